What follows belongs to an exercise in optimizing a design on an open flow for small area, a short achievable clock period and few clock cycles per item; a production flow would make more cautious choices.
Where RTL was checked, it was by simulation tests only, not by an equivalence proof against the original.
Runs are listed by start time; runs that overlapped did not see each other's results, and the first one shown may already differ from the original design.
The series may have gaps, and a smaller design here may also do less where the tests do not look.
Function not checked in runs 1, 2, 4, 5, 7, 8 and 13: the RTL went through the layout flow alone.
No activity file was given, so power comes from the tool's default toggle rates.

[flow/run.sh]
#!/bin/bash
# synth_recipe.tcl (not shown) runs the flow's synth.tcl, then flattens the netlist and writes it again
# the make line also repeats each setting of config.mk as NAME=value (left out here)
make -C /OpenROAD-flow-scripts/flow DESIGN_CONFIG=/design/flow/config.mk WORK_HOME=/design/flow/orfs CLKGATE_MAP_FILE= SYNTH_SCRIPT=/design/flow/synth_recipe.tcl finish
[flow/config.mk]
export PLATFORM = sky130hd
export DESIGN_NAME = clear_ram_top
export DESIGN_NICKNAME = clear_ram_top
export VERILOG_FILES = /design/flow/design.v
export SDC_FILE = /design/flow/constraint.sdc
export NUM_CORES = 4
export LEC_CHECK = 0
export CAP_MARGIN = 20
export CORE_MARGIN = 2
export CORE_UTILIZATION = 40
export SLEW_MARGIN = 20
[flow/constraint.sdc]
create_clock -name core_clock -period 4.5 [get_ports {CLK}]
set_input_delay 0.9000 -clock core_clock [delete_from_list [all_inputs] [get_ports {CLK}]]
set_output_delay 0.9000 -clock core_clock [all_outputs]
set_load 0.01 [all_outputs]
[flow/design.v]
module clear_ram #(
    parameter int                    ADDR_WIDTH    = 8,
    parameter int                    DATA_WIDTH    = 10,
    parameter int                    MEM_SIZE      = 256,
    parameter logic [DATA_WIDTH-1:0] CLR_VALUE     = '0,
    parameter bit                    INIT_ON_RESET = 1'b1
) (
    input  logic                  CLK,
    input  logic                  RST_N,
    input  logic                  EN,
    input  logic                  WE,
    input  logic [ADDR_WIDTH-1:0] ADDR,
    input  logic [DATA_WIDTH-1:0] Din,
    input  logic                  CLR,
    output logic [DATA_WIDTH-1:0] Dout,
    output logic                  DVALID,
    output logic                  ERR,
    output logic                  BUSY,
    output logic                  DBG_STATE
);
    typedef enum logic {
        S_IDLE  = 1'b0,
        S_CLEAR = 1'b1
    } state_t;
    localparam logic [ADDR_WIDTH:0]   MEM_SIZE_W  = (ADDR_WIDTH+1)'(MEM_SIZE);
    localparam logic [ADDR_WIDTH-1:0] CNT_LAST    = ADDR_WIDTH'(MEM_SIZE - 1);
    localparam logic                  RESET_STATE = INIT_ON_RESET ? S_CLEAR : S_IDLE;
    logic [DATA_WIDTH-1:0] mem [0:MEM_SIZE-1];
    state_t                state;
    state_t                state_nxt;
    logic [ADDR_WIDTH-1:0] cnt;
    logic [ADDR_WIDTH-1:0] cnt_nxt;
    logic                  addr_ok;
    logic                  mem_we;
    logic [ADDR_WIDTH-1:0] mem_waddr;
    logic [DATA_WIDTH-1:0] mem_wdata;
    logic                  rd_fire;
    logic                  err_fire;
    assign addr_ok   = ({1'b0, ADDR} < MEM_SIZE_W);
    assign BUSY      = (state == S_CLEAR);
    assign DBG_STATE = state;
    always_ff @(posedge CLK or negedge RST_N) begin
        if (!RST_N) begin
            state <= state_t'(RESET_STATE);
            cnt   <= '0;
        end else begin
            state <= state_nxt;
            cnt   <= cnt_nxt;
        end
    end
    always_comb begin
        state_nxt = state;
        cnt_nxt   = cnt;
        mem_we    = 1'b0;
        mem_waddr = cnt;
        mem_wdata = CLR_VALUE;
        rd_fire   = 1'b0;
        err_fire  = 1'b0;
        case (state)
            S_CLEAR: begin
                mem_we = 1'b1;
                if (cnt == CNT_LAST) begin
                    state_nxt = S_IDLE;
                    cnt_nxt   = '0;
                end else begin
                    cnt_nxt = cnt + 1'b1;
                end
            end
            default: begin
                if (CLR) begin
                    state_nxt = S_CLEAR;
                    cnt_nxt   = '0;
                end else if (EN) begin
                    if (addr_ok) begin
                        if (WE) begin
                            mem_we    = 1'b1;
                            mem_waddr = ADDR;
                            mem_wdata = Din;
                        end else begin
                            rd_fire = 1'b1;
                        end
                    end else begin
                        err_fire = 1'b1;
                        rd_fire  = !WE;
                    end
                end
            end
        endcase
    end
    always_ff @(posedge CLK) begin
        if (mem_we) begin
            mem[mem_waddr] <= mem_wdata;
        end
    end
    always_ff @(posedge CLK or negedge RST_N) begin
        if (!RST_N) begin
            Dout   <= '0;
            DVALID <= 1'b0;
            ERR    <= 1'b0;
        end else begin
            DVALID <= rd_fire;
            ERR    <= err_fire;
            if (rd_fire) begin
                Dout <= addr_ok ? mem[ADDR] : '0;
            end
        end
    end
endmodule
module clear_ram_top (
    input  logic       CLK,
    input  logic       RST_N,
    input  logic       EN,
    input  logic       WE,
    input  logic [7:0] ADDR,
    input  logic [9:0] Din,
    input  logic       CLR,
    output logic [9:0] Dout,
    output logic       DVALID,
    output logic       ERR,
    output logic       BUSY,
    output logic       DBG_STATE
);
    clear_ram #(
        .ADDR_WIDTH   (8),
        .DATA_WIDTH   (10),
        .MEM_SIZE     (200),
        .CLR_VALUE    (10'h000),
        .INIT_ON_RESET(1'b1)
    ) u_ram (
        .CLK      (CLK),
        .RST_N    (RST_N),
        .EN       (EN),
        .WE       (WE),
        .ADDR     (ADDR),
        .Din      (Din),
        .CLR      (CLR),
        .Dout     (Dout),
        .DVALID   (DVALID),
        .ERR      (ERR),
        .BUSY     (BUSY),
        .DBG_STATE(DBG_STATE)
    );
endmodule
==> run summary, run 1 <==
R2R Setup Slk=1.05 ns; Least-Margin Pin Slew=1.28 ns; CP arrival=4.11 ns; Setup TNS Final=0 ns; crit-path max FO=10; initial antenna violation count=5; async set-reset flop share out of synthesis=0.0104; H-Tree Level Count=4; clk root buf=clkbuf_16; area grow syn2layout=14.6%; crit path capture type=register; Routability Congestion=0.964; Hold WS=0.472 ns; post-cts resize count=0; EDFF count, synth=2000; final setup vio count=0; vias=42000; DRC violations left=0; fill count=16600; Die H=452 um; fin area=92000 um2; Synth Register Bits=2021; Boundary Pins=37; first-pass GRT wire length=316 mm; Seq/Total Area, Yosys=0.755; fin crit period=3.66 ns; via/cell ratio=5.90; Reg-to-Reg Start=u_ram.state; Yosys cell types=93; Non-Filler Instances=7120; Reg power frac=0.536; Clock Path Buffers=3; Post-Syn Area=80200 um2; number of global-route vias before repair=41200; Worst Reg-to-Reg Cells=9; placed cell area=85600 um2; # rows=164; Slew Viols, Final=0; First-pass DRT Iterations=8; clock skew=0.0367 ns; routed wire length=226 mm; Worst IR Drop VDD=0.402 mV; Leak=32.3 nW; global router's overall resource usage=0.218; # clock sinks=2021; wire per inst=31.7 um; hold-fix buffers at CTS=0; most common cell after layout, fill and taps aside=edfxtp_1; Placed Cells=6751; unrepaired setup endpoints after global routing=false; slew margin rel.=0.136; Max Used Layer=met5; largest net degree at the start of global routing=128; final hold viol count=0; FF-to-FF End=u_ram.mem[62][9]; nets=4322; Required @ worst endpoint=4.95 ns; clock network power share=0.430; Hold Crit Class=input port to asynchronous set/reset pin; Cells after Synth=3961; final core occ=0.461; type of origin of the critical path=input port; type of the worst setup path=input port to register; most frequent cells in the layout=edfxtp_1 (2000), mux4_2 (298), mux2i_1 (278); Die Area=204000 um2; CTS tree=done; total of max-cap violations=0; Logic pwr share=0.033; WL met1=92.1 mm; Setup Buffers After CTS=0; outcome=no timing/DRC/antenna violations; Synth Flop Type=edfxtp_1; initial drt markers=5595; PortBufs=36; Initial Util=0.402; Internal=30.0 mW; worst skew pair latency=0.85 ns; clock slew at reported path FFs=0.06 ns; die width=452 um; Switching Fraction=0.209; layout cell share with drive strength beyond 1=0.222; core area=200000 um2; met2 wire length=105 mm; fin crit share=0.813; antenna-violating nets left=0; metal3 WL=20.0 mm; CTS Buf Count=201; FMAX=0.273 GHz; Syn Nets=3985; Place WS=0.0773 ns; Ys Warns=1; hpwl dp=145 mm; Pwr Total=38.0 mW; total grt overflow=0; mean post-synth cell area=20.3 um2; Psw=7.93 mW; setup ws final=0.843 ns; Power Dens Cells=413 nW/um2
## routing by layer
layer,vias up,global-route usage
met3,394,0.0498
met4,4,0.0765
met2,2015,0.338
li1,17200,-
met1,22400,0.304
met5,-,0
## sequential cells by signal (all words and copies together), names as in the netlist
signal        cells
u_ram.mem      2000
u_ram.Dout       10
u_ram.state       1
u_ram.ERR         1
u_ram.cnt         8
u_ram.DVALID      1
## worst max-delay path: stages
cell and delay [ns]:
clkdlybuf4s50_1 0.51, nor2_2 0.19, nand2_1 0.13, nor2_4 0.34, buf_4 0.23, a21oi_1 0.14, or3_1 0.53, buf_4 0.25
buf_12 0.13, nor2_1 0.73
## cell type report
cell class              instances  area, um2  share of cell area
clock buffers                 247       5310              0.0577
clock inverters               121       1050              0.0115
well taps                    2656       3320              0.0361
repair buffers                378       3820              0.0416
flip-flops and latches       2021      60600               0.659
inverters                      11       46.3            0.000503
diodes                          1       2.50           0.0000272
multi-input cells            1685      17800               0.194
## Yosys cell counts, types with 7 or more instances
| cell type | n | area share |
|---|---|---|
| a22oi_1 | 43 | 0.0040 |
| buf_8 | 33 | 0.0062 |
| o21ai_0 | 63 | 0.0039 |
| o31ai_1 | 8 | 0.00075 |
| nor2b_1 | 8 | 0.00062 |
| o221ai_1 | 66 | 0.0072 |
| mux4_2 | 298 | 0.084 |
| a221oi_1 | 14 | 0.0015 |
| edfxtp_1 | 2000 | 0.75 |
| a31oi_1 | 11 | 0.00086 |
| a21oi_1 | 71 | 0.0044 |
| and2_1 | 17 | 0.0013 |
| a211oi_1 | 16 | 0.0015 |
| nand3_1 | 29 | 0.0018 |
| o211ai_1 | 7 | 0.00065 |
| inv_1 | 10 | 0.00047 |
| buf_2 | 74 | 0.0046 |
| a22o_1 | 11 | 0.0012 |
| and3_1 | 12 | 0.00094 |
| clkbuf_8 | 8 | 0.0014 |
| nor4_1 | 22 | 0.0017 |
| dfrtp_1 | 20 | 0.0062 |
| buf_4 | 12 | 0.0011 |
| mux4_1 | 87 | 0.028 |
| or3_1 | 20 | 0.0016 |
| mux2_2 | 17 | 0.0024 |
| buf_12 | 10 | 0.0025 |
| buf_1 | 10 | 0.00047 |
| nand2b_1 | 19 | 0.0015 |
| o22ai_1 | 57 | 0.0044 |
| buf_6 | 31 | 0.0044 |
| o32ai_1 | 7 | 0.00076 |
| nand2_1 | 112 | 0.0052 |
| clkbuf_1 | 60 | 0.0028 |
| nor2_1 | 250 | 0.012 |
| nand4_1 | 8 | 0.00062 |
| nor3_1 | 44 | 0.0027 |
| mux2i_1 | 278 | 0.035 |
## cells by family after synthesis
group	count (synthesis)	share of synthesized area
DFF	2021	0.755
muxes	680	0.149
and+or+nand+nor	574	0.0333
AOI/OAI and AO/OA	430	0.0379
buffers and inverters	255	0.0245
adders and majority gates	1	0.000156
## power by group through the flow
stage | registers (mW) | clock network [mW] | logic (mW)
2_1_floorplan | 20.8 | 0 | 0.763
3_5_place_dp | 20.8 | 0 | 1.25
5_1_grt | 20.4 | 17.3 | 1.30
6_report | 20.4 | 16.3 | 1.27
4_1_cts | 20.4 | 16.6 | 1.25
3_3_place_gp | 20.8 | 0 | 1.25
## how the worst max path moves through the flow
stage	endpoint	startpoint	depth (start not counted)
2_1_floorplan	u_ram.mem[0][0]	ADDR[5]	7
3_3_place_gp	u_ram.mem[30][9]	ADDR[7]	10
3_5_place_dp	u_ram.mem[142][1]	ADDR[7]	11
4_1_cts	u_ram.mem[62][5]	CLR	10
5_1_grt	u_ram.mem[62][9]	CLR	9
6_report	u_ram.mem[62][9]	CLR	10
==> run 2, diff against run 1 <==
==> flow/design.v (replaced) <==
module clear_ram #(
    parameter int                    ADDR_WIDTH    = 8,
    parameter int                    DATA_WIDTH    = 10,
    parameter int                    MEM_SIZE      = 256,
    parameter logic [DATA_WIDTH-1:0] CLR_VALUE     = '0,
    parameter bit                    INIT_ON_RESET = 1'b1
) (
    input  logic                  CLK,
    input  logic                  RST_N,
    input  logic                  EN,
    input  logic                  WE,
    input  logic [ADDR_WIDTH-1:0] ADDR,
    input  logic [DATA_WIDTH-1:0] Din,
    input  logic                  CLR,
    output logic [DATA_WIDTH-1:0] Dout,
    output logic                  DVALID,
    output logic                  ERR,
    output logic                  BUSY,
    output logic                  DBG_STATE
);
    logic [DATA_WIDTH-1:0] mem [0:MEM_SIZE-1];
    logic                  busy_q;
    logic                  idle;
    logic                  clr_all;
    logic                  addr_ok;
    logic                  wr_fire;
    logic                  rd_fire;
    logic                  err_fire;
    logic [DATA_WIDTH-1:0] wdata;
    localparam int NLEAF = 1 << ADDR_WIDTH;
    logic [2*NLEAF-1:1][DATA_WIDTH-1:0] node;
    always_ff @(posedge CLK or negedge RST_N) begin
        if (!RST_N) busy_q <= INIT_ON_RESET;
        else        busy_q <= 1'b0;
    end
    assign BUSY      = busy_q;
    assign DBG_STATE = busy_q;
    assign addr_ok  = (ADDR < ADDR_WIDTH'(MEM_SIZE));
    assign idle     = !busy_q && !CLR;
    assign clr_all  = busy_q || CLR;
    assign wr_fire  = idle && EN && WE;
    assign rd_fire  = idle && EN && !WE;
    assign err_fire = idle && EN && !addr_ok;
    assign wdata    = clr_all ? CLR_VALUE : Din;
    always_ff @(posedge CLK) begin
        for (int i = 0; i < MEM_SIZE; i++) begin
            if (clr_all || (wr_fire && ADDR == ADDR_WIDTH'(i))) mem[i] <= wdata;
        end
    end
    for (genvar a = 0; a < NLEAF; a++) begin : g_leaf
        if (a < MEM_SIZE) begin : g_word
            assign node[NLEAF + a] = mem[a];
        end else begin : g_none
            assign node[NLEAF + a] = '0;
        end
    end
    for (genvar n = 1; n < NLEAF; n++) begin : g_node
        assign node[n] = ADDR[ADDR_WIDTH - $clog2(n + 1)] ? node[2*n + 1] : node[2*n];
    end
    always_ff @(posedge CLK or negedge RST_N) begin
        if (!RST_N) begin
            Dout   <= '0;
            DVALID <= 1'b0;
            ERR    <= 1'b0;
        end else begin
            DVALID <= rd_fire;
            ERR    <= err_fire;
            if (rd_fire) Dout <= node[1];
        end
    end
endmodule
module clear_ram_top (
    input  logic       CLK,
    input  logic       RST_N,
    input  logic       EN,
    input  logic       WE,
    input  logic [7:0] ADDR,
    input  logic [9:0] Din,
    input  logic       CLR,
    output logic [9:0] Dout,
    output logic       DVALID,
    output logic       ERR,
    output logic       BUSY,
    output logic       DBG_STATE
);
    clear_ram #(
        .ADDR_WIDTH   (8),
        .DATA_WIDTH   (10),
        .MEM_SIZE     (200),
        .CLR_VALUE    (10'h000),
        .INIT_ON_RESET(1'b1)
    ) u_ram (
        .CLK      (CLK),
        .RST_N    (RST_N),
        .EN       (EN),
        .WE       (WE),
        .ADDR     (ADDR),
        .Din      (Din),
        .CLR      (CLR),
        .Dout     (Dout),
        .DVALID   (DVALID),
        .ERR      (ERR),
        .BUSY     (BUSY),
        .DBG_STATE(DBG_STATE)
    );
endmodule
--- a/flow/config.mk
+++ b/flow/config.mk
@@ -8,4 +8,6 @@
 export CAP_MARGIN = 20
 export CORE_MARGIN = 2
 export CORE_UTILIZATION = 40
+export SETUP_SLACK_MARGIN = 2.0
 export SLEW_MARGIN = 20
+export TNS_END_PERCENT = 20
==> run 2 against run 1 <==
Compared with the run above:
- sequential share of layout area rose by 0.094 points
- non-clock buffer count rose by 40
- core utilization rose by 1.0 points
- critical path depth fell by 2
- critical path type unchanged
- critical endpoint is now u_ram.Dout[7]
==> run summary, run 2 <==
crit-path max FO=20 (+10); Reg-to-Reg Start=u_ram.busy_q; die width=446 um (-1.4%); critical path endpoint=u_ram.Dout[7]; wire per inst=30.9 um (-2.6%); clock slew at reported path FFs=0.07 ns (about the same); type of origin of the critical path=input port; Placed Cells=6319 (-6.4%); outcome=no timing/DRC/antenna violations; type of the worst setup path=input port to register; Synth area leaders=edfxtp_1 (77%), mux4_2 (12%), mux2i_1 (2.3%); core area=194000 um2 (-2.6%); via/cell ratio=5.88 (-0.30%); Die H=446 um (-1.4%); Logic pwr share=0.072 (+0.039); Place WS=0.189 ns (+0.111 ns); biggest regs=u_ram.mem x2000, u_ram.Dout x10; EDFF count, synth=2000 (unchanged); vias=39500 (-6.0%); area grow syn2layout=17.3%; Leak=33.3 nW (+3.1%); first-pass GRT wire length=293 mm (-7.5%); initial drt markers=4813 (-14%); Reg power frac=0.533 (-0.003); # rows=162 (-1.2%); hpwl dp=127 mm (-12%); slowest stage delay, CP=0.50 ns (-0.23 ns); # clock sinks=2013 (-0.40%); Seq/Total Area, Yosys=0.773 (+0.0185); Worst Reg-to-Reg Cells=8 (-1); DRC violations left=0 (unchanged); Yosys top cell by area=edfxtp_1; final hold viol count=0 (unchanged); Cells after Synth=3626 (-8.5%); total grt overflow=0 (unchanged); global router's overall resource usage=0.205 (-0.0128); Required @ worst endpoint=5.26 ns (+0.31 ns); layout cell share with drive strength beyond 1=0.314 (+0.0914); critical path depth=8 (-2); Routability Congestion=0.933 (-3.2%); CTS tree=done; Least-Margin Pin Slew=1.02 ns (-0.261 ns); Setup TNS Final=0 ns (unchanged); worst skew pair latency=0.85 ns (about the same); antenna-violating nets left=0 (unchanged); Yosys cell types=48 (-48%); Critical Path Slowest Stage Cell=nor2b_2; Die Area=199000 um2 (-2.7%); mean post-synth cell area=21.5 um2 (+6.3%); most frequent cells in the layout=edfxtp_1 (2000), mux4_2 (431), buf_4 (291); fin crit period=2.61 ns (-1.05 ns); initial antenna violation count=1 (-4); max reg flops=2000 (unchanged); Psw=9.28 mW (+17%); Storage cell area=60400 um2 (-0.31%); total of max-cap violations=0 (unchanged); largest net degree at the start of global routing=137 (+7.0%); final setup vio count=0 (unchanged); Critical Path Source=ADDR[3]; Syn Nets=3649 (-8.4%); Boundary Pins=37 (unchanged); crit path capture type=register; CP arrival=3.37 ns (-0.74 ns); most common cell after layout, fill and taps aside=edfxtp_1; R2R Setup Slk=2.05 ns (+1.00 ns); Switching Fraction=0.224 (+0.0152); async set-reset flop share out of synthesis=0.00646 (-0.00393); fin crit share=0.580 (-0.233); Ys Warns=2 (+1); Power Dens Cells=452 nW/um2 (+9.5%); Internal=32.1 mW (+6.9%); clk root buf=clkbuf_16; Post-synth top cells=edfxtp_1 (2000), mux4_2 (431), o21ai_0 (211), mux2i_1 (182), a22oi_1 (139); nets=4030 (-6.8%); Yosys top cell area share=0.769 (+0.0208); fill count=15800 (-5.1%); setup ws final=1.89 ns (+1.05 ns); FF-to-FF End=u_ram.mem[7][3]; clock skew=0.0471 ns (+0.0104 ns); CP top delay family=buffers and inverters; slew margin rel.=0.316 (+0.179); top-count cell post-synth=edfxtp_1; Post-Syn Area=78100 um2 (-2.7%); largest register by flop count=u_ram.mem; critical-path cell list=clkdlybuf4s15_2, buf_12, nor2b_2, buf_4, a22oi_1, nand2_1, a221oi_4, a221oi_2; First-pass DRT Iterations=8 (unchanged); Synth Flop Type=edfxtp_1; clock network power share=0.394 (-0.036); unrepaired setup endpoints after global routing=true; Worst IR Drop VDD=0.443 mV (+10%); Non-Filler Instances=6716 (-5.7%); Multi-input gate area=17300 um2 (-2.7%); H-Tree Level Count=4 (unchanged); Clock Path Buffers=3 (unchanged); number of global-route vias before repair=38900 (-5.6%); FMAX=0.383 GHz (+40%); Slew Viols, Final=0 (unchanged); Hold Crit Class=input port to asynchronous set/reset pin; CTS Buf Count=199 (-1.0%); Initial Util=0.402 (about the same); PortBufs=36 (unchanged); Synth Register Bits=2013 (-0.40%); crit path buf inv count=3 (-1); routed wire length=207 mm (-8.1%)
[run 2: what timing repair did]
item / CTS / global route
hold buffers: 0 / 0
gates resized for setup: 232 / 92
endpoints found under the setup margin: 2061 / 1698
pin swaps: 12 / 6
setup buffers: 6 / 5
cloned: 6 / 12
[run 2: power by group through the flow]
| stage | clock [mW] | sequential, mW | combinational, mW |
|---|---|---|---|
| global route | 17.3 | 22.2 | 3.13 |
| finish | 16.3 | 22.1 | 3.00 |
| floorplan | 0 | 22.4 | 1.65 |
| global placement | 0 | 22.4 | 2.84 |
| CTS | 16.6 | 22.1 | 2.95 |
| detailed placement | 0 | 22.5 | 2.85 |
[run 2: area by class of cell]
class,count,area share
Antenna cell,1,0.0000273
Clock buffer,236,0.0559
Clock inverter,131,0.0142
Inverter,1,0.0000410
Multi-Input combinational cell,1374,0.189
Sequential cell,2013,0.660
Tap cell,2542,0.0347
Timing Repair Buffer,418,0.0460
[run 2: metal layers]
layer / vias to the layer above / share of wire / track usage
li1: 16200 / - / -
met1: 21100 / 0.41 / 0.290
met2: 1809 / 0.48 / 0.322
met3: 323 / 0.082 / 0.0397
met4: 0 / 0.032 / 0.0660
met5: - / 0 / 0
[run 2: how the worst min path moves through the flow]
stage                  start            end  slack, ns  depth (start not counted)
3_5_place_dp   u_ram.Dout[1]  u_ram.Dout[1]       0.63                          2
3_3_place_gp   u_ram.Dout[1]  u_ram.Dout[1]       0.62                          2
6_report               RST_N  u_ram.Dout[3]       0.53                          1
2_1_floorplan          RST_N   u_ram.DVALID       0.60                          0
5_1_grt              ADDR[7]      u_ram.ERR       0.52                          3
4_1_cts              ADDR[7]      u_ram.ERR       0.49                          3
[run 2: logic make-up (layout without fill, tap and decap cells)]
logic type             Yosys count  in the layout  share of synthesized area
AO/OA/AOI/OAI                  533            533                     0.0460
buffers and inverters          241            786                     0.0184
flip-flops                    2013           2013                      0.773
multiplexers                   617            617                      0.148
other                            1              2                  0.0000480
AND/OR/NAND/NOR                221            223                     0.0138
[run 2: worst register-to-register path, cell delays in order, from the launching register on]
cell and delay (ns):
dfstp_2 0.39, nor2_4 0.23, nand4_1 0.15, buf_4 0.19
nor2_4 0.19, nand2_2 0.23, buf_4 0.33, o21ai_1 0.18
buf_4 0.23
[run 2: through the flow]
step | instance area, um2 | power [mW] | utilization | hold slack, ns
after floorplan | 78100 | 24.0 | - | 0.604
after global placement | 83400 | 25.3 | 0.429 | 0.625
after detailed placement | 83400 | 25.3 | 0.429 | 0.630
after CTS | 90900 | 41.6 | 0.468 | 0.486
after global routing | 91500 | 42.6 | 0.471 | 0.517
final | 91600 | 41.4 | 0.471 | 0.533
==> run 3, diff against run 2 <==
--- a/flow/design.v
+++ b/flow/design.v
@@ -28,6 +28,12 @@
     logic                  err_fire;
     logic [DATA_WIDTH-1:0] wdata;
     localparam int NLEAF = 1 << ADDR_WIDTH;
+    function automatic int node_depth(input int n);
+        int d;
+        d = 0;
+        for (int k = 1; k < 31; k++) if ((n >> k) != 0) d = k;
+        node_depth = d;
+    endfunction
     logic [2*NLEAF-1:1][DATA_WIDTH-1:0] node;
     always_ff @(posedge CLK or negedge RST_N) begin
         if (!RST_N) busy_q <= INIT_ON_RESET;
@@ -55,7 +61,7 @@
         end
     end
     for (genvar n = 1; n < NLEAF; n++) begin : g_node
-        assign node[n] = ADDR[ADDR_WIDTH - $clog2(n + 1)] ? node[2*n + 1] : node[2*n];
+        assign node[n] = ADDR[ADDR_WIDTH - 1 - node_depth(n)] ? node[2*n + 1] : node[2*n];
     end
     always_ff @(posedge CLK or negedge RST_N) begin
         if (!RST_N) begin
==> run 3 against run 2 <==
Compared with the run above:
- still clean on timing, DRC and antenna
- setup slack stayed put
- register-to-register slack hardly changed
- via count stayed put
- synthesized cell count stayed put
- combinational power hardly changed
- non-clock buffer count stayed put
- fmax stayed put
- wire length stayed put
- sequential share of layout area stayed put
- power stayed put
- critical path type unchanged
- highest routed layer unchanged
==> run summary, run 3 <==
outcome=no timing/DRC/antenna violations; setup ws final=1.89 ns (unchanged); Place WS=0.189 ns (unchanged); fin crit period=2.61 ns (unchanged); max reg flops=2000 (unchanged); Yosys cell types=48 (unchanged); H-Tree Level Count=4 (unchanged); top-count cell post-synth=edfxtp_1; Syn Nets=3649 (unchanged); total grt overflow=0 (unchanged); fill count=15800 (unchanged); core area=194000 um2 (unchanged); First-pass DRT Iterations=8 (unchanged); final setup vio count=0 (unchanged); CP arrival=3.37 ns (about the same); clock skew=0.0471 ns (unchanged); # clock sinks=2013 (unchanged); Leak=33.3 nW (unchanged); Routability Congestion=0.933 (unchanged); final hold viol count=0 (unchanged); Initial Util=0.402 (unchanged); biggest regs=u_ram.mem x2000, u_ram.Dout x10; Synth Flop Type=edfxtp_1; crit-path max FO=20 (unchanged); DRC violations left=0 (unchanged); FMAX=0.383 GHz (unchanged); fin area=91600 um2 (unchanged); Seq/Total Area, Yosys=0.773 (unchanged); number of global-route vias before repair=38900 (unchanged); wire per inst=30.9 um (unchanged); Slew Viols, Final=0 (unchanged); fin crit share=0.580 (unchanged); Yosys top cell by area=edfxtp_1; Die Area=199000 um2 (unchanged); total of max-cap violations=0 (unchanged); Setup TNS Final=0 ns (unchanged); hpwl dp=127 mm (unchanged); type of origin of the critical path=input port; Post-synth top cells=edfxtp_1 (2000), mux4_2 (431), o21ai_0 (211), mux2i_1 (182), a22oi_1 (139); CTS tree=done; Die H=446 um (unchanged); most common cell after layout, fill and taps aside=edfxtp_1; Power Dens Cells=452 nW/um2 (unchanged); final core occ=0.471 (unchanged); Synth Register Bits=2013 (unchanged); worst skew pair latency=0.85 ns (about the same); Worst IR Drop VDD=0.443 mV (unchanged); vias=39500 (unchanged); # rows=162 (unchanged); global router's overall resource usage=0.205 (unchanged); most frequent cells in the layout=edfxtp_1 (2000), mux4_2 (431), buf_4 (291); routed wire length=207 mm (unchanged); type of the worst setup path=input port to register; Boundary Pins=37 (unchanged); largest register by flop count=u_ram.mem; layout cell share with drive strength beyond 1=0.314 (unchanged); largest net degree at the start of global routing=137 (unchanged); nets=4030 (unchanged); async set-reset flop share out of synthesis=0.00646 (unchanged); Yosys top cell area share=0.769 (unchanged); EDFF count, synth=2000 (unchanged); Required @ worst endpoint=5.26 ns (about the same); via/cell ratio=5.88 (unchanged); placed cell area=83400 um2 (unchanged); unrepaired setup endpoints after global routing=true; Ys Warns=2 (unchanged); initial drt markers=4813 (unchanged); Pwr Total=41.4 mW (unchanged); clock slew at reported path FFs=0.07 ns (about the same); antenna-violating nets left=0 (unchanged); Least-Margin Pin Slew=1.02 ns (unchanged); Clock Path Buffers=3 (unchanged); first-pass GRT wire length=293 mm (unchanged); CTS Buf Count=199 (unchanged); crit path capture type=register; die width=446 um (unchanged); PortBufs=36 (unchanged); area grow syn2layout=17.3% (unchanged); Hold Crit Class=input port to asynchronous set/reset pin; clk root buf=clkbuf_16; slew margin rel.=0.316 (unchanged); hold-fix buffers at CTS=0 (unchanged); Cells after Synth=3626 (unchanged); initial antenna violation count=1 (unchanged); Synth area leaders=edfxtp_1 (77%), mux4_2 (12%), mux2i_1 (2.3%); mean post-synth cell area=21.5 um2 (unchanged); Post-Syn Area=78100 um2 (unchanged)
run 3: per-stage QoR:
| stage | cells | hold slack, ns |
|---|---|---|
| 3_3_place_gp | 6319 | 0.625 |
| 3_5_place_dp | 6319 | 0.630 |
| 5_1_grt | 6715 | 0.517 |
| 6_report | 6716 | 0.533 |
| 4_1_cts | 6698 | 0.486 |
| 2_1_floorplan | 3626 | 0.604 |
run 3: what timing repair did:
action	in CTS	in global routing
setup endpoints to repair	2061	1698
hold endpoints to repair	0	0
cloned	6	12
pin swaps	12	6
resized for setup	232	92
setup buffers	6	5
run 3: cell type report:
type	count	area, um2	area share
Sequential cell	2013	60400	0.660
Timing Repair Buffer	418	4210	0.0460
Inverter	1	3.75	0.0000410
Antenna cell	1	2.50	0.0000273
Tap cell	2542	3180	0.0347
Multi-Input combinational cell	1374	17300	0.189
Clock buffer	236	5120	0.0559
Clock inverter	131	1300	0.0142
run 3: where the power goes:
group,switching [mW],internal (mW)
Sequential,0.300,21.8
Combinational,1.86,1.14
Clock,7.12,9.21
Total,9.28,32.1
run 3: routing by layer:
layer,wire [um],track usage,part of all wire,up-vias
li1,-,-,-,16200
met5,0,0,0,-
met2,98700,0.322,0.48,1809
met4,6730,0.0660,0.032,0
met1,84900,0.290,0.41,21100
met3,16900,0.0397,0.082,323
run 3: cell families after synthesis:
kind of cell,Yosys count,share of synthesized area
buffers and inverters,241,0.0184
and+or+nand+nor,221,0.0138
DFF,2013,0.773
other,1,0.0000480
AOI/OAI and AO/OA,533,0.0460
muxes,617,0.148
run 3: path summary, 6_finish.rpt:
check	startpoint	end	slack, ns	cells past startpoint
worst max-delay path	ADDR[3]	u_ram.Dout[7]	1.89	8
min in group core_clock	ADDR[7]	u_ram.ERR	0.57	3
worst max register to register	u_ram.busy_q	u_ram.mem[7][3]	2.05	8
worst min register to register	u_ram.Dout[1]	u_ram.Dout[1]	0.66	2
worst min-delay path	RST_N	u_ram.Dout[3]	0.53	1
max in group asynchronous	RST_N	u_ram.Dout[5]	3.38	1
run 3: critical path: stages:
cell	delay [ns]
clkdlybuf4s15_2	0.34
buf_12	0.20
nor2b_2	0.50
buf_4	0.42
a22oi_1	0.21
nand2_1	0.32
a221oi_4	0.15
a221oi_2	0.30
Testbench counts for the RTL of run 3, summed over its fixed seeds: cycles 27,073, accesses 26,977.
==> run 4, diff against run 3 <==
--- a/flow/design.v
+++ b/flow/design.v
@@ -37,13 +37,13 @@
     logic [2*NLEAF-1:1][DATA_WIDTH-1:0] node;
     always_ff @(posedge CLK or negedge RST_N) begin
         if (!RST_N) busy_q <= INIT_ON_RESET;
-        else        busy_q <= 1'b0;
+        else        busy_q <= !busy_q && CLR;
     end
     assign BUSY      = busy_q;
     assign DBG_STATE = busy_q;
     assign addr_ok  = (ADDR < ADDR_WIDTH'(MEM_SIZE));
     assign idle     = !busy_q && !CLR;
-    assign clr_all  = busy_q || CLR;
+    assign clr_all  = busy_q;
     assign wr_fire  = idle && EN && WE;
     assign rd_fire  = idle && EN && !WE;
     assign err_fire = idle && EN && !addr_ok;
--- a/flow/config.mk
+++ b/flow/config.mk
@@ -8,6 +8,8 @@
 export CAP_MARGIN = 20
 export CORE_MARGIN = 2
 export CORE_UTILIZATION = 40
-export SETUP_SLACK_MARGIN = 2.0
+export CTS_CLUSTER_DIAMETER = 100
+export CTS_CLUSTER_SIZE = 30
+export SETUP_SLACK_MARGIN = 2.1
 export SLEW_MARGIN = 20
-export TNS_END_PERCENT = 20
+export TNS_END_PERCENT = 30
==> run 4 against run 3 <==
Compared with the run above:
- clock power shrank 46%
- critical endpoint is now u_ram.Dout[1]
- design area down 0.45%
- combinational power up 35%
- sequential power is 2% higher
- largest power group unchanged
- fmax grew 0.77%
- sequential share of layout area rose by 0.31 points
- first-iteration DRC count grew 5.2%
- wire length up 1.5%
- flip-flop and latch count is the same
- clock skew increased by 0.0059 ns
==> run summary, run 4 <==
outcome=no timing/DRC/antenna violations; crit-path max FO=24 (+20%); Critical Path Slowest Stage Cell=mux4_2; type of the worst setup path=input port to register; First-pass DRT Iterations=6 (-2); Routability Congestion=0.862 (-7.6%); vias=38800 (-1.7%); most frequent cells in the layout=edfxtp_1 (2000), mux4_2 (462), buf_4 (225); top-count cell post-synth=edfxtp_1; antenna-violating nets left=0 (unchanged); biggest regs=u_ram.mem x2000, u_ram.Dout x10; Post-Syn Area=79100 um2 (+1.3%); final setup vio count=0 (unchanged); Leak=30.4 nW (-8.5%); Synth Flop Type=edfxtp_1; Clock Path Buffers=3 (unchanged); DRC violations left=0 (unchanged); crit path capture type=register; CP arrival=3.23 ns (-0.14 ns); clk root buf=clkbuf_16; Initial Util=0.402 (about the same); fill count=16100 (+2.2%); total grt overflow=0 (unchanged); unrepaired setup endpoints after global routing=true; PortBufs=36 (unchanged); Slew Viols, Final=0 (unchanged); first-pass GRT wire length=292 mm (-0.16%); CTS tree=done; Syn Nets=3641 (-0.22%); largest net degree at the start of global routing=201 (+47%); type of origin of the critical path=input port; Seq/Total Area, Yosys=0.764 (-0.00962); hpwl dp=119 mm (-6.1%); slowest stage delay, CP=0.49 ns (about the same); total of max-cap violations=0 (unchanged); Die Area=201000 um2 (+1.2%); number of global-route vias before repair=38300 (-1.7%); initial drt markers=5064 (+5.2%); most common cell after layout, fill and taps aside=edfxtp_1; initial antenna violation count=6 (+5); Yosys top cell area share=0.760 (-0.00957); Required @ worst endpoint=5.14 ns (-0.12 ns); routed wire length=210 mm (+1.5%); CTS Buf Count=77 (-61%); final hold viol count=0 (unchanged); most frequent CP cell=mux4_2; fin crit period=2.59 ns (-0.0200 ns); critical-path cell list=buf_16, buf_4, mux4_2, mux4_2, o211ai_1, o311a_1, a311oi_1; Synth area leaders=edfxtp_1 (76%), mux4_2 (13%), mux2i_1 (2.7%); Post-synth top cells=edfxtp_1 (2000), mux4_2 (462), mux2i_1 (213), a21o_1 (124), clkbuf_1 (77); Setup TNS Final=0 ns (unchanged); EDFF count, synth=2000 (unchanged); FMAX=0.386 GHz (+0.77%); core area=197000 um2 (+1.2%); # clock sinks=2013 (unchanged); H-Tree Level Count=3 (-1); Synth Register Bits=2013 (unchanged); max reg flops=2000 (unchanged); Worst IR Drop VDD=0.288 mV (-35%); setup ws final=1.91 ns (+0.0200 ns); Ys Warns=2 (unchanged); mean post-synth cell area=21.9 um2 (+1.5%); Place WS=0.397 ns (+0.209 ns); Die H=449 um (+0.62%); area grow syn2layout=15.3%; Boundary Pins=37 (unchanged); async set-reset flop share out of synthesis=0.00646 (unchanged); Least-Margin Pin Slew=1.18 ns (+0.155 ns); nets=3960 (-1.7%); Cells after Synth=3618 (-0.22%); wire per inst=31.8 um (+3.2%); via/cell ratio=5.88 (about the same); die width=449 um (+0.62%); largest register by flop count=u_ram.mem; worst skew pair latency=0.77 ns (-0.08 ns); slew margin rel.=0.215 (-0.101); clock skew=0.0530 ns (+0.00595 ns); Yosys cell types=47 (-2.1%); Yosys top cell by area=edfxtp_1; Power Dens Cells=387 nW/um2 (-14%); Hold Crit Class=input port to asynchronous set/reset pin; global router's overall resource usage=0.202 (-0.00360); clock slew at reported path FFs=0.12 ns (+0.05 ns); # rows=163 (+0.62%); layout cell share with drive strength beyond 1=0.337 (+0.0231); fin crit share=0.575 (-0.00445)
[run 4: cell count changes in the layout (fill, tap and decap cells not counted), sizes merged, moves of 32 or more]
| cell | previous run | this run |
|---|---|---|
| a21o | 0 | 142 |
| a22oi | 141 | 57 |
| clkbuf | 244 | 107 |
| clkinv | 99 | 4 |
| nor3 | 6 | 38 |
| o21ai | 231 | 31 |
| o21bai | 0 | 76 |
[run 4: logic make-up after synthesis]
kind of cell,after synthesis,synth area share
compound gates,446,0.0431
flops,2013,0.764
mux,697,0.162
buf+inv,227,0.0174
simple gates,235,0.0140
[run 4: final cells by class]
class	instances	area [um2]	area share
Antenna cell	4	10.0	0.000110
Clock buffer	95	2020	0.0221
Clock inverter	8	87.6	0.000961
Inverter	2	10.0	0.000110
Multi-Input combinational cell	1398	19700	0.216
Sequential cell	2013	60400	0.663
Tap cell	2640	3300	0.0362
Timing Repair Buffer	445	5650	0.0619
[run 4: where the power goes]
group | switching (mW) | internal [mW]
clock network | 5.54 | 3.24
logic | 2.38 | 1.66
registers | 0.346 | 22.1
[run 4: timing repair]
action / CTS / global route
hold buffers: 0 / 0
resized for setup: 316 / 245
gates cloned: 32 / 17
pin swaps: 45 / 36
setup endpoints to repair: 2172 / 2207
setup buffers: 54 / 71
[run 4: final timing paths]
| check | startpoint | end | slack [ns] | cells after the start |
|---|---|---|---|---|
| worst min-delay path | RST_N | u_ram.Dout[4] | 0.65 | 1 |
| max in group asynchronous | RST_N | u_ram.Dout[0] | 3.18 | 1 |
| worst min register to register | u_ram.Dout[5] | u_ram.Dout[5] | 0.69 | 2 |
| worst max-delay path | ADDR[1] | u_ram.Dout[1] | 1.91 | 7 |
| worst max register to register | u_ram.busy_q | u_ram.mem[112][5] | 1.96 | 4 |
| min in group core_clock | u_ram.Dout[5] | u_ram.Dout[5] | 0.69 | 2 |
[run 4: worst max-delay path, delay by kind of cell]
family	cells	cell delay, ns
buffers and inverters	2	0.58
AOI/OAI and AO/OA	3	0.80
muxes	2	0.91
[run 4: routing by layer]
layer	vias up	track usage	wire length [um]
met5	-	0	28
li1	15900	-	-
met2	1519	0.324	103000
met4	4	0.0567	6250
met3	249	0.0322	14200
met1	21100	0.286	87100
[run 4: through the flow]
stage               cell area, um2  power (mW)  instances  hold slack, ns   util
floorplan                    79800        24.9       3618           0.587      -
global placement             84500        26.4       6324           0.711  0.430
detailed placement           84500        26.5       6324           0.722  0.430
CTS                          88900        35.2       6513           0.617  0.452
global route                 91100        36.3       6604           0.651  0.463
finish                       91100        35.3       6605           0.653  0.463
==> run 5, diff against run 4 <==
--- a/flow/design.v
+++ b/flow/design.v
@@ -18,39 +18,55 @@
     output logic                  BUSY,
     output logic                  DBG_STATE
 );
+    localparam int NLEAF = 1 << ADDR_WIDTH;
     logic [DATA_WIDTH-1:0] mem [0:MEM_SIZE-1];
     logic                  busy_q;
+    logic                  clr_q;
     logic                  idle;
-    logic                  clr_all;
     logic                  addr_ok;
     logic                  wr_fire;
     logic                  rd_fire;
     logic                  err_fire;
+    logic                  pend_v;
+    logic [ADDR_WIDTH-1:0] pend_a;
+    logic [DATA_WIDTH-1:0] pend_d;
     logic [DATA_WIDTH-1:0] wdata;
-    localparam int NLEAF = 1 << ADDR_WIDTH;
+    logic [DATA_WIDTH-1:0] rdata;
+    logic [2*NLEAF-1:1][DATA_WIDTH-1:0] node;
     function automatic int node_depth(input int n);
         int d;
         d = 0;
         for (int k = 1; k < 31; k++) if ((n >> k) != 0) d = k;
         node_depth = d;
     endfunction
-    logic [2*NLEAF-1:1][DATA_WIDTH-1:0] node;
     always_ff @(posedge CLK or negedge RST_N) begin
-        if (!RST_N) busy_q <= INIT_ON_RESET;
-        else        busy_q <= !busy_q && CLR;
+        if (!RST_N) begin
+            busy_q <= INIT_ON_RESET;
+            clr_q  <= INIT_ON_RESET;
+        end else begin
+            busy_q <= !busy_q && CLR;
+            clr_q  <= !clr_q && CLR;
+        end
     end
     assign BUSY      = busy_q;
     assign DBG_STATE = busy_q;
     assign addr_ok  = (ADDR < ADDR_WIDTH'(MEM_SIZE));
     assign idle     = !busy_q && !CLR;
-    assign clr_all  = busy_q;
-    assign wr_fire  = idle && EN && WE;
+    assign wr_fire  = idle && EN && WE && addr_ok;
     assign rd_fire  = idle && EN && !WE;
     assign err_fire = idle && EN && !addr_ok;
-    assign wdata    = clr_all ? CLR_VALUE : Din;
+    always_ff @(posedge CLK or negedge RST_N) begin
+        if (!RST_N) pend_v <= 1'b0;
+        else        pend_v <= wr_fire;
+    end
+    always_ff @(posedge CLK) begin
+        pend_a <= ADDR;
+        pend_d <= Din;
+    end
+    assign wdata = clr_q ? CLR_VALUE : pend_d;
     always_ff @(posedge CLK) begin
         for (int i = 0; i < MEM_SIZE; i++) begin
-            if (clr_all || (wr_fire && ADDR == ADDR_WIDTH'(i))) mem[i] <= wdata;
+            if (clr_q || (pend_v && pend_a == ADDR_WIDTH'(i))) mem[i] <= wdata;
         end
     end
     for (genvar a = 0; a < NLEAF; a++) begin : g_leaf
@@ -63,6 +79,7 @@
     for (genvar n = 1; n < NLEAF; n++) begin : g_node
         assign node[n] = ADDR[ADDR_WIDTH - 1 - node_depth(n)] ? node[2*n + 1] : node[2*n];
     end
+    assign rdata = (pend_v && pend_a == ADDR) ? pend_d : node[1];
     always_ff @(posedge CLK or negedge RST_N) begin
         if (!RST_N) begin
             Dout   <= '0;
@@ -71,7 +88,7 @@
         end else begin
             DVALID <= rd_fire;
             ERR    <= err_fire;
-            if (rd_fire) Dout <= node[1];
+            if (rd_fire) Dout <= rdata;
         end
     end
 endmodule
==> run 5 against run 4 <==
Compared with the run above:
- critical path depth down 5
- core utilization fell by 0.70 points
- still clean on timing, DRC and antenna
- wire length increased by 11%
- register-to-register slack got worse by 0.08 ns
- highest routed layer unchanged
- setup slack worse by 0.035 ns
- design area shrank 1.1%
- fmax fell by 1.3%
- final cell count increased by 2.0%
- clock power rose by 3.9%
- clock skew rose by 0.0045 ns
- non-clock buffer count down 38
- largest cell class unchanged
==> run summary, run 5 <==
outcome=no timing/DRC/antenna violations; clock slew at reported path FFs=0.12 ns (about the same); total grt overflow=0 (unchanged); Slew Viols, Final=0 (unchanged); placed cell area=84300 um2 (-0.22%); final core occ=0.456 (-0.00698); initial antenna violation count=10 (+4); Critical Path Slowest Stage Cell=nor2b_4; die width=450 um (+0.43%); Synth area leaders=edfxtp_1 (75%), mux4_2 (12%), mux2i_1 (2.3%); FMAX=0.381 GHz (-1.3%); Synth Flop Type=edfxtp_1; wire per inst=34.8 um (+9.2%); crit-path max FO=162 (+580%); Non-Filler Instances=6735 (+2.0%); Hold Crit Class=input port to register; Cells after Synth=3814 (+5.4%); core area=198000 um2 (+0.41%); Boundary Pins=37 (unchanged); nets=4080 (+3.0%); Reg-to-Reg Start=u_ram.pend_d[4]; Least-Margin Pin Slew=1.09 ns (-0.0905 ns); Pwr Total=35.8 mW (+1.5%); most common cell after layout, fill and taps aside=edfxtp_1; hpwl dp=141 mm (+18%); clock skew=0.0575 ns (+0.00449 ns); fin area=90100 um2 (-1.1%); DRC violations left=0 (unchanged); antenna-violating nets left=0 (unchanged); Synth Register Bits=2033 (+0.99%); first-pass GRT wire length=323 mm (+11%); biggest regs=u_ram.mem x2000, u_ram.Dout x10, u_ram.pend_d x10; Cells on Worst Hold Path=1; most frequent cells in the layout=edfxtp_1 (2000), mux4_2 (429), buf_4 (235); area grow syn2layout=13.0%; clk root buf=clkbuf_16; Leak=30.4 nW (about the same); R2R Setup Slk=1.88 ns (-0.08 ns); Routability Congestion=0.902 (+4.6%); Yosys top cell by area=edfxtp_1; hold-fix buffers at CTS=0 (unchanged); Worst Reg-to-Reg Cells=2 (-2); CTS tree=done; crit path buf inv count=1 (-1); FF-to-FF End=u_ram.mem[13][4]; Post-Syn Area=79700 um2 (+0.86%); EDFF count, synth=2000 (unchanged); Post-synth top cells=edfxtp_1 (2000), mux4_2 (429), mux2i_1 (185), a21o_1 (184), clkbuf_1 (106); final setup vio count=0 (unchanged); # clock sinks=2033 (+0.99%); CP top delay family=simple AND/OR/NAND/NOR gates; worst skew pair latency=0.77 ns (about the same); Syn Nets=3837 (+5.4%); async set-reset flop share out of synthesis=0.00738 (+0.000920); vias=41300 (+6.4%); CP arrival=3.02 ns (-0.21 ns); via/cell ratio=6.13 (+4.4%); worst hold start=ADDR[4]; Worst IR Drop VDD=0.287 mV (about the same); Yosys top cell area share=0.753 (-0.00649); slowest stage delay, CP=0.74 ns (+0.25 ns); mean post-synth cell area=20.9 um2 (-4.3%); hold path endpoint=u_ram.pend_a[4]; # rows=163 (unchanged); Required @ worst endpoint=4.90 ns (-0.24 ns); max reg flops=2000 (unchanged); H-Tree Level Count=3 (unchanged); number of global-route vias before repair=39700 (+3.8%); final hold viol count=0 (unchanged); PortBufs=36 (unchanged); First-pass DRT Iterations=8 (+2); Die H=450 um (+0.43%); fin crit share=0.583 (+0.00780); top-count cell post-synth=edfxtp_1; Ys Warns=2 (unchanged); crit path capture type=register; Setup TNS Final=0 ns (unchanged); type of origin of the critical path=register; total of max-cap violations=0 (unchanged); fin crit period=2.62 ns (+0.0351 ns); unrepaired setup endpoints after global routing=true; type of the worst setup path=register to register; layout cell share with drive strength beyond 1=0.296 (-0.0407); slew margin rel.=0.274 (+0.0588); global router's overall resource usage=0.226 (+0.0242); largest register by flop count=u_ram.mem; critical-path cell list=nor2b_4, buf_12; Initial Util=0.403 (+0.00179); largest net degree at the start of global routing=201 (unchanged); Seq/Total Area, Yosys=0.762 (-0.00136); Power Dens Cells=398 nW/um2 (+2.7%); routed wire length=234 mm (+11%); Die Area=203000 um2 (+0.85%); Placed Cells=6476 (+2.4%); Clock Path Buffers=3 (unchanged); Yosys cell types=70 (+49%); CTS Buf Count=78 (+1.3%); initial drt markers=5959 (+18%)
run 5: power breakdown:
part / internal, mW / switching [mW] / total, mW
clock: 3.43 / 5.70 / 9.13
combinational: 1.49 / 2.55 / 4.04
sequential: 22.3 / 0.356 / 22.7
total: 27.2 / 8.60 / 35.8
run 5: layout make-up:
| cell class | count | area (um2) |
|---|---|---|
| Clock inverter | 7 | 77.6 |
| Inverter | 9 | 50.0 |
| Sequential cell | 2033 | 60800 |
| Timing Repair Buffer | 407 | 4900 |
| Clock buffer | 110 | 2160 |
| Fill cell | 16400 | 107000 |
| Antenna cell | 1 | 2.50 |
| Multi-Input combinational cell | 1528 | 18800 |
| Tap cell | 2640 | 3300 |
run 5: layer usage:
layer,GRT usage,up-vias,wire (um)
met3,0.0389,355,21800
met5,0,-,26
li1,-,16400,-
met4,0.0860,4,10300
met1,0.320,22300,93500
met2,0.350,2249,108000
run 5: kinds of logic (layout without fill, tap and decap cells):
kind of cell / count (synthesis) / count (layout) / share of synthesized area
AOI/OAI and AO/OA: 561 / 561 / 0.0506
xor gates and xnor gates: 8 / 8 / 0.000879
buffers and inverters: 257 / 533 / 0.0191
DFF: 2033 / 2033 / 0.762
muxes: 631 / 631 / 0.147
other: 0 / 1 / 0
and+or+nand+nor: 324 / 328 / 0.0202
run 5: through the flow:
step,hold slack (ns),setup slack (ns)
detailed placement,0.515,0.106
global route,0.397,1.87
floorplan,0.455,1.63
global placement,0.511,0.0722
finish,0.426,1.88
CTS,0.342,1.88
run 5: worst register-to-register path: stages, from the launching register on:
cell     delay (ns)
dfxtp_1        0.66
nor2b_4        0.75
buf_12         0.46
run 5: how the worst max path moves through the flow:
stage | start | depth (start not counted) | endpoint
6_report | u_ram.pend_d[4] | 2 | u_ram.mem[13][4]
2_1_floorplan | ADDR[0] | 9 | u_ram.Dout[2]
3_5_place_dp | ADDR[0] | 9 | u_ram.Dout[0]
5_1_grt | ADDR[0] | 10 | u_ram.Dout[6]
3_3_place_gp | ADDR[0] | 9 | u_ram.Dout[0]
4_1_cts | u_ram.clr_q | 2 | u_ram.mem[1][4]
run 5: repair_timing:
action,in CTS,in global routing
pin swaps,41,37
cloned,20,6
setup buffers,87,28
gates resized for setup,319,128
setup endpoints to repair,2645,2193
==> run 6, diff against run 5 <==
--- a/flow/design.v
+++ b/flow/design.v
@@ -18,27 +18,24 @@
     output logic                  BUSY,
     output logic                  DBG_STATE
 );
-    localparam int NLEAF = 1 << ADDR_WIDTH;
     logic [DATA_WIDTH-1:0] mem [0:MEM_SIZE-1];
     logic                  busy_q;
     logic                  clr_q;
     logic                  idle;
+    logic                  clr_all;
     logic                  addr_ok;
     logic                  wr_fire;
     logic                  rd_fire;
     logic                  err_fire;
-    logic                  pend_v;
-    logic [ADDR_WIDTH-1:0] pend_a;
-    logic [DATA_WIDTH-1:0] pend_d;
     logic [DATA_WIDTH-1:0] wdata;
-    logic [DATA_WIDTH-1:0] rdata;
-    logic [2*NLEAF-1:1][DATA_WIDTH-1:0] node;
+    localparam int NLEAF = 1 << ADDR_WIDTH;
     function automatic int node_depth(input int n);
         int d;
         d = 0;
         for (int k = 1; k < 31; k++) if ((n >> k) != 0) d = k;
         node_depth = d;
     endfunction
+    logic [2*NLEAF-1:1][DATA_WIDTH-1:0] node;
     always_ff @(posedge CLK or negedge RST_N) begin
         if (!RST_N) begin
             busy_q <= INIT_ON_RESET;
@@ -52,21 +49,14 @@
     assign DBG_STATE = busy_q;
     assign addr_ok  = (ADDR < ADDR_WIDTH'(MEM_SIZE));
     assign idle     = !busy_q && !CLR;
-    assign wr_fire  = idle && EN && WE && addr_ok;
+    assign clr_all  = clr_q;
+    assign wr_fire  = idle && EN && WE;
     assign rd_fire  = idle && EN && !WE;
     assign err_fire = idle && EN && !addr_ok;
-    always_ff @(posedge CLK or negedge RST_N) begin
-        if (!RST_N) pend_v <= 1'b0;
-        else        pend_v <= wr_fire;
-    end
-    always_ff @(posedge CLK) begin
-        pend_a <= ADDR;
-        pend_d <= Din;
-    end
-    assign wdata = clr_q ? CLR_VALUE : pend_d;
+    assign wdata    = clr_all ? CLR_VALUE : Din;
     always_ff @(posedge CLK) begin
         for (int i = 0; i < MEM_SIZE; i++) begin
-            if (clr_q || (pend_v && pend_a == ADDR_WIDTH'(i))) mem[i] <= wdata;
+            if (clr_all || (wr_fire && ADDR == ADDR_WIDTH'(i))) mem[i] <= wdata;
         end
     end
     for (genvar a = 0; a < NLEAF; a++) begin : g_leaf
@@ -79,7 +69,6 @@
     for (genvar n = 1; n < NLEAF; n++) begin : g_node
         assign node[n] = ADDR[ADDR_WIDTH - 1 - node_depth(n)] ? node[2*n + 1] : node[2*n];
     end
-    assign rdata = (pend_v && pend_a == ADDR) ? pend_d : node[1];
     always_ff @(posedge CLK or negedge RST_N) begin
         if (!RST_N) begin
             Dout   <= '0;
@@ -88,7 +77,7 @@
         end else begin
             DVALID <= rd_fire;
             ERR    <= err_fire;
-            if (rd_fire) Dout <= rdata;
+            if (rd_fire) Dout <= node[1];
         end
     end
 endmodule
--- a/flow/config.mk
+++ b/flow/config.mk
@@ -8,8 +8,8 @@
 export CAP_MARGIN = 20
 export CORE_MARGIN = 2
 export CORE_UTILIZATION = 40
-export CTS_CLUSTER_DIAMETER = 100
-export CTS_CLUSTER_SIZE = 30
-export SETUP_SLACK_MARGIN = 2.1
+export CTS_CLUSTER_DIAMETER = 90
+export CTS_CLUSTER_SIZE = 25
+export SETUP_SLACK_MARGIN = 2.6
 export SLEW_MARGIN = 20
-export TNS_END_PERCENT = 30
+export TNS_END_PERCENT = 5
==> run 6 against run 5 <==
Compared with the run above:
- still clean
- via count fell by 3.8%
- area after synthesis fell by 0.72%
- combinational power rose by 3%
==> run summary, run 6 <==
outcome=no timing/DRC/antenna violations; Initial Util=0.402 (-0.00164); Worst IR Drop VDD=0.283 mV (-1.7%); clock slew at reported path FFs=0.10 ns (-0.02 ns); Synth Register Bits=2014 (-0.93%); First-pass DRT Iterations=5 (-3); CP top delay family=buffers and inverters; final core occ=0.470 (+0.0139); slowest stage delay, CP=0.61 ns (-0.13 ns); total of max-cap violations=0 (unchanged); routed wire length=213 mm (-9.0%); top-count cell post-synth=edfxtp_1; Syn Nets=3767 (-1.8%); total grt overflow=0 (unchanged); largest net degree at the start of global routing=201 (unchanged); DRC violations left=0 (unchanged); EDFF count, synth=2000 (unchanged); final setup vio count=0 (unchanged); Leak=31.1 nW (+2.3%); worst skew pair latency=0.80 ns (+0.03 ns); Clock Path Buffers=3 (unchanged); Synth Flop Type=edfxtp_1; fill count=16200 (-1.0%); Post-synth top cells=edfxtp_1 (2000), mux4_2 (401), mux2i_1 (275), a22oi_1 (181), a21o_1 (124); initial drt markers=4894 (-18%); nets=4122 (+1.0%); placed cell area=85000 um2 (+0.80%); fin crit period=2.58 ns (-0.0422 ns); FMAX=0.387 GHz (+1.6%); global router's overall resource usage=0.206 (-0.0197); type of the worst setup path=input port to register; crit path capture type=register; Slew Viols, Final=0 (unchanged); vias=39700 (-3.8%); fin crit share=0.574 (-0.00938); area grow syn2layout=17.0%; clock skew=0.0666 ns (+0.00904 ns); core area=197000 um2 (-0.31%); die width=449 um (-0.36%); antenna-violating nets left=0 (unchanged); Cells after Synth=3744 (-1.8%); async set-reset flop share out of synthesis=0.00695 (-0.000427); max reg flops=2000 (unchanged); Seq/Total Area, Yosys=0.763 (about the same); Critical Path Slowest Stage Cell=dlygate4sd2_1; layout cell share with drive strength beyond 1=0.324 (+0.0278); Least-Margin Pin Slew=1.14 ns (+0.0560 ns); via/cell ratio=5.84 (-4.8%); Multi-input gate area=19800 um2 (+5.1%); Pwr Total=36.6 mW (+2.0%); first-pass GRT wire length=299 mm (-7.3%); hpwl dp=127 mm (-11%); Storage cell area=60400 um2 (-0.63%); crit path buf inv count=5 (+4); CTS Buf Count=94 (+21%); CTS tree=done; slew margin rel.=0.236 (-0.0374); Yosys top cell area share=0.759 (+0.00543); Yosys top cell by area=edfxtp_1; biggest regs=u_ram.mem x2000, u_ram.Dout x10; largest register by flop count=u_ram.mem; crit-path max FO=7 (-96%); Ys Warns=2 (unchanged); most frequent CP cell=buf_12; fin area=92600 um2 (+2.7%); Post-Syn Area=79200 um2 (-0.72%); mean post-synth cell area=21.1 um2 (+1.1%); CP arrival=3.07 ns (+0.05 ns); # clock sinks=2014 (-0.93%); final hold viol count=0 (unchanged); Yosys cell types=52 (-26%); most common cell after layout, fill and taps aside=edfxtp_1; Hold Crit Class=input port to asynchronous set/reset pin; number of global-route vias before repair=39200 (-1.3%); Required @ worst endpoint=4.98 ns (+0.08 ns); most frequent cells in the layout=edfxtp_1 (2000), mux4_2 (403), buf_4 (251); critical-path cell list=dlygate4sd2_1, nand4_1, buf_6, or3_4, buf_12, buf_12, o21bai_4, clkbuf_16; type of origin of the critical path=input port; unrepaired setup endpoints after global routing=true; Routability Congestion=0.885 (-1.9%); clk root buf=clkbuf_16; Power Dens Cells=395 nW/um2 (-0.71%); PortBufs=36 (unchanged); Die Area=201000 um2 (-0.71%); Die H=449 um (-0.36%); wire per inst=31.3 um (-9.9%); Boundary Pins=37 (unchanged); H-Tree Level Count=3 (unchanged); # rows=163 (unchanged); Setup TNS Final=0 ns (unchanged); Synth area leaders=edfxtp_1 (76%), mux4_2 (11%), mux2i_1 (3.5%); initial antenna violation count=3 (-7)
==> run 6: cell count changes after synthesis, moves of 17 or more <==
cell      change
buf_6        -21
nand3_1      +21
a21oi_1      -44
dfxtp_1      -18
a221oi_1     -28
o21bai_1     +60
o211ai_1     +17
a22oi_1     +103
buf_4        +17
nand2_1      -54
mux4_2       -28
a21o_1       -60
mux2i_1      +90
==> run 6: cell type report <==
type,count,area share
inverter,5,0.000243
multi-input combinational,1494,0.214
clock buffer,138,0.0276
tap,2640,0.0357
antenna,1,0.0000270
clock inverter,21,0.00254
sequential,2014,0.653
timing repair buffer,490,0.0675
==> run 6: cells by family (layout without fill, tap and decap cells) <==
kind of cell    count (synthesis)  count (layout)  share of synthesized area
flops                        2014            2014                      0.763
compound gates                541             555                     0.0509
simple gates                  230             230                     0.0147
mux                           709             709                      0.154
buf+inv                       250             654                     0.0168
other cells                     0               1                          0
==> run 6: path summary, 6_finish.rpt <==
kind	startpoint	to	slack, ns	depth (start not counted)
max	WE	u_ram.mem[145][4]	1.92	8
min	RST_N	u_ram.Dout[7]	0.13	1
max reg2reg	u_ram.busy_q	u_ram.mem[145][4]	1.93	9
min reg2reg	u_ram.busy_q	u_ram.busy_q	0.65	1
max in group asynchronous	RST_N	u_ram.Dout[1]	3.93	1
min in group core_clock	CLR	u_ram.clr_q	0.57	2
==> run 6: through the flow <==
step                hold WS [ns]  setup slack, ns  instances
global route              0.0993             1.91       6803
CTS                       0.0719             1.89       6764
finish                     0.126             1.92       6803
detailed placement         0.692        -0.000754       6459
global placement           0.679          -0.0400       6458
floorplan                  0.514             1.41       3744
==> run 6: what timing repair did <==
item                                    in CTS  in global routing
hold buffers                                 0                  0
setup buffers                              111                 20
pin swaps                                   96                 17
cloned                                      35                 15
endpoints found under the setup margin    3740               3223
gates resized for setup                    497                 72
==> run 6: per-layer routing <==
| metal | routed length [um] | up-vias | global-route usage |
|---|---|---|---|
| met4 | 6720 | 0 | 0.0662 |
| met2 | 103000 | 1564 | 0.333 |
| met1 | 89100 | 21500 | 0.291 |
| li1 | - | 16500 | - |
| met3 | 14200 | 246 | 0.0291 |
| met5 | 0 | - | 0 |
==> run 6: power by group <==
part | total [mW] | internal [mW] | switching, mW
clock network | 9.91 | 4.06 | 5.85
registers | 22.5 | 22.1 | 0.346
logic | 4.17 | 1.71 | 2.46
Testbench counts for the RTL of run 6, summed over its fixed seeds: cycles 27,169, accesses 26,977.
==> run 7, diff against run 6 <==
--- a/flow/design.v
+++ b/flow/design.v
@@ -20,6 +20,7 @@
 );
     logic [DATA_WIDTH-1:0] mem [0:MEM_SIZE-1];
     logic                  busy_q;
+    logic                  idle_q;
     logic                  clr_q;
     logic                  idle;
     logic                  clr_all;
@@ -38,13 +39,14 @@
     logic [2*NLEAF-1:1][DATA_WIDTH-1:0] node;
     always_ff @(posedge CLK or negedge RST_N) begin
         if (!RST_N) begin
-            busy_q <= INIT_ON_RESET;
+            idle_q <= !INIT_ON_RESET;
             clr_q  <= INIT_ON_RESET;
         end else begin
-            busy_q <= !busy_q && CLR;
+            idle_q <= !idle_q || !CLR;
             clr_q  <= !clr_q && CLR;
         end
     end
+    assign busy_q    = !idle_q;
     assign BUSY      = busy_q;
     assign DBG_STATE = busy_q;
     assign addr_ok  = (ADDR < ADDR_WIDTH'(MEM_SIZE));
==> flow/config.mk (replaced) <==
export PLATFORM = sky130hd
export DESIGN_NAME = clear_ram_top
export DESIGN_NICKNAME = clear_ram_top
export VERILOG_FILES = /design/flow/design.v
export SDC_FILE = /design/flow/constraint.sdc
export NUM_CORES = 4
export LEC_CHECK = 0
export CAP_MARGIN = 20
export CORE_MARGIN = 2
export CORE_UTILIZATION = 55
export CTS_CLUSTER_DIAMETER = 70
export CTS_CLUSTER_SIZE = 20
export PLACE_DENSITY = 0.7
export SETUP_SLACK_MARGIN = 2.4
export SLEW_MARGIN = 20
export TNS_END_PERCENT = 10
==> run 7 against run 6 <==
Compared with the run above:
- area after synthesis is 0.20% lower
- combinational power is 11% lower
- power is 2.5% higher
- count of clock-buffer cells in the layout is 16 higher
- core utilization is 16 points higher
- wire length is 8.7% lower
- synthesized cell count is 3.0% lower
- non-clock buffer count is 212 lower
- final cell count is 15% lower
- design area is 3.2% lower
- largest power group unchanged
==> run summary, run 7 <==
antenna-violating nets left=0 (unchanged); GR Layer Usage met3=0.0546 (+0.0255); Synth area leaders=edfxtp_1 (76%), mux4_2 (13%), mux2i_1 (2.7%); Slew Viols, Final=0 (unchanged); largest register by flop count=u_ram.mem; unrepaired setup endpoints after global routing=true; Synth Register Bits=2014 (unchanged); total grt overflow=0 (unchanged); CTS tree=done; Storage cell area=60400 um2 (about the same); crit path capture type=register; largest net degree at the start of global routing=201 (unchanged); main combinational cell family by area after synthesis=multiplexers; Least-Margin Pin Slew=1.38 ns (+0.232 ns); met1 Use GR=0.376 (+0.0850); most common cell after layout, fill and taps aside=edfxtp_1; Die H=383 um (-15%); most frequent cells in the layout=edfxtp_1 (2000), mux4_2 (462), mux2i_1 (208); PortBufs=36 (unchanged); # rows=139 (-15%); hold-fix buffers at CTS=0 (unchanged); total of max-cap violations=0 (unchanged); final setup vio count=0 (unchanged); Place WS=0.379 ns (+0.380 ns); EDFF count, synth=2000 (unchanged); area grow syn2layout=13.5%; Yosys top cell by area=edfxtp_1; mean post-synth cell area=21.8 um2 (+2.9%); clock skew=0.0656 ns (-0.000988 ns); simple-gate area share of the yosys netlist=0.0143 (-0.000351); biggest regs=u_ram.mem x2000, u_ram.Dout x10; core area=143000 um2 (-27%); Post-synth top cells=edfxtp_1 (2000), mux4_2 (462), mux2i_1 (213), a21o_1 (150), clkbuf_1 (78); Worst IR Drop VDD=0.360 mV (+27%); fraction of the mapped netlist area in adder cells=0 (unchanged); crit-path max FO=6 (-1); Pwr Total=37.5 mW (+2.5%); Initial Util=0.552 (+0.150); setup ws final=1.84 ns (-0.0740 ns); hpwl dp=111 mm (-12%); complex-gate fraction of the synthesized area=0.0423 (-0.00856); first-pass GRT wire length=275 mm (-8.0%); Die Area=147000 um2 (-27%); Hold Crit Class=input port to asynchronous set/reset pin; Required @ worst endpoint=5.15 ns (+0.17 ns); CP arrival=3.31 ns (+0.24 ns); clock slew at reported path FFs=0.09 ns (about the same); layout cell share with drive strength beyond 1=0.316 (-0.00840); max reg flops=2000 (unchanged); clk root buf=clkbuf_16; Syn Nets=3653 (-3.0%); final hold viol count=0 (unchanged); fill count=9399 (-42%); Synth Flop Type=edfxtp_1; Setup TNS Final=0 ns (unchanged); Leak=30.1 nW (-3.2%); CTS Buf Count=118 (+26%); worst skew pair latency=0.79 ns (about the same); Power Dens Cells=418 nW/um2 (+5.9%); xor/xnor share of the synthesized area=0 (unchanged); async set-reset flop share out of synthesis=0.00695 (unchanged); slew margin rel.=0.0830 (-0.153); # clock sinks=2014 (unchanged); Yosys cell types=45 (-13%); Ys Warns=2 (unchanged); routed wire length=194 mm (-8.7%); global router's overall resource usage=0.263 (+0.0569); via/cell ratio=6.71 (+15%); number of global-route vias before repair=37900 (-3.2%); Seq/Total Area, Yosys=0.765 (+0.00149); Hold WS=0.460 ns (+0.334 ns); initial antenna violation count=3 (unchanged); nets=3856 (-6.5%); Multi-input gate area=19600 um2 (-0.88%); First-pass DRT Iterations=6 (+1); H-Tree Level Count=3 (unchanged); final core occ=0.626 (+0.156); type of the worst setup path=input port to register; mux share of post-synthesis cell area=0.162 (+0.00732); Yosys top cell area share=0.760 (+0.00150); FMAX=0.377 GHz (-2.8%); type of origin of the critical path=input port; Clock Path Buffers=3 (unchanged); wire per inst=33.5 um (+7.0%); outcome=no timing/DRC/antenna violations; vias=38900 (-2.0%); Routability Congestion=0.888 (+0.38%); Cells after Synth=3630 (-3.0%); die width=383 um (-15%); Boundary Pins=37 (unchanged); initial drt markers=5173 (+5.7%); Most Crowded Layer GR=met2; Post-Syn Area=79000 um2 (-0.20%); DRC violations left=0 (unchanged); fin crit share=0.590 (+0.0165); met2 Track Usage GR=0.408 (+0.0754); fin crit period=2.66 ns (+0.0740 ns); top-count cell post-synth=edfxtp_1
[run 7: per-layer routing]
metal | part of all wire | wire length [um]
met1 | 0.39 | 75500
met2 | 0.48 | 92400
met3 | 0.10 | 19400
met4 | 0.036 | 7010
met5 | 0.00084 | 164
[run 7: through the flow]
stage	area, um2	instances
6_report	89600	5804
4_1_cts	88700	5765
3_5_place_dp	82800	5506
3_3_place_gp	82800	5506
2_1_floorplan	79600	3630
5_1_grt	89600	5802
[run 7: path summary, 6_finish.rpt]
check                           endpoint              start  slack [ns]  cells past startpoint
setup / recovery           u_ram.Dout[6]            ADDR[0]        1.84                      7
hold / removal             u_ram.Dout[2]              RST_N        0.46                      1
setup reg to reg           u_ram.Dout[6]  u_ram.mem[164][6]        1.90                      5
hold reg to reg             u_ram.idle_q       u_ram.idle_q        0.50                      1
max in group asynchronous    u_ram.clr_q              RST_N        3.28                      2
min in group core_clock     u_ram.idle_q       u_ram.idle_q        0.50                      1
[run 7: timing repair]
action	CTS	global route
pin swaps	74	29
gates cloned	33	20
setup endpoints to repair	2251	2534
setup buffers	40	15
resized for setup	360	128
[run 7: cell type report]
class                   instances  area share
diodes                          2   0.0000558
repair buffers                278      0.0407
well taps                    1903      0.0266
clock buffers                 154      0.0354
flip-flops and latches       2014       0.674
inverters                       2   0.0000837
clock inverters                32     0.00437
multi-input cells            1419       0.219
[run 7: cells by family (layout without fill, tap and decap cells)]
logic type | count (synthesis) | in the layout
buffers and inverters | 236 | 466
muxes | 697 | 697
other | 0 | 2
and+or+nand+nor | 238 | 238
AOI/OAI and AO/OA | 445 | 484
DFF | 2014 | 2014
[run 7: where the power goes]
group | switching, mW | internal [mW]
Clock | 5.95 | 5.33
Sequential | 0.358 | 22.1
Combinational | 2.24 | 1.47
Total | 8.54 | 28.9
[run 7: critical path, cell delays in order]
cell and delay, ns:
buf_16 0.14, buf_8 0.14, mux4_2 0.53, mux4_2 0.49
o211ai_1 0.67, o311a_4 0.39, a311oi_2 0.05
==> run 8, diff against run 7 <==
--- a/flow/config.mk
+++ b/flow/config.mk
@@ -7,10 +7,10 @@
 export LEC_CHECK = 0
 export CAP_MARGIN = 20
 export CORE_MARGIN = 2
-export CORE_UTILIZATION = 55
+export CORE_UTILIZATION = 62
 export CTS_CLUSTER_DIAMETER = 70
 export CTS_CLUSTER_SIZE = 20
-export PLACE_DENSITY = 0.7
+export PLACE_DENSITY = 0.76
 export SETUP_SLACK_MARGIN = 2.4
 export SLEW_MARGIN = 20
 export TNS_END_PERCENT = 10
==> run 8 against run 7 <==
Compared with the run above:
- design area grew 1.2%
- fmax shrank 7.2%
- final cell count shrank 2.8%
- critical path depth is the same
- non-clock buffer count grew 90
- setup slack lost 0.21 ns
- area after synthesis is the same
- register-to-register slack lost 0.11 ns
- worst hold slack lost 0.33 ns
- still clean on timing, DRC and antenna
- flip-flop and latch count is the same
- largest cell class unchanged
- synthesized cell count is the same
- count of clock-buffer cells in the layout shrank 15
==> run summary, run 8 <==
Synth Flop Type=edfxtp_1; Die Area=130000 um2 (-11%); Syn Nets=3653 (unchanged); routed wire length=209 mm (+7.6%); global router's overall resource usage=0.307 (+0.0437); Yosys cell types=45 (unchanged); initial antenna violation count=6 (+3); CP arrival=3.50 ns (+0.19 ns); DRC violations left=0 (unchanged); first-pass GRT wire length=284 mm (+3.1%); Ys Warns=2 (unchanged); Synth area leaders=edfxtp_1 (76%), mux4_2 (13%), mux2i_1 (2.7%); CTS Buf Count=116 (-1.7%); met1 Use GR=0.435 (+0.0590); total of max-cap violations=0 (unchanged); Yosys top cell by area=edfxtp_1; Required @ worst endpoint=5.14 ns (about the same); type of origin of the critical path=input port; Boundary Pins=37 (unchanged); vias=41100 (+5.6%); hold-fix buffers at CTS=0 (unchanged); Yosys top cell area share=0.760 (unchanged); met2 Track Usage GR=0.475 (+0.0665); FMAX=0.349 GHz (-7.2%); wire per inst=37.1 um (+11%); type of the worst setup path=input port to register; antenna-violating nets left=0 (unchanged); largest net degree at the start of global routing=201 (unchanged); initial drt markers=6766 (+31%); fin crit period=2.86 ns (+0.206 ns); mean post-synth cell area=21.8 um2 (unchanged); R2R Setup Slk=1.79 ns (-0.11 ns); core area=126000 um2 (-12%); nets=3964 (+2.8%); crit-path max FO=7 (+1); Initial Util=0.627 (+0.0748); Cells after Synth=3630 (unchanged); async set-reset flop share out of synthesis=0.00695 (unchanged); FF-to-FF End=u_ram.Dout[1]; Clock Path Buffers=3 (unchanged); Routability Congestion=0.902 (+1.6%); Power Dens Cells=412 nW/um2 (-1.6%); Leak=30.9 nW (+2.5%); Most Crowded Layer GR=met2; clk root buf=clkbuf_16; Seq/Total Area, Yosys=0.765 (unchanged); most frequent cells in the layout=edfxtp_1 (2000), mux4_2 (462), mux2i_1 (208); CTS tree=done; final hold viol count=0 (unchanged); Die H=361 um (-5.8%); biggest regs=u_ram.mem x2000, u_ram.Dout x10; die width=361 um (-5.8%); outcome=no timing/DRC/antenna violations; layout cell share with drive strength beyond 1=0.336 (+0.0198); hpwl dp=112 mm (+1.0%); Synth Register Bits=2014 (unchanged); # clock sinks=2014 (unchanged); Hold Crit Class=input port to asynchronous set/reset pin; fin crit share=0.636 (+0.0457); final setup vio count=0 (unchanged); Reg-to-Reg Start=u_ram.mem[165][1]; clock slew at reported path FFs=0.09 ns (about the same); Post-Syn Area=79000 um2 (unchanged); most common cell after layout, fill and taps aside=edfxtp_1; total grt overflow=0 (unchanged); top-count cell post-synth=edfxtp_1; PortBufs=36 (unchanged); Worst Reg-to-Reg Cells=5 (unchanged); # rows=130 (-6.5%); largest register by flop count=u_ram.mem; unrepaired setup endpoints after global routing=true; max reg flops=2000 (unchanged); Least-Margin Pin Slew=1.19 ns (-0.181 ns); Worst IR Drop VDD=0.403 mV (+12%); H-Tree Level Count=3 (unchanged); via/cell ratio=7.29 (+8.7%); Placed Cells=5270 (-4.3%); EDFF count, synth=2000 (unchanged); GR Layer Usage met3=0.0709 (+0.0163); Post-synth top cells=edfxtp_1 (2000), mux4_2 (462), mux2i_1 (213), a21o_1 (150), clkbuf_1 (78); clock skew=0.0320 ns (-0.0336 ns); number of global-route vias before repair=39300 (+3.7%); Slew Viols, Final=0 (unchanged); Non-Filler Instances=5639 (-2.8%); crit path capture type=register; slew margin rel.=0.204 (+0.121); Setup TNS Final=0 ns (unchanged); worst skew pair latency=0.77 ns (-0.02 ns); First-pass DRT Iterations=9 (+3); area grow syn2layout=14.9%
## run 8: cell types whose count changed in the layout (fill, tap and decap cells not counted), sizes merged, moves of 2 or more
cell           change
dlygate4sd2        +2
bufbuf             +2
clkdlybuf4s15      -4
a21o              +20
clkinv             -5
buf               +84
inv                +3
clkbuf            -11
bufinv             -3
## run 8: stage by stage
step	hold WS, ns	instance area, um2	power (mW)	setup WS (ns)	utilization
after floorplan	0.448	79600	24.9	1.41	-
after global placement	0.488	82600	26.1	0.350	0.656
after detailed placement	0.510	82600	26.3	0.335	0.656
after CTS	0.499	89100	37.1	1.87	0.707
after global routing	0.0990	90800	38.2	1.71	0.720
final	0.130	90800	37.4	1.64	0.720
## run 8: power breakdown
group | total, mW | internal, mW | switching [mW] | leakage (nW)
logic | 3.94 | 1.58 | 2.37 | 9.65
registers | 22.5 | 22.1 | 0.380 | 19.6
clock network | 10.9 | 5.01 | 5.88 | 1.63
## run 8: timing repair
| action | CTS | global route |
|---|---|---|
| gates cloned | 50 | 39 |
| setup buffers | 71 | 43 |
| pin swaps | 85 | 50 |
| setup endpoints to repair | 3604 | 3393 |
| gates resized for setup | 386 | 155 |
## run 8: layout make-up
| type | instances | area (um2) |
|---|---|---|
| diodes | 1 | 2.50 |
| clock buffers | 139 | 3060 |
| clock inverters | 26 | 283 |
| fillers | 6819 | 35300 |
| inverters | 2 | 7.51 |
| multi-input cells | 1439 | 20000 |
| flip-flops and latches | 2014 | 60400 |
| well taps | 1650 | 2060 |
| repair buffers | 368 | 4910 |
## run 8: critical path, cell delays in order
cell and delay, ns:
buf_16 0.15, buf_16 0.17, mux4_2 0.57, mux4_2 0.49, o211ai_1 0.72, o311a_4 0.41
a311oi_2 0.05
## run 8: kinds of logic after synthesis
family                 after synthesis  synth area share
AO/OA/AOI/OAI                      445            0.0423
multiplexers                       697             0.162
flip-flops                        2014             0.765
AND/OR/NAND/NOR                    238            0.0143
buffers and inverters              236            0.0169
## run 8: routing by layer
layer	share of wire	routed length (um)
met1	0.36	74400
met4	0.050	10400
met2	0.47	98800
met3	0.12	25600
met5	0.00045	94
## run 8: worst max path at each step
stage	from	to	slack, ns	cells after the start
global placement	ADDR[0]	u_ram.Dout[0]	0.35	9
finish	ADDR[0]	u_ram.Dout[1]	1.64	7
CTS	ADDR[0]	u_ram.Dout[1]	1.87	7
floorplan	Din[0]	u_ram.mem[0][0]	1.41	1
global route	ADDR[0]	u_ram.Dout[1]	1.71	7
detailed placement	ADDR[0]	u_ram.Dout[0]	0.34	9
==> run 9, diff against run 8 <==
--- a/flow/design.v
+++ b/flow/design.v
@@ -20,7 +20,6 @@
 );
     logic [DATA_WIDTH-1:0] mem [0:MEM_SIZE-1];
     logic                  busy_q;
-    logic                  idle_q;
     logic                  clr_q;
     logic                  idle;
     logic                  clr_all;
@@ -39,14 +38,13 @@
     logic [2*NLEAF-1:1][DATA_WIDTH-1:0] node;
     always_ff @(posedge CLK or negedge RST_N) begin
         if (!RST_N) begin
-            idle_q <= !INIT_ON_RESET;
+            busy_q <= INIT_ON_RESET;
             clr_q  <= INIT_ON_RESET;
         end else begin
-            idle_q <= !idle_q || !CLR;
+            busy_q <= !busy_q && CLR;
             clr_q  <= !clr_q && CLR;
         end
     end
-    assign busy_q    = !idle_q;
     assign BUSY      = busy_q;
     assign DBG_STATE = busy_q;
     assign addr_ok  = (ADDR < ADDR_WIDTH'(MEM_SIZE));
--- a/flow/config.mk
+++ b/flow/config.mk
@@ -7,10 +7,10 @@
 export LEC_CHECK = 0
 export CAP_MARGIN = 20
 export CORE_MARGIN = 2
-export CORE_UTILIZATION = 62
+export CORE_UTILIZATION = 55
 export CTS_CLUSTER_DIAMETER = 70
 export CTS_CLUSTER_SIZE = 20
-export PLACE_DENSITY = 0.76
+export PLACE_DENSITY = 0.7
 export SETUP_SLACK_MARGIN = 2.4
 export SLEW_MARGIN = 20
 export TNS_END_PERCENT = 10
==> run 9 against run 8 <==
Compared with the run above:
- critical path type unchanged
- via count shrank 0.45%
- combinational power increased by 6.3%
- largest cell class unchanged
- still clean
- setup slack improved by 0.36 ns
- core utilization is 7.2 points lower
==> run summary, run 9 <==
Yosys top cell by area=edfxtp_1; hold-fix buffers at CTS=0 (unchanged); Ys Warns=2 (unchanged); layout cell share with drive strength beyond 1=0.334 (-0.00194); CTS tree=done; Seq/Total Area, Yosys=0.763 (-0.00149); Syn Nets=3767 (+3.1%); met2 Track Usage GR=0.439 (-0.0355); clock skew=0.0336 ns (+0.00156 ns); worst hold start=CLR; Leak=31.9 nW (+3.1%); hpwl dp=119 mm (+6.6%); Boundary Pins=37 (unchanged); final hold viol count=0 (unchanged); # rows=139 (+6.9%); slew margin rel.=0.176 (-0.0280); GR Layer Usage met3=0.0616 (-0.00930); Slew Viols, Final=0 (unchanged); CP top delay family=multiplexers; initial antenna violation count=5 (-1); routed wire length=208 mm (-0.75%); FMAX=0.400 GHz (+14%); type of origin of the critical path=input port; hold path endpoint=u_ram.busy_q; FF-to-FF End=u_ram.mem[7][5]; Critical Path Slowest Stage Cell=mux4_2; Die Area=147000 um2 (+13%); Cells after Synth=3744 (+3.1%); Worst Reg-to-Reg Cells=9 (+4); clock slew at reported path FFs=0.08 ns (about the same); via/cell ratio=6.70 (-8.1%); R2R Setup Slk=2.00 ns (+0.21 ns); unrepaired setup endpoints after global routing=true; global router's overall resource usage=0.281 (-0.0257); core area=143000 um2 (+14%); final core occ=0.648 (-0.0716); Yosys cell types=52 (+16%); Yosys top cell area share=0.759 (-0.00150); initial drt markers=5455 (-19%); Synth area leaders=edfxtp_1 (76%), mux4_2 (11%), mux2i_1 (3.5%); Post-Syn Area=79200 um2 (+0.20%); die width=383 um (+6.2%); Synth Flop Type=edfxtp_1; Post-synth top cells=edfxtp_1 (2000), mux4_2 (401), mux2i_1 (275), a22oi_1 (181), a21o_1 (124); Most Crowded Layer GR=met2; Reg-to-Reg Start=u_ram.busy_q; Setup TNS Final=0 ns (unchanged); vias=40900 (-0.45%); total grt overflow=0 (unchanged); area grow syn2layout=17.4%; fin crit share=0.556 (-0.0797); crit-path max FO=7 (unchanged); critical-path cell list=buf_16, buf_12, buf_8, buf_4, mux4_2, mux2_2, a22oi_1, nor2b_1, o221ai_2, a221oi_2; slowest stage delay, CP=0.51 ns (-0.21 ns); most frequent cells in the layout=edfxtp_1 (2000), mux4_2 (406), mux2i_1 (241); H-Tree Level Count=3 (unchanged); crit path buf inv count=4 (+2); CTS Buf Count=119 (+2.6%); type of the worst setup path=input port to register; total of max-cap violations=0 (unchanged); clk root buf=clkbuf_16; fill count=9267 (+36%); final setup vio count=0 (unchanged); nets=4165 (+5.1%); largest net degree at the start of global routing=201 (unchanged); Power Dens Cells=409 nW/um2 (-0.55%); most common cell after layout, fill and taps aside=edfxtp_1; PortBufs=36 (unchanged); outcome=no timing/DRC/antenna violations; DRC violations left=0 (unchanged); crit path capture type=register; number of global-route vias before repair=39700 (+0.99%); Die H=383 um (+6.2%); Hold Crit Class=input port to register; EDFF count, synth=2000 (unchanged); async set-reset flop share out of synthesis=0.00695 (unchanged); mean post-synth cell area=21.1 um2 (-2.9%); Initial Util=0.552 (-0.0743); fin area=92900 um2 (+2.4%); wire per inst=34.0 um (-8.4%); First-pass DRT Iterations=8 (-1); Synth Register Bits=2014 (unchanged); Required @ worst endpoint=5.13 ns (about the same); max reg flops=2000 (unchanged); Routability Congestion=0.927 (+2.7%); Cells on Worst Hold Path=2; first-pass GRT wire length=293 mm (+3.4%); worst skew pair latency=0.77 ns (about the same); CP arrival=3.13 ns (-0.37 ns); # clock sinks=2014 (unchanged); biggest regs=u_ram.mem x2000, u_ram.Dout x10; Critical Path Source=ADDR[0]; largest register by flop count=u_ram.mem; Least-Margin Pin Slew=1.24 ns (+0.0420 ns); Worst IR Drop VDD=0.327 mV (-19%); top-count cell post-synth=edfxtp_1; antenna-violating nets left=0 (unchanged); placed cell area=84900 um2 (+2.8%); met1 Use GR=0.396 (-0.0385); Clock Path Buffers=3 (unchanged); fin crit period=2.50 ns (-0.358 ns)
-- run 9: cells by family after synthesis --
kind of cell / synth area share
mux: 0.154
compound gates: 0.0509
flops: 0.763
buf+inv: 0.0168
simple gates: 0.0147
-- run 9: repair_timing --
action,in CTS,in global routing
pin swaps,70,32
setup endpoints to repair,2320,2724
cloned,41,11
resized for setup,447,98
setup buffers,78,22
-- run 9: final cells by class --
type	count	area (um2)	share of cell area
diodes	1	2.50	0.0000269
clock buffers	148	3110	0.0334
clock inverters	37	488	0.00525
inverters	5	35.0	0.000377
multi-input cells	1488	19600	0.211
flip-flops and latches	2014	60400	0.650
well taps	1903	2380	0.0256
repair buffers	514	6850	0.0738
-- run 9: routing by layer --
metal  vias to the layer above  part of all wire
met4                         0             0.039
li1                      16600                 -
met5                         -                 0
met3                       375              0.10
met1                     21600              0.38
met2                      2382              0.48
-- run 9: report_power, final --
part           internal, mW  switching (mW)
Clock                  5.34            5.98
Sequential             22.1           0.384
Combinational          1.75            2.45
-- run 9: through the flow --
step           std cells  hold WS (ns)  power, mW  setup WS, ns
2_1_floorplan       3744         0.514       24.9          1.41
3_3_place_gp        5772         0.504       26.4      0.000381
3_5_place_dp        5772         0.518       26.6       -0.0456
4_1_cts             6076         0.484       38.0          2.06
5_1_grt             6109         0.547       39.0          1.95
6_report            6110         0.561       38.0          2.00
-- run 9: how the worst max path moves through the flow --
stage | to | slack (ns) | cells past startpoint
after global placement | u_ram.Dout[3] | 0.0004 | 8
after global routing | u_ram.mem[7][5] | 1.95 | 9
after CTS | u_ram.Dout[8] | 2.06 | 6
after detailed placement | u_ram.Dout[3] | -0.05 | 8
after floorplan | u_ram.mem[0][0] | 1.41 | 1
final | u_ram.Dout[1] | 2.00 | 10
Testbench counts for the RTL of run 9, summed over its fixed seeds: cycles 27,169, accesses 26,977.
==> run 10, diff against run 9 <==
==> flow/config.mk (replaced) <==
export PLATFORM = sky130hd
export DESIGN_NAME = clear_ram_top
export DESIGN_NICKNAME = clear_ram_top
export VERILOG_FILES = /design/flow/design.v
export SDC_FILE = /design/flow/constraint.sdc
export NUM_CORES = 4
export LEC_CHECK = 0
export CAP_MARGIN = 20
export CORE_MARGIN = 2
export CORE_UTILIZATION = 50
export CTS_CLUSTER_DIAMETER = 90
export CTS_CLUSTER_SIZE = 25
export PLACE_DENSITY = 0.66
export SETUP_SLACK_MARGIN = 2.6
export SLEW_MARGIN = 20
export TNS_END_PERCENT = 5
==> run 10 against run 9 <==
Compared with the run above:
- still clean
- design area fell by 1.1%
- core utilization fell by 6.6 points
- worst hold slack got worse by 0.45 ns
- clock skew rose by 0.0038 ns
- sequential share of layout area rose by 0.74 points
- power fell by 4.3%
- first-iteration DRC count down 0.77%
- non-clock buffer count down 7
- critical path type unchanged
- synthesized cell count is the same
==> run summary, run 10 <==
outcome=no timing/DRC/antenna violations; initial drt markers=5413 (-0.77%); Pwr Total=36.4 mW (-4.3%); Worst Reg-to-Reg Cells=7 (-2); clock slew at reported path FFs=0.10 ns (+0.02 ns); nets=4141 (-0.58%); Die Area=162000 um2 (+9.9%); top-count cell post-synth=edfxtp_1; # clock sinks=2014 (unchanged); core area=158000 um2 (+10%); fin crit share=0.579 (+0.0228); Post-Syn Area=79200 um2 (unchanged); largest register by flop count=u_ram.mem; Least-Margin Pin Slew=1.23 ns (-0.0109 ns); worst skew pair latency=0.77 ns (about the same); Yosys cell types=52 (unchanged); number of global-route vias before repair=39500 (-0.61%); antenna-violating nets left=0 (unchanged); wire per inst=33.6 um (-1.0%); Required @ worst endpoint=5.14 ns (about the same); clock skew=0.0374 ns (+0.00377 ns); most frequent cells in the layout=edfxtp_1 (2000), mux4_2 (403), buf_4 (262); FF-to-FF End=u_ram.Dout[8]; Synth Flop Type=edfxtp_1; Seq/Total Area, Yosys=0.763 (unchanged); Syn Nets=3767 (unchanged); largest net degree at the start of global routing=201 (unchanged); unrepaired setup endpoints after global routing=true; die width=402 um (+4.8%); crit-path max FO=16 (+9); Setup TNS Final=0 ns (unchanged); FMAX=0.384 GHz (-3.9%); routed wire length=211 mm (+1.5%); async set-reset flop share out of synthesis=0.00695 (unchanged); CTS tree=done; Storage cell area=60400 um2 (about the same); fill count=11300 (+22%); CP arrival=3.25 ns (+0.12 ns); area grow syn2layout=16.1%; Reg-to-Reg Start=u_ram.mem[175][8]; Hold Crit Class=input port to asynchronous set/reset pin; mean post-synth cell area=21.1 um2 (unchanged); Slew Viols, Final=0 (unchanged); Multi-input gate area=19700 um2 (+0.37%); Initial Util=0.502 (-0.0508); First-pass DRT Iterations=5 (-3); Post-synth top cells=edfxtp_1 (2000), mux4_2 (401), mux2i_1 (275), a22oi_1 (181), a21o_1 (124); Yosys top cell area share=0.759 (unchanged); Cells after Synth=3744 (unchanged); Clock Path Buffers=3 (unchanged); vias=40800 (-0.34%); hold-fix buffers at CTS=0 (unchanged); Worst IR Drop VDD=0.352 mV (+7.7%); total of max-cap violations=0 (unchanged); fin crit period=2.61 ns (+0.103 ns); PortBufs=36 (unchanged); crit path capture type=register; most common cell after layout, fill and taps aside=edfxtp_1; Synth area leaders=edfxtp_1 (76%), mux4_2 (11%), mux2i_1 (3.5%); Boundary Pins=37 (unchanged); via/cell ratio=6.51 (-2.8%); Routability Congestion=0.931 (+0.41%); Yosys top cell by area=edfxtp_1; initial antenna violation count=5 (unchanged); clk root buf=clkbuf_16; type of origin of the critical path=input port; Power Dens Cells=396 nW/um2 (-3.2%); Die H=402 um (+4.8%); final setup vio count=0 (unchanged); Ys Warns=2 (unchanged); Synth Register Bits=2014 (unchanged); max reg flops=2000 (unchanged); R2R Setup Slk=2.06 ns (+0.06 ns); DRC violations left=0 (unchanged); final hold viol count=0 (unchanged); # rows=146 (+5.0%); EDFF count, synth=2000 (unchanged); hpwl dp=120 mm (+0.43%); H-Tree Level Count=3 (unchanged); biggest regs=u_ram.mem x2000, u_ram.Dout x10; layout cell share with drive strength beyond 1=0.330 (-0.00326); Leak=31.3 nW (-1.8%); first-pass GRT wire length=295 mm (+0.63%); CTS Buf Count=93 (-22%); total grt overflow=0 (unchanged); type of the worst setup path=input port to register; slew margin rel.=0.183 (+0.00726); global router's overall resource usage=0.256 (-0.0247)
[run 10: per-stage QoR]
step                      worst slack, ns  hold WS, ns  cells  utilization  cell area (um2)
after CTS                            2.02        0.499   6212        0.576            90900
after detailed placement            0.410        0.512   5892        0.534            84200
after global placement              0.471        0.504   5892        0.534            84200
after floorplan                      1.41        0.514   3744            -            79800
final                                1.89        0.107   6263        0.582            91900
after global routing                 1.97       0.0951   6262        0.582            91900
[run 10: routing by layer]
layer,up-vias,routed length (um),global-route usage,part of all wire
met5,-,28,0,0.00013
met4,6,7990,0.0858,0.038
met3,394,20400,0.0496,0.097
met2,2191,99900,0.398,0.47
met1,21700,82400,0.369,0.39
li1,16500,-,-,-
[run 10: cell type report]
cell class / instances / share of cell area
well taps: 2072 / 0.0282
clock buffers: 154 / 0.0281
inverters: 5 / 0.000286
multi-input cells: 1497 / 0.214
repair buffers: 507 / 0.0696
clock inverters: 13 / 0.00180
diodes: 1 / 0.0000272
flip-flops and latches: 2014 / 0.658
[run 10: timing repair]
item,4_1_cts,5_1_grt
endpoints found under the setup margin,3896,3719
setup buffers,113,33
cloned,40,16
pin swaps,92,43
resized for setup,448,149
[run 10: worst max path at each step]
| stage | to | cells after the start | start | slack [ns] |
|---|---|---|---|---|
| after floorplan | u_ram.mem[0][0] | 1 | Din[0] | 1.41 |
| after detailed placement | u_ram.Dout[0] | 8 | ADDR[0] | 0.41 |
| after CTS | u_ram.Dout[8] | 9 | ADDR[0] | 2.02 |
| final | u_ram.Dout[8] | 7 | ADDR[1] | 1.89 |
| after global placement | u_ram.Dout[0] | 8 | ADDR[0] | 0.47 |
| after global routing | u_ram.Dout[8] | 8 | ADDR[0] | 1.97 |
[run 10: logic make-up after synthesis]
kind of cell | after synthesis | share of synthesized area
AND/OR/NAND/NOR | 230 | 0.0147
buffers and inverters | 250 | 0.0168
flip-flops | 2014 | 0.763
AO/OA/AOI/OAI | 541 | 0.0509
multiplexers | 709 | 0.154
[run 10: power by group]
part           switching [mW]  leakage (nW)  internal (mW)
Sequential              0.374          19.6           22.1
Clock                    5.75          1.30           4.02
Combinational            2.44          10.4           1.69
Total                    8.57          31.3           27.9
[run 10: critical path: stages]
cell and delay (ns):
bufbuf_16 0.30, buf_6 0.26, mux4_2 0.54, mux2i_1 0.39, nor3_1 0.22, a2111oi_4 0.52
a221oi_2 0.10
==> run 11, diff against run 10 <==
==> flow/config.mk (replaced) <==
export PLATFORM = sky130hd
export DESIGN_NAME = clear_ram_top
export DESIGN_NICKNAME = clear_ram_top
export VERILOG_FILES = /design/flow/design.v
export SDC_FILE = /design/flow/constraint.sdc
export NUM_CORES = 4
export LEC_CHECK = 0
export CAP_MARGIN = 5
export CORE_MARGIN = 2
export CORE_UTILIZATION = 55
export CTS_CLUSTER_DIAMETER = 90
export CTS_CLUSTER_SIZE = 25
export PLACE_DENSITY = 0.7
export SETUP_SLACK_MARGIN = 2.3
export SLEW_MARGIN = 5
export TNS_END_PERCENT = 20
==> run 11 against run 10 <==
Compared with the run above:
- now fails the layout checks on slew limit
- via count about the same
- register-to-register slack got worse by 0.19 ns
- critical path depth decreased by 5
- count of clock-buffer cells in the layout decreased by 29
- clock skew increased by 0.013 ns
- global-route usage increased by 2.1 points
- first-iteration DRC count increased by 6.2%
- setup slack got worse by 0.023 ns
- sequential power about the same
- area after synthesis unchanged
- non-clock buffer count increased by 23
- largest cell class unchanged
- largest power group unchanged
==> run summary, run 11 <==
total grt overflow=0 (unchanged); Power Dens Cells=394 nW/um2 (-0.61%); slowest stage delay, CP=0.97 ns (+0.43 ns); fin crit period=2.63 ns (+0.0229 ns); EDFF count, synth=2000 (unchanged); Die H=383 um (-4.6%); type of origin of the critical path=register; DRC violations left=0 (unchanged); clk root buf=clkbuf_16; H-Tree Level Count=3 (unchanged); Least-Margin Pin Slew=1.61 ns (+0.388 ns); Required @ worst endpoint=4.61 ns (-0.53 ns); clock skew=0.0506 ns (+0.0132 ns); critical-path cell list=nor2b_4, buf_12; biggest regs=u_ram.mem x2000, u_ram.Dout x10; mean post-synth cell area=21.1 um2 (unchanged); # clock sinks=2014 (unchanged); global router's overall resource usage=0.278 (+0.0211); Critical Path Slowest Stage Cell=dfstp_4; fin crit share=0.584 (+0.00509); vias=40800 (+0.086%); async set-reset flop share out of synthesis=0.00695 (unchanged); worst skew pair latency=0.77 ns (about the same); complex-gate fraction of the synthesized area=0.0509 (unchanged); most common cell after layout, fill and taps aside=edfxtp_1; core area=143000 um2 (-9.2%); area grow syn2layout=16.6%; Worst IR Drop VDD=0.363 mV (+3.1%); CTS Buf Count=92 (-1.1%); crit-path max FO=200 (+184); fraction of the mapped netlist area in adder cells=0 (unchanged); Post-Syn Area=79200 um2 (unchanged); slew margin rel.=-0.0757 (-0.259); initial antenna violation count=4 (-1); Slew Viols, Final=80 (+80); die width=383 um (-4.6%); Cells after Synth=3744 (unchanged); number of global-route vias before repair=39400 (-0.24%); Pwr Total=36.4 mW (-0.17%); largest net degree at the start of global routing=201 (unchanged); Synth Flop Type=edfxtp_1; Initial Util=0.552 (+0.0508); FMAX=0.380 GHz (-0.87%); hold-fix buffers at CTS=0 (unchanged); xor/xnor share of the synthesized area=0 (unchanged); Yosys cell types=52 (unchanged); via/cell ratio=6.72 (+3.1%); clock slew at reported path FFs=0.09 ns (about the same); Post-synth top cells=edfxtp_1 (2000), mux4_2 (401), mux2i_1 (275), a22oi_1 (181), a21o_1 (124); Synth area leaders=edfxtp_1 (76%), mux4_2 (11%), mux2i_1 (3.5%); CP arrival=2.74 ns (-0.51 ns); unrepaired setup endpoints after global routing=true; PortBufs=36 (unchanged); nets=4157 (+0.39%); Syn Nets=3767 (unchanged); outcome=failed layout checks; Ys Warns=2 (unchanged); crit path capture type=register; Leak=31.6 nW (+0.86%); CP top delay family=flip-flops; hpwl dp=119 mm (-0.43%); max reg flops=2000 (unchanged); simple-gate area share of the yosys netlist=0.0147 (unchanged); Yosys top cell by area=edfxtp_1; Routability Congestion=0.927 (-0.41%); CTS tree=done; First-pass DRT Iterations=6 (+1); violated checks=slew limit; final core occ=0.644 (+0.0619); mux share of post-synthesis cell area=0.154 (unchanged); main combinational cell family by area after synthesis=multiplexers; total of max-cap violations=0 (unchanged); Synth Register Bits=2014 (unchanged); final hold viol count=0 (unchanged); Boundary Pins=37 (unchanged); routed wire length=209 mm (-0.92%); most frequent cells in the layout=edfxtp_1 (2000), mux4_2 (403), mux2i_1 (250); Seq/Total Area, Yosys=0.763 (unchanged); layout cell share with drive strength beyond 1=0.331 (about the same); Clock Path Buffers=3 (unchanged); Yosys top cell area share=0.759 (unchanged); Hold Crit Class=input port to register; initial drt markers=5747 (+6.2%); wire per inst=34.3 um (+2.1%); crit path buf inv count=1 (-1); antenna-violating nets left=0 (unchanged); # rows=139 (-4.8%); final setup vio count=0 (unchanged); first-pass GRT wire length=289 mm (-2.0%); Die Area=147000 um2 (-9.0%); type of the worst setup path=register to register; largest register by flop count=u_ram.mem; top-count cell post-synth=edfxtp_1
run 11: cell types whose count changed in the layout (fill, tap and decap cells not counted), sizes merged, moves of 2 or more:
cell	delta
nor2	+2
buf	+8
clkinvlp	-2
clkdlybuf4s50	+2
bufbuf	-5
clkbuf	-11
clkdlybuf4s15	+2
a21o	-9
run 11: through the flow:
step / instance area (um2) / setup slack, ns / hold slack (ns) / setup TNS (ns) / cells
2_1_floorplan: 79800 / 1.41 / 0.514 / 0 / 3744
3_5_place_dp: 84900 / -0.0456 / 0.518 / -0.0456 / 5772
6_report: 92300 / 1.87 / 0.523 / 0 / 6079
3_3_place_gp: 84900 / 0.000381 / 0.504 / 0 / 5772
4_1_cts: 90600 / 2.06 / 0.471 / 0 / 6006
5_1_grt: 92300 / 1.99 / 0.518 / 0 / 6078
run 11: cells by family (layout without fill, tap and decap cells):
family	Yosys count	in the layout
and+or+nand+nor	230	233
other	0	1
buffers and inverters	250	670
muxes	709	709
DFF	2014	2014
AOI/OAI and AO/OA	541	549
run 11: metal layers:
layer,routed length [um],global-route usage
met4,7840,0.0999
met5,0,0
met2,100000,0.433
met1,80100,0.394
met3,20700,0.0573
run 11: timing repair:
| item | 4_1_cts | 5_1_grt |
|---|---|---|
| cloned | 33 | 33 |
| pin swaps | 73 | 62 |
| setup endpoints to repair | 2056 | 2193 |
| resized for setup | 404 | 160 |
| setup buffers | 66 | 39 |
run 11: worst paths after layout:
kind / endpoint / slack (ns) / start / cells past startpoint
worst min register to register: u_ram.busy_q / 0.54 / u_ram.busy_q / 1
max in group asynchronous: u_ram.ERR / 3.07 / RST_N / 1
worst min-delay path: u_ram.busy_q / 0.52 / CLR / 2
worst max register to register: u_ram.mem[170][1] / 1.87 / u_ram.clr_q / 2
worst max-delay path: u_ram.mem[170][1] / 1.87 / u_ram.clr_q / 2
min in group asynchronous: u_ram.DVALID / 0.70 / RST_N / 1
run 11: cell type report:
| type | instances | area [um2] |
|---|---|---|
| sequential | 2014 | 60400 |
| fill | 9290 | 51000 |
| multi-input combinational | 1491 | 19600 |
| timing repair buffer | 530 | 7160 |
| clock buffer | 125 | 2490 |
| tap | 1903 | 2380 |
| clock inverter | 10 | 150 |
| inverter | 5 | 31.3 |
| antenna | 1 | 2.50 |
run 11: where the power goes:
group	leakage [nW]	switching (mW)	internal (mW)
combinational	10.7	2.45	1.77
sequential	19.6	0.386	22.1
clock	1.28	5.62	3.99
==> run 12, diff against run 11 <==
--- a/flow/config.mk
+++ b/flow/config.mk
@@ -5,12 +5,12 @@
 export SDC_FILE = /design/flow/constraint.sdc
 export NUM_CORES = 4
 export LEC_CHECK = 0
-export CAP_MARGIN = 5
+export CAP_MARGIN = 20
 export CORE_MARGIN = 2
 export CORE_UTILIZATION = 55
 export CTS_CLUSTER_DIAMETER = 90
 export CTS_CLUSTER_SIZE = 25
 export PLACE_DENSITY = 0.7
 export SETUP_SLACK_MARGIN = 2.3
-export SLEW_MARGIN = 5
+export SLEW_MARGIN = 20
 export TNS_END_PERCENT = 20
==> run 12 against run 11 <==
Compared with the run above:
- now clean on timing, DRC and antenna
- final cell count hardly changed
- wire length up 0.18%
- critical endpoint is now u_ram.mem[135][7]
- design area hardly changed
- largest cell class unchanged
- clock skew fell by 0.0075 ns
- first-iteration DRC count grew 0.42%
- clock power is essentially flat
- largest power group unchanged
- global-route usage did not move
- power about the same
- area after synthesis unchanged
==> run summary, run 12 <==
layout cell share with drive strength beyond 1=0.331 (about the same); routed wire length=209 mm (+0.18%); Critical Path Slowest Stage Cell=clkdlybuf4s50_1; async set-reset flop share out of synthesis=0.00695 (unchanged); Yosys cell types=52 (unchanged); outcome=no timing/DRC/antenna violations; clock skew=0.0430 ns (-0.00754 ns); initial drt markers=5771 (+0.42%); Switching Fraction=0.232 (about the same); via/cell ratio=6.72 (about the same); area grow syn2layout=16.6% (about the same); final core occ=0.644 (about the same); unrepaired setup endpoints after global routing=true; Leak=31.6 nW (about the same); die width=383 um (unchanged); Syn Nets=3767 (unchanged); Slew Viols, Final=0 (-100%); slowest stage delay, CP=0.67 ns (-0.30 ns); Internal=27.9 mW (about the same); Routability Congestion=0.927 (unchanged); Cells after Synth=3744 (unchanged); slew margin rel.=0.170 (+0.246); Least-Margin Pin Slew=1.24 ns (-0.369 ns); Ys Warns=2 (unchanged); First-pass DRT Iterations=6 (unchanged); # clock sinks=2014 (unchanged); Non-Filler Instances=6080 (+0.016%); initial antenna violation count=5 (+1); most frequent CP cell=buf_12; Yosys top cell by area=edfxtp_1; FMAX=0.398 GHz (+4.6%); Logic pwr share=0.116 (about the same); Die H=383 um (unchanged); Synth Flop Type=edfxtp_1; hpwl dp=119 mm (about the same); Boundary Pins=37 (unchanged); most common cell after layout, fill and taps aside=edfxtp_1; number of global-route vias before repair=39400 (-0.0025%); antenna-violating nets left=0 (unchanged); fin crit share=0.558 (-0.0257); CTS Buf Count=92 (unchanged); Setup TNS Final=0 ns (unchanged); biggest regs=u_ram.mem x2000, u_ram.Dout x10; CP arrival=2.98 ns (+0.24 ns); Placed Cells=5772 (unchanged); largest register by flop count=u_ram.mem; core area=143000 um2 (unchanged); fin crit period=2.51 ns (-0.116 ns); Post-Syn Area=79200 um2 (unchanged); clock network power share=0.264 (about the same); Hold WS=0.531 ns (+0.00805 ns); first-pass GRT wire length=289 mm (unchanged); critical-path cell list=clkdlybuf4s50_1, nand2_4, or4_4, buf_12, buf_12, o21bai_4, buf_12; total grt overflow=0 (unchanged); Required @ worst endpoint=4.97 ns (+0.36 ns); crit-path max FO=10 (-95%); final setup vio count=0 (unchanged); type of the worst setup path=input port to register; mean post-synth cell area=21.1 um2 (unchanged); Max Used Layer=met5; DRC violations left=0 (unchanged); max reg flops=2000 (unchanged); Post-synth top cells=edfxtp_1 (2000), mux4_2 (401), mux2i_1 (275), a22oi_1 (181), a21o_1 (124); metal3 WL=20.8 mm (+0.32%); met2 wire length=100 mm (+0.27%); H-Tree Level Count=3 (unchanged); CTS tree=done; Psw=8.45 mW (about the same); top-count cell post-synth=edfxtp_1; wire per inst=34.4 um (+0.16%); Hold Crit Class=input port to register; PortBufs=36 (unchanged); Initial Util=0.552 (unchanged); crit path capture type=register; nets=4158 (+0.024%); Worst IR Drop VDD=0.358 mV (-1.2%); Reg power frac=0.620 (about the same); # rows=139 (unchanged); EDFF count, synth=2000 (unchanged); WL met1=80.0 mm (-0.14%); largest net degree at the start of global routing=201 (unchanged); vias=40900 (+0.073%); global router's overall resource usage=0.278 (unchanged); Power Dens Cells=394 nW/um2 (about the same); CP top delay family=buffers and inverters; fill count=9282 (-0.086%); Synth area leaders=edfxtp_1 (76%), mux4_2 (11%), mux2i_1 (3.5%); Clock Path Buffers=3 (unchanged); clock slew at reported path FFs=0.09 ns (about the same); Synth Register Bits=2014 (unchanged); worst skew pair latency=0.77 ns (about the same); crit path buf inv count=4 (+3); total of max-cap violations=0 (unchanged); Die Area=147000 um2 (unchanged); type of origin of the critical path=input port; Yosys top cell area share=0.759 (unchanged); final hold viol count=0 (unchanged); most frequent cells in the layout=edfxtp_1 (2000), mux4_2 (403), mux2i_1 (250); Seq/Total Area, Yosys=0.763 (unchanged); hold-fix buffers at CTS=0 (unchanged); clk root buf=clkbuf_16
[run 12: cell counts after synthesis]
No cell type changed its count.
[run 12: per-stage QoR]
stage                     area, um2  power [mW]  setup WS [ns]
after floorplan               79800        24.9           1.41
after global placement        84900        26.4       0.000381
after detailed placement      84900        26.6        -0.0456
after CTS                     90600        36.2           2.06
after global routing          92300        37.3           1.98
final                         92300        36.4           1.99
[run 12: cell families (layout without fill, tap and decap cells)]
family / count (synthesis) / count (layout) / share of synthesized area
simple gates: 230 / 233 / 0.0147
flops: 2014 / 2014 / 0.763
other cells: 0 / 1 / 0
mux: 709 / 709 / 0.154
compound gates: 541 / 549 / 0.0509
buf+inv: 250 / 671 / 0.0168
[run 12: final timing paths]
kind                       depth (start not counted)    startpoint  slack [ns]                 to
max in group asynchronous                          1         RST_N        3.07      u_ram.Dout[3]
min                                                2           CLR        0.53       u_ram.busy_q
min reg2reg                                        1  u_ram.busy_q        0.54       u_ram.busy_q
min in group asynchronous                          1         RST_N        0.70       u_ram.DVALID
max reg2reg                                        8  u_ram.busy_q        2.02  u_ram.mem[135][7]
max                                                7            WE        1.99  u_ram.mem[135][7]
[run 12: layout make-up]
cell class	instances	area (um2)	share of cell area
antenna	1	2.50	0.0000271
clock buffer	125	2490	0.0270
clock inverter	10	150	0.00163
inverter	5	31.3	0.000339
multi-input combinational	1491	19600	0.213
sequential	2014	60400	0.655
tap	1903	2380	0.0258
timing repair buffer	531	7190	0.0779
[run 12: repair_timing]
action / in CTS / in global routing
cloned: 33 / 34
setup endpoints to repair: 2056 / 2176
pin swaps: 73 / 63
gates resized for setup: 403 / 165
setup buffers: 66 / 38
hold endpoints to repair: 0 / 0
[run 12: power groups by stage]
| stage | combinational (mW) | clock (mW) | sequential [mW] |
|---|---|---|---|
| after global routing | 4.39 | 10.3 | 22.6 |
| after global placement | 3.58 | 0 | 22.9 |
| after CTS | 4.00 | 9.72 | 22.5 |
| after floorplan | 2.13 | 0 | 22.8 |
| final | 4.23 | 9.60 | 22.5 |
| after detailed placement | 3.62 | 0 | 22.9 |
[run 12: layer usage]
metal | vias to the layer above | GRT usage
met4 | 2 | 0.0999
li1 | 16500 | -
met2 | 2380 | 0.433
met1 | 21600 | 0.394
met5 | - | 0
met3 | 356 | 0.0573
==> run 13, diff against run 12 <==
--- a/flow/design.v
+++ b/flow/design.v
@@ -20,6 +20,7 @@
 );
     logic [DATA_WIDTH-1:0] mem [0:MEM_SIZE-1];
     logic                  busy_q;
+    logic                  idle_q;
     logic                  clr_q;
     logic                  idle;
     logic                  clr_all;
@@ -38,13 +39,14 @@
     logic [2*NLEAF-1:1][DATA_WIDTH-1:0] node;
     always_ff @(posedge CLK or negedge RST_N) begin
         if (!RST_N) begin
-            busy_q <= INIT_ON_RESET;
+            idle_q <= !INIT_ON_RESET;
             clr_q  <= INIT_ON_RESET;
         end else begin
-            busy_q <= !busy_q && CLR;
+            idle_q <= !idle_q || !CLR;
             clr_q  <= !clr_q && CLR;
         end
     end
+    assign busy_q    = !idle_q;
     assign BUSY      = busy_q;
     assign DBG_STATE = busy_q;
     assign addr_ok  = (ADDR < ADDR_WIDTH'(MEM_SIZE));
==> run 13 against run 12 <==
Compared with the run above:
- still clean on timing, DRC and antenna
- fmax is 4.3% lower
- final cell count is 5.1% lower
- count of clock-buffer cells in the layout is 9 higher
- design area is 3.6% lower
- sequential share of layout area is 2.4 points higher
- die area is 0.20% lower
- register-to-register slack worse by 0.13 ns
- sequential power hardly changed
- power is 1.5% lower
- critical path type unchanged
- largest power group unchanged
- highest routed layer unchanged
==> run summary, run 13 <==
outcome=no timing/DRC/antenna violations; CTS tree=done; total of max-cap violations=0 (unchanged); clock slew at reported path FFs=0.10 ns (about the same); Placed Cells=5506 (-4.6%); FMAX=0.381 GHz (-4.3%); fin crit period=2.63 ns (+0.113 ns); Die Area=147000 um2 (-0.20%); Yosys cell types=45 (-13%); final core occ=0.622 (-0.0222); hpwl dp=111 mm (-7.2%); biggest regs=u_ram.mem x2000, u_ram.Dout x10; crit path capture type=register; slew margin rel.=0.159 (-0.0111); Synth area leaders=edfxtp_1 (76%), mux4_2 (13%), mux2i_1 (2.7%); final hold viol count=0 (unchanged); Clock Path Buffers=3 (unchanged); area grow syn2layout=12.7%; routed wire length=194 mm (-7.0%); initial antenna violation count=4 (-1); xor/xnor share of the synthesized area=0 (unchanged); First-pass DRT Iterations=8 (+2); first-pass GRT wire length=276 mm (-4.7%); die width=383 um (about the same); via/cell ratio=6.73 (+0.20%); complex-gate fraction of the synthesized area=0.0423 (-0.00856); final setup vio count=0 (unchanged); clk root buf=clkbuf_16; EDFF count, synth=2000 (unchanged); type of the worst setup path=input port to register; hold-fix buffers at CTS=0 (unchanged); Yosys top cell by area=edfxtp_1; nets=3837 (-7.7%); type of origin of the critical path=input port; Post-Syn Area=79000 um2 (-0.20%); crit-path max FO=18 (+8); Power Dens Cells=402 nW/um2 (+2.1%); Yosys top cell area share=0.760 (+0.00150); simple-gate area share of the yosys netlist=0.0143 (-0.000351); H-Tree Level Count=3 (unchanged); mux share of post-synthesis cell area=0.162 (+0.00732); Cells after Synth=3630 (-3.0%); Worst IR Drop VDD=0.294 mV (-18%); Post-synth top cells=edfxtp_1 (2000), mux4_2 (462), mux2i_1 (213), a21o_1 (150), clkbuf_1 (78); wire per inst=33.7 um (-2.0%); fraction of the mapped netlist area in adder cells=0 (unchanged); Routability Congestion=0.888 (-4.2%); Boundary Pins=37 (unchanged); initial drt markers=5421 (-6.1%); Initial Util=0.552 (about the same); global router's overall resource usage=0.263 (-0.0141); Ys Warns=2 (unchanged); top-count cell post-synth=edfxtp_1; async set-reset flop share out of synthesis=0.00695 (unchanged); max reg flops=2000 (unchanged); worst skew pair latency=0.76 ns (about the same); Non-Filler Instances=5767 (-5.1%); Synth Flop Type=edfxtp_1; Required @ worst endpoint=5.16 ns (+0.19 ns); DRC violations left=0 (unchanged); CTS Buf Count=92 (unchanged); largest register by flop count=u_ram.mem; Seq/Total Area, Yosys=0.765 (+0.00149); PortBufs=36 (unchanged); Slew Viols, Final=0 (unchanged); Pwr Total=35.8 mW (-1.5%); largest net degree at the start of global routing=201 (unchanged); # clock sinks=2014 (unchanged); main combinational cell family by area after synthesis=multiplexers; Die H=383 um (about the same); mean post-synth cell area=21.8 um2 (+2.9%); Setup TNS Final=0 ns (unchanged); unrepaired setup endpoints after global routing=true; Leak=29.8 nW (-5.6%); antenna-violating nets left=0 (unchanged); # rows=139 (unchanged); fin crit share=0.583 (+0.0250); core area=143000 um2 (-0.12%); layout cell share with drive strength beyond 1=0.309 (-0.0216); Syn Nets=3653 (-3.0%); clock skew=0.0436 ns (+0.000570 ns); most common cell after layout, fill and taps aside=edfxtp_1; Hold Crit Class=input port to asynchronous set/reset pin; most frequent cells in the layout=edfxtp_1 (2000), mux4_2 (462), mux2i_1 (208); total grt overflow=0 (unchanged); Least-Margin Pin Slew=1.26 ns (+0.0166 ns); CP arrival=3.29 ns (+0.31 ns); vias=38800 (-5.0%); Synth Register Bits=2014 (unchanged); number of global-route vias before repair=37700 (-4.4%)
run 13: cell families (layout without fill, tap and decap cells):
| family | after synthesis | count (layout) |
|---|---|---|
| buffers and inverters | 236 | 427 |
| other | 0 | 1 |
| AND/OR/NAND/NOR | 238 | 238 |
| flip-flops | 2014 | 2014 |
| multiplexers | 697 | 697 |
| AO/OA/AOI/OAI | 445 | 487 |
run 13: report_power, final:
part           switching [mW]  leakage (nW)  total, mW  internal, mW
Combinational            2.24          8.93       3.74          1.49
Clock                    5.63          1.26       9.56          3.93
Sequential              0.361          19.6       22.5          22.1
Total                    8.24          29.8       35.8          27.6
run 13: final timing paths:
check,startpoint,to,slack (ns),cells after the start
worst max-delay path,ADDR[4],u_ram.Dout[0],1.87,9
worst min-delay path,RST_N,u_ram.Dout[5],0.51,1
worst max register to register,u_ram.mem[167][7],u_ram.Dout[7],1.89,5
worst min register to register,u_ram.idle_q,u_ram.idle_q,0.66,3
max in group asynchronous,RST_N,u_ram.clr_q,3.21,2
min in group core_clock,CLR,u_ram.idle_q,0.54,2
run 13: what timing repair did:
action,4_1_cts,5_1_grt
setup endpoints to repair,2168,2197
pin swaps,64,35
setup buffers,45,12
gates resized for setup,372,133
gates cloned,40,17
run 13: metrics by stage:
stage | hold slack (ns) | setup WS [ns] | area [um2]
after floorplan | 0.448 | 1.41 | 79600
after global placement | 0.485 | 0.383 | 82800
after detailed placement | 0.486 | 0.379 | 82800
after CTS | 0.461 | 1.96 | 88000
after global routing | 0.499 | 1.88 | 89000
final | 0.507 | 1.87 | 89000
run 13: critical path, cell delays in order:
cell      delay [ns]
buf_2           0.39
nand2b_2        0.35
buf_4           0.26
a221oi_1        0.36
o21ai_1         0.09
o21ai_0         0.15
nor3_1          0.14
o311a_4         0.41
a311oi_2        0.22
run 13: final cells by class:
| class | count | area (um2) |
|---|---|---|
| Antenna cell | 1 | 2.50 |
| Clock buffer | 134 | 2500 |
| Clock inverter | 9 | 123 |
| Fill cell | 9456 | 54100 |
| Inverter | 2 | 7.51 |
| Multi-Input combinational cell | 1422 | 19700 |
| Sequential cell | 2014 | 60400 |
| Tap cell | 1903 | 2380 |
| Timing Repair Buffer | 282 | 3860 |
run 13: per-layer routing:
layer  track usage  part of all wire  vias up  wire length (um)
met5             0           0.00043        -                84
met2         0.410              0.48     2155             92900
li1              -                 -    15700                 -
met4        0.0873             0.034        4              6520
met1         0.381              0.39    20600             76600
met3        0.0510             0.094      310             18400

==> afterwards: timing with drivers on the ports <==
The flow's constraints put no driver on any port. The routed layouts listed below were extracted and timed again, unchanged, in two steps. Step 1 sets driving cells, clkbuf_16 on the clock port and buf_2 on the other inputs (assumed; they add their load-dependent delay and slew). Step 2 moves the port delays by t, midway between the first and last clock arrival at a register: inputs arrive t later, outputs are due t later. That takes back most of the time a late clock gives input paths. a / b / c = no drivers / after step 1 / after step 2; a / b = the first two.
run	t (ns)	slack for setup (ns)	worst setup path after step 2
run 1	0.924	0.843 / 0.918 / -0.006	input to register
run 2	0.913	1.891 / 1.800 / 0.887	input to register
run 3	0.913	1.891 / 1.800 / 0.887	input to register
run 4	0.832	1.911 / 1.645 / 0.814	input to register
run 5	0.833	1.876 / 1.416 / 0.583	input to register
run 6	0.840	1.918 / 1.633 / 0.793	input to register
run 7	0.843	1.844 / 1.559 / 0.716	input to register
run 8	0.837	1.639 / 1.420 / 0.582	input to register
run 9	0.840	1.997 / 1.708 / 0.868	input to register
run 10	0.837	1.894 / 1.780 / 0.944	input to register
run 11	0.833	1.871 / 1.816 / 0.984	input to register
run 12	0.834	1.987 / 1.829 / 0.995	input to register
run 13	0.823	1.875 / 1.583 / 0.760	input to register
With both steps, setup timing fails in run 1, where it was met with ideal ports. For run 5, which loses most, drivers alone change the setup slack by -0.460 ns; drivers and shift together by -1.293 ns.
